Context: an optimization exercise on an open-source flow, tuned for small area, a short achievable clock period and few clock cycles per item. The choices shown serve that exercise and are no tape-out recipe.
RTL that was checked went through simulation tests only; none was proved equivalent to the original.
Runs are listed by start time; runs that overlapped did not see each other's results, and the first one shown may already differ from the original design.
The series may have gaps, and a smaller design here may also do less where the tests do not look.
No functional check of the RTL was part of runs 2 and 3.

==> design/flow/run.sh <==
#!/bin/bash
# synth_recipe.tcl (not shown) runs the flow's synth.tcl, then flattens the netlist and writes it again
# the make line also repeats each setting of config.mk as NAME=value (left out here)
make -C /OpenROAD-flow-scripts/flow DESIGN_CONFIG=/design/flow/config.mk WORK_HOME=/design/flow/orfs CLKGATE_MAP_FILE= SYNTH_SCRIPT=/design/flow/synth_recipe.tcl finish
==> design/flow/constraint.sdc <==
create_clock -name core_clock -period 10.0 [get_ports {aclk}]
set_input_delay 2.0000 -clock core_clock [delete_from_list [all_inputs] [get_ports {aclk}]]
set_output_delay 2.0000 -clock core_clock [all_outputs]
set_load 0.01 [all_outputs]
==> design/flow/config.mk <==
export PLATFORM = sky130hd
export DESIGN_NAME = accel_tilt_smoother
export DESIGN_NICKNAME = accel_tilt_smoother
export VERILOG_FILES = /design/flow/design.v
export SDC_FILE = /design/flow/constraint.sdc
export NUM_CORES = 4
export LEC_CHECK = 0
export CAP_MARGIN = 20
export CORE_MARGIN = 2
export CORE_UTILIZATION = 40
export SLEW_MARGIN = 20
==> design/flow/design.v <==
package atc_pkg;
    localparam int WINDOW_DEF       = 8;
    localparam int CORDIC_STEPS_DEF = 16;
    localparam int TAB_LEN          = 24;
    localparam int ISQ_W            = 64;
    localparam logic [31:0] ANG_QUARTER = 32'h4000_0000;
    typedef enum logic {
        F_IDLE,
        F_UPD
    } front_state_t;
    typedef enum logic [2:0] {
        B_IDLE,
        B_SQ,
        B_SUM,
        B_ROOT,
        B_TILT,
        B_DONE
    } back_state_t;
    function automatic logic [31:0] step_angle(input logic [4:0] idx);
        logic [31:0] a;
        case (idx)
            5'd0:    a = 32'h20000000;
            5'd1:    a = 32'h12E4051E;
            5'd2:    a = 32'h09FB385B;
            5'd3:    a = 32'h051111D4;
            5'd4:    a = 32'h028B0D43;
            5'd5:    a = 32'h0145D7E1;
            5'd6:    a = 32'h00A2F61E;
            5'd7:    a = 32'h00517C55;
            5'd8:    a = 32'h0028BE53;
            5'd9:    a = 32'h00145F2F;
            5'd10:   a = 32'h000A2F98;
            5'd11:   a = 32'h000517CC;
            5'd12:   a = 32'h00028BE6;
            5'd13:   a = 32'h000145F3;
            5'd14:   a = 32'h0000A2F9;
            5'd15:   a = 32'h0000517C;
            5'd16:   a = 32'h000028BE;
            5'd17:   a = 32'h0000145F;
            5'd18:   a = 32'h00000A2F;
            5'd19:   a = 32'h00000517;
            5'd20:   a = 32'h0000028B;
            5'd21:   a = 32'h00000145;
            5'd22:   a = 32'h000000A2;
            5'd23:   a = 32'h00000051;
            default: a = 32'h00000000;
        endcase
        step_angle = a;
    endfunction
endpackage
module atc_fifo #(
    parameter int DW = 57
) (
    input  logic          aclk,
    input  logic          aresetn,
    input  logic          push,
    input  logic [DW-1:0] push_data,
    output logic          full,
    input  logic          pop,
    output logic          empty,
    output logic [DW-1:0] pop_data
);
    logic [DW-1:0] q_reg [2];
    logic          wr_reg, rd_reg;
    logic [1:0]    cnt_reg;
    assign full     = (cnt_reg == 2'd2);
    assign empty    = (cnt_reg == 2'd0);
    assign pop_data = q_reg[rd_reg];
    always_ff @(posedge aclk) begin
        if (push && !full) begin
            q_reg[wr_reg] <= push_data;
        end
    end
    always_ff @(posedge aclk) begin
        if (!aresetn) begin
            wr_reg  <= 1'b0;
            rd_reg  <= 1'b0;
            cnt_reg <= 2'd0;
        end else begin
            if (push && !full) begin
                wr_reg <= ~wr_reg;
            end
            if (pop && !empty) begin
                rd_reg <= ~rd_reg;
            end
            cnt_reg <= cnt_reg + 2'((push && !full) ? 1 : 0) - 2'((pop && !empty) ? 1 : 0);
        end
    end
endmodule
module atc_cordic #(
    parameter int CW    = 35,
    parameter int STEPS = atc_pkg::CORDIC_STEPS_DEF
) (
    input  logic                 aclk,
    input  logic                 aresetn,
    input  logic                 start,
    input  logic signed [CW-1:0] y_in,
    input  logic signed [CW-1:0] x_in,
    output logic                 busy,
    output logic [15:0]          angle
);
    localparam int NSTEP = (STEPS > atc_pkg::TAB_LEN) ? atc_pkg::TAB_LEN : STEPS;
    localparam int IW    = $clog2(NSTEP);
    logic signed [CW-1:0] x_reg, x_next, y_reg, y_next, dx, dy;
    logic [31:0]          acc_reg, acc_next, rnd;
    logic [IW-1:0]        idx_reg, idx_next;
    logic                 run_reg, run_next, zero_reg, zero_next;
    always_comb begin
        x_next    = x_reg;
        y_next    = y_reg;
        acc_next  = acc_reg;
        idx_next  = idx_reg;
        run_next  = run_reg;
        zero_next = zero_reg;
        dx = x_reg >>> idx_reg;
        dy = y_reg >>> idx_reg;
        if (start) begin
            zero_next = (x_in == '0) && (y_in == '0);
            run_next  = 1'b1;
            idx_next  = '0;
            if (x_in < 0) begin
                if (y_in >= 0) begin
                    x_next   = y_in;
                    y_next   = -x_in;
                    acc_next = atc_pkg::ANG_QUARTER;
                end else begin
                    x_next   = -y_in;
                    y_next   = x_in;
                    acc_next = -atc_pkg::ANG_QUARTER;
                end
            end else begin
                x_next   = x_in;
                y_next   = y_in;
                acc_next = '0;
            end
        end else if (run_reg) begin
            if (y_reg >= 0) begin
                x_next   = x_reg + dy;
                y_next   = y_reg - dx;
                acc_next = acc_reg + atc_pkg::step_angle(5'(idx_reg));
            end else begin
                x_next   = x_reg - dy;
                y_next   = y_reg + dx;
                acc_next = acc_reg - atc_pkg::step_angle(5'(idx_reg));
            end
            if (idx_reg == IW'(NSTEP - 1)) begin
                run_next = 1'b0;
            end else begin
                idx_next = idx_reg + 1'b1;
            end
        end
    end
    assign busy  = run_reg;
    assign rnd   = acc_reg + 32'h0000_8000;
    assign angle = zero_reg ? 16'd0 : rnd[31:16];
    always_ff @(posedge aclk) begin
        x_reg    <= x_next;
        y_reg    <= y_next;
        acc_reg  <= acc_next;
        idx_reg  <= idx_next;
        zero_reg <= zero_next;
    end
    always_ff @(posedge aclk) begin
        if (!aresetn) begin
            run_reg <= 1'b0;
        end else begin
            run_reg <= run_next;
        end
    end
endmodule
module atc_front #(
    parameter int WINDOW = atc_pkg::WINDOW_DEF,
    parameter int SUM_W  = 16 + $clog2(WINDOW)
) (
    input  logic               aclk,
    input  logic               aresetn,
    input  logic               s_valid,
    output logic               s_ready,
    input  logic signed [15:0] s_accel_x,
    input  logic signed [15:0] s_accel_y,
    input  logic signed [15:0] s_accel_z,
    output logic               push,
    input  logic               full,
    output logic [3*SUM_W-1:0] push_data
);
    localparam int WPW = (WINDOW > 1) ? $clog2(WINDOW) : 1;
    atc_pkg::front_state_t state_reg, state_next;
    logic [47:0]       mem [WINDOW];
    logic [47:0]       rd_reg;
    logic [47:0]       smp_reg;
    logic [WPW-1:0]    wp_reg, wp_next;
    logic              wrap_reg, wrap_next;
    logic signed [SUM_W-1:0] sx_reg, sy_reg, sz_reg, sx_next, sy_next, sz_next;
    logic signed [SUM_W-1:0] ox, oy, oz;
    logic              accept;
    assign s_ready = (state_reg == atc_pkg::F_IDLE);
    assign accept  = s_valid && s_ready;
    always_ff @(posedge aclk) begin
        if (accept) begin
            rd_reg  <= mem[wp_reg];
            smp_reg <= {s_accel_x, s_accel_y, s_accel_z};
        end
        if (push) begin
            mem[wp_reg] <= smp_reg;
        end
    end
    always_comb begin
        state_next = state_reg;
        wp_next    = wp_reg;
        wrap_next  = wrap_reg;
        sx_next    = sx_reg;
        sy_next    = sy_reg;
        sz_next    = sz_reg;
        push       = 1'b0;
        ox = wrap_reg ? SUM_W'($signed(rd_reg[47:32])) : '0;
        oy = wrap_reg ? SUM_W'($signed(rd_reg[31:16])) : '0;
        oz = wrap_reg ? SUM_W'($signed(rd_reg[15:0]))  : '0;
        case (state_reg)
            atc_pkg::F_IDLE: begin
                if (accept) begin
                    state_next = atc_pkg::F_UPD;
                end
            end
            atc_pkg::F_UPD: begin
                if (!full) begin
                    push    = 1'b1;
                    sx_next = sx_reg + SUM_W'($signed(smp_reg[47:32])) - ox;
                    sy_next = sy_reg + SUM_W'($signed(smp_reg[31:16])) - oy;
                    sz_next = sz_reg + SUM_W'($signed(smp_reg[15:0]))  - oz;
                    if (wp_reg == WPW'(WINDOW - 1)) begin
                        wp_next   = '0;
                        wrap_next = 1'b1;
                    end else begin
                        wp_next = wp_reg + 1'b1;
                    end
                    state_next = atc_pkg::F_IDLE;
                end
            end
            default: state_next = atc_pkg::F_IDLE;
        endcase
    end
    assign push_data = {sx_next, sy_next, sz_next};
    always_ff @(posedge aclk) begin
        if (!aresetn) begin
            state_reg <= atc_pkg::F_IDLE;
            wp_reg    <= '0;
            wrap_reg  <= 1'b0;
            sx_reg    <= '0;
            sy_reg    <= '0;
            sz_reg    <= '0;
        end else begin
            state_reg <= state_next;
            wp_reg    <= wp_next;
            wrap_reg  <= wrap_next;
            sx_reg    <= sx_next;
            sy_reg    <= sy_next;
            sz_reg    <= sz_next;
        end
    end
endmodule
module atc_back #(
    parameter int WINDOW       = atc_pkg::WINDOW_DEF,
    parameter int CORDIC_STEPS = atc_pkg::CORDIC_STEPS_DEF,
    parameter int SUM_W        = 16 + $clog2(WINDOW)
) (
    input  logic               aclk,
    input  logic               aresetn,
    input  logic               empty,
    output logic               pop,
    input  logic [3*SUM_W-1:0] pop_data,
    output logic               m_valid,
    input  logic               m_ready,
    output logic signed [15:0] m_mean_x,
    output logic signed [15:0] m_mean_y,
    output logic signed [15:0] m_mean_z,
    output logic signed [15:0] m_tilt_x,
    output logic signed [15:0] m_tilt_y,
    output logic [7:0]         m_servo_x,
    output logic [7:0]         m_servo_y
);
    localparam int CW = SUM_W + 11;
    localparam int MK = SUM_W + $clog2(WINDOW);
    localparam logic [MK:0] MR = (MK + 1)'(((64'd1 << MK) + 64'(WINDOW) - 64'd1) / 64'(WINDOW));
    localparam int PW = SUM_W + MK + 1;
    localparam int QW = 2 * SUM_W;
    atc_pkg::back_state_t state_reg, state_next;
    logic signed [SUM_W-1:0] sx_reg, sy_reg, sz_reg;
    logic [QW-1:0]           sqy_reg, sqz_reg;
    logic [15:0]             mx_reg, my_reg, mz_reg;
    logic [atc_pkg::ISQ_W-1:0] n_reg, n_next, res_reg, res_next, one, trial;
    logic [4:0]              bit_reg, bit_next;
    logic                    start_a, start_b, busy_a, busy_b;
    logic [15:0]             ang_a, ang_b, tx;
    logic signed [CW-1:0]    ya, xa, yb, xb;
    logic signed [25:0]      num_x, num_y;
    logic [7:0]              srv_x, srv_y;
    logic                    load_out;
    logic                    m_valid_reg;
    logic [15:0]             omx_reg, omy_reg, omz_reg, otx_reg, oty_reg;
    logic [7:0]              osx_reg, osy_reg;
    function automatic logic [15:0] mean16(input logic signed [SUM_W-1:0] s);
        logic [SUM_W-1:0] m;
        logic [PW-1:0]    p;
        logic [15:0]      q;
        m = (s < 0) ? SUM_W'(-s) : SUM_W'(s);
        m = m + SUM_W'(WINDOW / 2);
        p = PW'(m) * PW'(MR);
        q = 16'(p >> MK);
        mean16 = (s < 0) ? 16'(-q) : q;
    endfunction
    function automatic logic [7:0] servo(input logic signed [25:0] num);
        logic signed [25:0] q;
        logic [7:0]         r;
        q = num >>> 15;
        if (num < 0) begin
            r = 8'd0;
        end else if (q > 26'sd180) begin
            r = 8'd180;
        end else begin
            r = 8'(q);
        end
        servo = r;
    endfunction
    assign ya = CW'(sy_reg) <<< 8;
    assign xa = CW'(sz_reg) <<< 8;
    assign yb = CW'(sx_reg) <<< 8;
    assign xb = CW'($signed({1'b0, res_reg[CW-2:0]}));
    atc_cordic #(.CW(CW), .STEPS(CORDIC_STEPS)) u_cordic_a (
        .aclk(aclk), .aresetn(aresetn), .start(start_a),
        .y_in(ya), .x_in(xa), .busy(busy_a), .angle(ang_a)
    );
    atc_cordic #(.CW(CW), .STEPS(CORDIC_STEPS)) u_cordic_b (
        .aclk(aclk), .aresetn(aresetn), .start(start_b),
        .y_in(yb), .x_in(xb), .busy(busy_b), .angle(ang_b)
    );
    assign one   = atc_pkg::ISQ_W'(1) << {bit_reg, 1'b0};
    assign trial = res_reg + one;
    assign tx    = 16'd0 - ang_a;
    assign num_x = 26'($signed(tx)) * 26'sd180 + 26'sd2949120;
    assign num_y = 26'($signed(ang_b)) * 26'sd360 + 26'sd5898240;
    assign srv_x = servo(num_x);
    assign srv_y = servo(num_y);
    always_comb begin
        state_next = state_reg;
        n_next     = n_reg;
        res_next   = res_reg;
        bit_next   = bit_reg;
        pop        = 1'b0;
        start_a    = 1'b0;
        start_b    = 1'b0;
        load_out   = 1'b0;
        case (state_reg)
            atc_pkg::B_IDLE: begin
                if (!empty) begin
                    pop        = 1'b1;
                    state_next = atc_pkg::B_SQ;
                end
            end
            atc_pkg::B_SQ: begin
                start_a    = 1'b1;
                state_next = atc_pkg::B_SUM;
            end
            atc_pkg::B_SUM: begin
                n_next     = atc_pkg::ISQ_W'({sqy_reg + sqz_reg, 16'd0});
                res_next   = '0;
                bit_next   = 5'd31;
                state_next = atc_pkg::B_ROOT;
            end
            atc_pkg::B_ROOT: begin
                if (n_reg >= trial) begin
                    n_next   = n_reg - trial;
                    res_next = (res_reg >> 1) + one;
                end else begin
                    res_next = res_reg >> 1;
                end
                if (bit_reg == 5'd0) begin
                    state_next = atc_pkg::B_TILT;
                end else begin
                    bit_next = bit_reg - 1'b1;
                end
            end
            atc_pkg::B_TILT: begin
                start_b    = 1'b1;
                state_next = atc_pkg::B_DONE;
            end
            atc_pkg::B_DONE: begin
                if (!busy_a && !busy_b && (!m_valid_reg || m_ready)) begin
                    load_out   = 1'b1;
                    state_next = atc_pkg::B_IDLE;
                end
            end
            default: state_next = atc_pkg::B_IDLE;
        endcase
    end
    always_ff @(posedge aclk) begin
        if (pop) begin
            sx_reg <= pop_data[3*SUM_W-1:2*SUM_W];
            sy_reg <= pop_data[2*SUM_W-1:SUM_W];
            sz_reg <= pop_data[SUM_W-1:0];
        end
        if (state_reg == atc_pkg::B_SQ) begin
            sqy_reg <= QW'(sy_reg * sy_reg);
            sqz_reg <= QW'(sz_reg * sz_reg);
            mx_reg  <= mean16(sx_reg);
            my_reg  <= mean16(sy_reg);
            mz_reg  <= mean16(sz_reg);
        end
        n_reg   <= n_next;
        res_reg <= res_next;
        bit_reg <= bit_next;
        if (load_out) begin
            omx_reg <= mx_reg;
            omy_reg <= my_reg;
            omz_reg <= mz_reg;
            otx_reg <= tx;
            oty_reg <= ang_b;
            osx_reg <= srv_x;
            osy_reg <= srv_y;
        end
    end
    always_ff @(posedge aclk) begin
        if (!aresetn) begin
            state_reg   <= atc_pkg::B_IDLE;
            m_valid_reg <= 1'b0;
        end else begin
            state_reg <= state_next;
            if (load_out) begin
                m_valid_reg <= 1'b1;
            end else if (m_ready) begin
                m_valid_reg <= 1'b0;
            end
        end
    end
    assign m_valid   = m_valid_reg;
    assign m_mean_x  = omx_reg;
    assign m_mean_y  = omy_reg;
    assign m_mean_z  = omz_reg;
    assign m_tilt_x  = otx_reg;
    assign m_tilt_y  = oty_reg;
    assign m_servo_x = osx_reg;
    assign m_servo_y = osy_reg;
endmodule
module accel_tilt_smoother #(
    parameter int WINDOW       = atc_pkg::WINDOW_DEF,
    parameter int CORDIC_STEPS = atc_pkg::CORDIC_STEPS_DEF
) (
    input  logic               aclk,
    input  logic               aresetn,
    input  logic               s_valid,
    output logic               s_ready,
    input  logic signed [15:0] s_accel_x,
    input  logic signed [15:0] s_accel_y,
    input  logic signed [15:0] s_accel_z,
    output logic               m_valid,
    input  logic               m_ready,
    output logic signed [15:0] m_mean_x,
    output logic signed [15:0] m_mean_y,
    output logic signed [15:0] m_mean_z,
    output logic signed [15:0] m_tilt_x,
    output logic signed [15:0] m_tilt_y,
    output logic [7:0]         m_servo_x,
    output logic [7:0]         m_servo_y
);
    localparam int SUM_W = 16 + $clog2(WINDOW);
    logic               push, full, pop, empty;
    logic [3*SUM_W-1:0] push_data, pop_data;
    atc_front #(.WINDOW(WINDOW), .SUM_W(SUM_W)) u_front (
        .aclk(aclk), .aresetn(aresetn),
        .s_valid(s_valid), .s_ready(s_ready),
        .s_accel_x(s_accel_x), .s_accel_y(s_accel_y), .s_accel_z(s_accel_z),
        .push(push), .full(full), .push_data(push_data)
    );
    atc_fifo #(.DW(3 * SUM_W)) u_fifo (
        .aclk(aclk), .aresetn(aresetn),
        .push(push), .push_data(push_data), .full(full),
        .pop(pop), .empty(empty), .pop_data(pop_data)
    );
    atc_back #(.WINDOW(WINDOW), .CORDIC_STEPS(CORDIC_STEPS), .SUM_W(SUM_W)) u_back (
        .aclk(aclk), .aresetn(aresetn),
        .empty(empty), .pop(pop), .pop_data(pop_data),
        .m_valid(m_valid), .m_ready(m_ready),
        .m_mean_x(m_mean_x), .m_mean_y(m_mean_y), .m_mean_z(m_mean_z),
        .m_tilt_x(m_tilt_x), .m_tilt_y(m_tilt_y),
        .m_servo_x(m_servo_x), .m_servo_y(m_servo_y)
    );
endmodule
==> results of run 1 <==
[through the flow]
stage / cells / hold WS [ps]
after CTS: 14800 / 406
after floorplan: 11000 / 400
after global routing: 14800 / 412
final: 14800 / 408
after detailed placement: 14500 / 405
after global placement: 14500 / 402
[cell type report]
cell class / instances / area (um2)
flip-flops and latches: 1328 / 38500
multi-input cells: 7907 / 66200
fillers: 26000 / 155000
repair buffers: 262 / 2370
diodes: 4 / 10.0
clock inverters: 89 / 772
clock buffers: 206 / 4480
well taps: 3705 / 4640
inverters: 1318 / 4960
[synth_stat cells, drive strengths merged (148+ instances only)]
master,n
a21oi,538
clkbuf,358
a21o,198
a22oi,199
nor2,725
fa,790
nand2,996
nand3,170
xor2,320
xnor2,504
edfxtp,1188
and2,255
nor3,148
o21ai,539
ha,785
inv,1301
[layer usage]
layer,track usage,vias up,wire length (um)
li1,-,38300,-
met1,0.292,41000,134000
met2,0.374,2572,151000
met3,0.0306,508,19000
met4,0.0657,2,9490
met5,0,-,7
[worst reg2reg max path, delay by kind of cell, from the launching register on]
kind | cells | cell delay (ps)
flip-flops | 1 | 920
AND/OR/NAND/NOR | 1 | 310
AO/OA/AOI/OAI | 11 | 2920
adder cells (fa/ha/maj) | 8 | 3460
buffers and inverters | 3 | 740
XOR/XNOR | 1 | 120
[placed cells by master, fill, tap and decap left out, types with 30 or more instances in the layout]
cell type	Yosys	layout
a211oi_1	77	77
a21o_1	198	197
a21oi_1	538	536
a22oi_1	199	199
a31o_2	30	30
a31oi_1	106	106
and2_1	253	244
and3_1	80	79
buf_4	3	110
clkbuf_16	0	169
clkdlybuf4s50_1	0	148
clkinv_1	17	42
dfxtp_1	140	132
edfxtp_1	1188	1188
fa_1	790	790
ha_1	785	785
inv_1	1298	1295
mux2_2	99	99
mux2i_1	79	79
mux4_2	112	112
nand2_1	996	994
nand2b_1	116	114
nand3_1	169	169
nand4_1	101	101
nor2_1	724	722
nor2b_1	62	61
nor3_1	147	145
nor4_1	46	45
o211ai_1	60	60
o21a_1	74	74
o21ai_0	534	534
o21bai_1	81	81
o31ai_1	99	98
or2_2	56	56
or3_1	91	91
xnor2_1	504	503
xor2_1	320	320
[final timing paths]
kind,start,to,depth (start not counted),slack (ps)
hold / removal,u_back.mz_reg[10]$_DFFE_PP_,u_back.omz_reg[10]$_DFFE_PP_,0,410
setup reg to reg,u_back.sy_reg[7]$_DFFE_PP_,u_back.sqy_reg[37]$_DFFE_PP_,24,1260
hold reg to reg,u_back.mz_reg[10]$_DFFE_PP_,u_back.omz_reg[10]$_DFFE_PP_,0,410
setup / recovery,u_back.sy_reg[7]$_DFFE_PP_,u_back.sqy_reg[37]$_DFFE_PP_,24,1260
[cells by family (layout without fill, tap and decap cells)]
group                    Yosys count  after routing  synth area share
XOR/XNOR                         826            826            0.0653
flip-flops                      1328           1328             0.346
AO/OA/AOI/OAI                   2239           2239             0.129
adder cells (fa/ha/maj)         1576           1576             0.231
AND/OR/NAND/NOR                 2966           2966             0.127
multiplexers                     300            300            0.0422
other                              0              4                 0
buffers and inverters           1750           1875            0.0596
==> impl_metrics.env, run 1 <==
export IMPL_path_class="reg -> reg"
export IMPL_critPathArrivalTime_ps=9310
export IMPL_path_clk_slew_ps=60
export IMPL_final_period_utilization=0.874
export IMPL_wl_per_cell_um=21.1
export IMPL_grt_overflow=0
export IMPL_yosysWarnings=4
export IMPL_clock_sinks=1328
export IMPL_post_cts_buffers=0
export IMPL_routed_wl_um=313000
export IMPL_ant_nets=0
export IMPL_num_io_pins=150
export IMPL_maxCapViolCount=0
export IMPL_finalSetupViolations=0
export IMPL_syn_area_per_cell_um2=10.1
export IMPL_setup_worst_path_start_class="flop"
export IMPL_fin_util=0.441
export IMPL_synth_top_cell_area_share=0.321
export IMPL_cp_common_cell="fa_1"
export IMPL_crit_buf_inv=3
export IMPL_worst_pin_slew_ps=1090
export IMPL_synth_ff_type="edfxtp_1"
export IMPL_synth_edf_count=1188
export IMPL_ys_top_cells_by_area="edfxtp_1 (32%), fa_1 (14%), ha_1 (8.8%)"
export IMPL_largest_reg_flops=384
export IMPL_path_max_fanout=21
export IMPL_grt_pass1_vias=83500
export IMPL_die_area_um2=282000
export IMPL_drt_drc_violations_left=0
export IMPL_die_y_um=531
export IMPL_vias_per_cell=5.56
export IMPL_final_layout_size_suffix_gt1_frac=0.0655
export IMPL_syn_cell_area_um2=111000
export IMPL_synth_cell_types=106
export IMPL_dpl_cell_area_um2=117000
export IMPL_grt_max_degree=97
export IMPL_required_ps=10570
export IMPL_via_count=82400
export IMPL_cp_slowest_stage_delay_ps=920
export IMPL_fmaxAchievable_mhz=114
export IMPL_clk_latency_ps=870
export IMPL_antenna_found_initial=8
export IMPL_htree_levels=4
export IMPL_die_width_um=531
export IMPL_hold_violations=0
export IMPL_gr_usage_all_layers=0.221
export IMPL_drt_pass1_iter_count=6
export IMPL_globalplace_congestion=0.920
export IMPL_ys_ff_latch=1328
export IMPL_dpl_worst_slack_ps=1380
export IMPL_grt_pass1_wl_um=487000
export IMPL_status="no timing/DRC/antenna violations"
export IMPL_core_um2=276000
export IMPL_min_period_ps=8740
export IMPL_clockBufferDepth=4
export IMPL_cts_root_buf="clkbuf_16"
export IMPL_relSlewSlack=0.276
export IMPL_min_path_type="reg -> reg"
export IMPL_syn_to_final_growth_pct=9.68
export IMPL_crit_chain="clkinv_1 -> nor2_1 -> fa_1 -> fa_1 -> fa_1 -> fa_1 -> inv_1 -> fa_1 -> fa_1 -> inv_1 -> ha_1 -> ha_1 -> a21o_1 -> a21oi_1 -> o21ai_0 -> a21oi_1 -> o31ai_1 -> a221o_1 -> a221o_1 -> a41o_1 -> o22ai_1 -> o21ai_0 -> a311oi_1 -> xnor2_1"
export IMPL_io_buffers=149
export IMPL_drt_iter0_markers=6243
export IMPL_setup_ws_ps=1260
export IMPL_yosysSeqAreaShare=0.346
export IMPL_dp_hpwl_um=234000
export IMPL_critical_path_top_delay_family="adder cells"
export IMPL_start_util=0.402
export IMPL_yosys_area_top_type="edfxtp_1"
export IMPL_slew_viol_final=0
export IMPL_tns_ps=0
export IMPL_numCtsBuffers=165
export IMPL_rsz0062_at_grt="false"
export IMPL_cp_end_kind="flop"
export IMPL_final_nets=12600
export IMPL_cts_hold_buf=0
export IMPL_final_area_um2=122000
export IMPL_synthCells=11000
export IMPL_skew_ps=59.4
export IMPL_synthArstFlopShare=0
export IMPL_cts_tree="done"
export IMPL_rows=193
export IMPL_ctsResizeCount=0
export IMPL_critical_path_slowest_cell="edfxtp_1"
Testbench counts, summed over its fixed seeds: cycles 40,728, items 768.
Power of run 1 is left out: the tool's default activity adds up to more than one toggle a clock period on the data nets, which glitch-free logic cannot reach.
## Run 2: large edit since run 1, in outline
design/flow/design.v: 486 -> 2822 lines; modules unchanged: 0
  atc_fifo: edited, 39 -> 44 lines
  atc_front: edited, 90 -> 64 lines
  atc_back: edited, 182 -> 2670 lines, shown in part
  accel_tilt_smoother: edited, 44 -> 40 lines
  removed: atc_cordic
  code outside the modules changed too, not shown
==> module atc_fifo as of run 2 <==
module atc_fifo (
    input  logic        aclk,
    input  logic        aresetn,
    input  logic        push,
    input  logic [95:0] push_data,
    output logic        en,
    output logic        m_valid,
    input  logic        m_ready,
    output logic [95:0] m_data
);
    logic [95:0] skid;
    logic        skid_v;
    logic        load;
    logic        m_valid_next, skid_v_next;
    assign load = !m_valid || m_ready;
    always_comb begin
        if (load) begin
            m_valid_next = skid_v || push;
            skid_v_next  = 1'b0;
        end else begin
            m_valid_next = 1'b1;
            skid_v_next  = skid_v || push;
        end
    end
    always_ff @(posedge aclk) begin
        if (load) begin
            m_data <= skid_v ? skid : push_data;
        end
        if (en) begin
            skid <= push_data;
        end
    end
    always_ff @(posedge aclk) begin
        if (!aresetn) begin
            m_valid <= 1'b0;
            skid_v  <= 1'b0;
            en      <= 1'b1;
        end else begin
            m_valid <= m_valid_next;
            skid_v  <= skid_v_next;
            en      <= !(m_valid_next && skid_v_next);
        end
    end
endmodule
==> module atc_front as of run 2 <==
module atc_front (
    input  logic               aclk,
    input  logic               aresetn,
    input  logic               en,
    input  logic               s_valid,
    input  logic signed [15:0] s_accel_x,
    input  logic signed [15:0] s_accel_y,
    input  logic signed [15:0] s_accel_z,
    output logic               v0,
    output logic [18:0]        sum_x,
    output logic [18:0]        sum_y,
    output logic [18:0]        sum_z
);
    logic [47:0] in_reg;
    logic        in_v;
    logic [47:0] w [7];
    logic [18:0] tx_reg, ty_reg, tz_reg;
    logic [2:0]  fill;
    logic        full;
    logic [18:0] ox, oy, oz;
    always_ff @(posedge aclk) begin
        if (en) begin
            in_reg <= {s_accel_x, s_accel_y, s_accel_z};
        end
    end
    always_ff @(posedge aclk) begin
        if (!aresetn) begin
            in_v <= 1'b0;
        end else if (en) begin
            in_v <= s_valid;
        end
    end
    assign v0    = in_v;
    assign sum_x = tx_reg + 19'($signed(in_reg[47:32]));
    assign sum_y = ty_reg + 19'($signed(in_reg[31:16]));
    assign sum_z = tz_reg + 19'($signed(in_reg[15:0]));
    assign full = (fill == 3'd7);
    assign ox   = full ? 19'($signed(w[6][47:32])) : 19'd0;
    assign oy   = full ? 19'($signed(w[6][31:16])) : 19'd0;
    assign oz   = full ? 19'($signed(w[6][15:0]))  : 19'd0;
    always_ff @(posedge aclk) begin
        if (en && in_v) begin
            w[0] <= in_reg;
            for (int k = 1; k < 7; k++) begin
                w[k] <= w[k-1];
            end
        end
    end
    always_ff @(posedge aclk) begin
        if (!aresetn) begin
            tx_reg <= '0;
            ty_reg <= '0;
            tz_reg <= '0;
            fill   <= '0;
        end else if (en && in_v) begin
            tx_reg <= sum_x - ox;
            ty_reg <= sum_y - oy;
            tz_reg <= sum_z - oz;
            if (!full) begin
                fill <= fill + 3'd1;
            end
        end
    end
endmodule
==> module atc_back, changes in run 2, first 43 of 2844 lines <==
@@ -1,182 +1,2670 @@
-module atc_back #(
-    parameter int WINDOW       = atc_pkg::WINDOW_DEF,
-    parameter int CORDIC_STEPS = atc_pkg::CORDIC_STEPS_DEF,
-    parameter int SUM_W        = 16 + $clog2(WINDOW)
-) (
-    input  logic               aclk,
-    input  logic               aresetn,
-    input  logic               empty,
-    output logic               pop,
-    input  logic [3*SUM_W-1:0] pop_data,
-    output logic               m_valid,
-    input  logic               m_ready,
-    output logic signed [15:0] m_mean_x,
-    output logic signed [15:0] m_mean_y,
-    output logic signed [15:0] m_mean_z,
-    output logic signed [15:0] m_tilt_x,
-    output logic signed [15:0] m_tilt_y,
-    output logic [7:0]         m_servo_x,
-    output logic [7:0]         m_servo_y
+module atc_back (
+    input  logic        aclk,
+    input  logic        aresetn,
+    input  logic        en,
+    input  logic        v0,
+    input  logic [18:0] sum_x,
+    input  logic [18:0] sum_y,
+    input  logic [18:0] sum_z,
+    output logic        out_valid,
+    output logic [95:0] out_data
 );
-    localparam int CW = SUM_W + 11;
-    localparam int MK = SUM_W + $clog2(WINDOW);
-    localparam logic [MK:0] MR = (MK + 1)'(((64'd1 << MK) + 64'(WINDOW) - 64'd1) / 64'(WINDOW));
-    localparam int PW = SUM_W + MK + 1;
-    localparam int QW = 2 * SUM_W;
-    atc_pkg::back_state_t state_reg, state_next;
-    logic signed [SUM_W-1:0] sx_reg, sy_reg, sz_reg;
-    logic [QW-1:0]           sqy_reg, sqz_reg;
-    logic [15:0]             mx_reg, my_reg, mz_reg;
-    logic [atc_pkg::ISQ_W-1:0] n_reg, n_next, res_reg, res_next, one, trial;
-    logic [4:0]              bit_reg, bit_next;
-    logic                    start_a, start_b, busy_a, busy_b;
==> module accel_tilt_smoother as of run 2 <==
module accel_tilt_smoother (
    input  logic               aclk,
    input  logic               aresetn,
    input  logic               s_valid,
    output logic               s_ready,
    input  logic signed [15:0] s_accel_x,
    input  logic signed [15:0] s_accel_y,
    input  logic signed [15:0] s_accel_z,
    output logic               m_valid,
    input  logic               m_ready,
    output logic signed [15:0] m_mean_x,
    output logic signed [15:0] m_mean_y,
    output logic signed [15:0] m_mean_z,
    output logic signed [15:0] m_tilt_x,
    output logic signed [15:0] m_tilt_y,
    output logic [7:0]         m_servo_x,
    output logic [7:0]         m_servo_y
);
    logic        en, v0, out_valid;
    logic [18:0] sum_x, sum_y, sum_z;
    logic [95:0] out_data, m_data;
    assign s_ready = en;
    atc_front u_front (
        .aclk(aclk), .aresetn(aresetn), .en(en),
        .s_valid(s_valid),
        .s_accel_x(s_accel_x), .s_accel_y(s_accel_y), .s_accel_z(s_accel_z),
        .v0(v0), .sum_x(sum_x), .sum_y(sum_y), .sum_z(sum_z)
    );
    atc_back u_back (
        .aclk(aclk), .aresetn(aresetn), .en(en), .v0(v0),
        .sum_x(sum_x), .sum_y(sum_y), .sum_z(sum_z),
        .out_valid(out_valid), .out_data(out_data)
    );
    atc_fifo u_out (
        .aclk(aclk), .aresetn(aresetn),
        .push(en && out_valid), .push_data(out_data),
        .en(en), .m_valid(m_valid), .m_ready(m_ready), .m_data(m_data)
    );
    assign {m_mean_x, m_mean_y, m_mean_z, m_tilt_x, m_tilt_y, m_servo_x, m_servo_y} = m_data;
endmodule
==> impl_metrics.env, run 2 <==
export IMPL_layout_common_cells="edfxtp_1 (4798), ha_1 (1741), xnor2_1 (1711), nor2_1 (1231), inv_1 (1149)"
export IMPL_dpl_worst_slack_ps=-1410
export IMPL_skew_ps=66.3
export IMPL_final_layout_size_suffix_gt1_frac=0.0848
export IMPL_synthCells=19600
export IMPL_rsz0062_at_grt="true"
export IMPL_ys_ff_latch=5051
export IMPL_dp_cells=28300
export IMPL_syn_cell_area_um2=258000
export IMPL_largest_reg_flops=336
export IMPL_finalSetupViolations=0
export IMPL_yosysWarnings=4
export IMPL_status="no timing/DRC/antenna violations"
export IMPL_synth_top_cell_area_share=0.559
export IMPL_critical_path_slowest_cell="fa_1"
export IMPL_syn_to_final_growth_pct=12.6
export IMPL_htree_levels=6
export IMPL_die_width_um=807
export IMPL_path_max_fanout=8
export IMPL_ys_top_cells_by_count="edfxtp_1 (4798), ha_1 (1774), xnor2_1 (1718)"
export IMPL_path_class="reg -> reg"
export IMPL_clk_latency_ps=1100
export IMPL_synth_cell_types=113
export IMPL_min_path_type="reg -> reg"
export IMPL_final_nets=22600
export IMPL_cp_slowest_stage_delay_ps=570
export IMPL_die_area_um2=651000
export IMPL_synthArstFlopShare=0
export IMPL_wl_per_cell_um=17.9
export IMPL_min_period_ps=9810
export IMPL_routed_wl_um=524000
export IMPL_start_util=0.402
export IMPL_relSlewSlack=0.289
export IMPL_worst_pin_slew_ps=1070
export IMPL_cp_common_cell="fa_2"
export IMPL_stdcell_count=29300
export IMPL_maxCapViolCount=0
export IMPL_synth_edf_count=4798
export IMPL_critPathArrivalTime_ps=10650
export IMPL_grt_max_degree=214
export IMPL_grt_pass1_vias=146000
export IMPL_yosysSeqAreaShare=0.579
export IMPL_die_y_um=807
export IMPL_grt_pass1_wl_um=821000
export IMPL_numCtsBuffers=563
export IMPL_required_ps=10840
export IMPL_cp_end_kind="flop"
export IMPL_clock_sinks=5051
export IMPL_final_period_utilization=0.981
export IMPL_hold_violations=0
export IMPL_drt_drc_violations_left=0
export IMPL_cts_hold_buf=0
export IMPL_via_count=147000
export IMPL_syn_area_per_cell_um2=13.1
export IMPL_synth_most_common_cell="edfxtp_1"
export IMPL_ys_top_cells_by_area="edfxtp_1 (56%), ha_1 (8.6%), xnor2_1 (5.8%)"
export IMPL_grt_overflow=0
export IMPL_rows=294
export IMPL_cts_root_buf="clkbuf_16"
export IMPL_dp_hpwl_um=383000
export IMPL_antenna_found_initial=22
export IMPL_drt_pass1_iter_count=7
export IMPL_fin_util=0.452
export IMPL_ant_nets=0
export IMPL_io_buffers=149
export IMPL_yosys_area_top_type="edfxtp_1"
export IMPL_core_um2=642000
export IMPL_fmaxAchievable_mhz=102
export IMPL_top_register="u_front.w"
export IMPL_vias_per_cell=5.01
export IMPL_final_common_cell="edfxtp_1"
export IMPL_slew_viol_final=0
export IMPL_num_io_pins=150
export IMPL_synth_ff_type="edfxtp_1"
export IMPL_globalplace_congestion=0.848
export IMPL_gr_usage_all_layers=0.157
export IMPL_clockBufferDepth=4
export IMPL_path_clk_slew_ps=60
export IMPL_cts_tree="done"
export IMPL_drt_iter0_markers=9706
export IMPL_setup_ws_ps=187
export IMPL_setup_worst_path_start_class="flop"
==> run 2: cell types whose count changed after synthesis, moves of 193 or more <==
cell / delta
a21o_1: +193
nor2_1: +514
edfxtp_1: +3610
xor2_1: +626
ha_1: +989
fa_1: -271
xnor2_1: +1214
a21oi_1: +576
==> run 2: critical path: cells and delay by family, from the launching register on <==
family,cells,cell delay (ps)
adders and majority gates,24,8240
buffers and inverters,8,560
DFF,1,480
and+or+nand+nor,1,240
==> run 2: kinds of logic after synthesis <==
group                      count (synthesis)  synth area share
AOI/OAI and AO/OA                       3589            0.0899
other                                      1         0.0000146
muxes                                    320            0.0136
xor gates and xnor gates                2665            0.0906
and+or+nand+nor                         4166            0.0781
adders and majority gates               2293             0.126
DFF                                     5051             0.579
buffers and inverters                   1533            0.0226
==> run 2: worst paths after layout <==
path                                   start                         end  slack (ps)  depth (start not counted)
setup / recovery  u_back.Sz_s1[18]$_DFFE_PP_  u_back.qa_s2[36]$_DFFE_PP_         190                         33
hold / removal    u_front.w[1][13]$_DFFE_PP_  u_front.w[2][13]$_DFFE_PP_         360                          0
setup reg to reg  u_back.Sz_s1[18]$_DFFE_PP_  u_back.qa_s2[36]$_DFFE_PP_         190                         33
hold reg to reg   u_front.w[1][13]$_DFFE_PP_  u_front.w[2][13]$_DFFE_PP_         360                          0
==> run 2: area by class of cell <==
cell class,instances,area (um2)
Multi-Input combinational cell,13000,103000
Antenna cell,6,15.0
Timing Repair Buffer,416,3890
Clock buffer,711,15000
Tap cell,8584,10700
Inverter,1182,4460
Sequential cell,5051,149000
Fill cell,57600,351000
Clock inverter,302,3530
==> run 2: through the flow <==
step                hold slack, ps  TNS (ps)  cell area (um2)
finish                         361         0           290000
global route                   370      -118           290000
CTS                            356         0           290000
detailed placement             405     -4740           271000
global placement               400     -4930           271000
floorplan                      400         -           258000
==> run 2: timing repair <==
action / CTS / global route
resized for setup: 98 / 45
setup endpoints to repair: 5 / 2
pin swaps: 49 / 22
setup buffers: 9 / 3
cloned: 2 / 1
==> run 2: layer usage <==
metal / wire (um) / track usage / part of all wire
met5: 13 / 0 / 0.000025
met4: 13800 / 0.0406 / 0.026
met3: 18800 / 0.0197 / 0.036
met2: 246000 / 0.263 / 0.47
met1: 245000 / 0.218 / 0.47
Power of run 2 is left out for the same reason.
--- run 3: outline of the changes from run 2 ---
design/flow/design.v: 2822 -> 2264 lines; modules unchanged: 3
  atc_back: edited, 2670 -> 2112 lines, shown in part
==> module atc_back, changes in run 3, first 71 of 2768 lines <==
@@ -10,5 +10,5 @@
     output logic [95:0] out_data
 );
-    logic [31:0] v;
+    logic [14:0] v;
     logic [18:0] Sx_s0;
     logic [18:0] Sx_s1;
@@ -18,34 +18,15 @@
     logic [18:0] Sx_s5;
     logic [18:0] Sx_s6;
-    logic [18:0] Sx_s7;
-    logic [18:0] Sx_s8;
-    logic [18:0] Sx_s9;
-    logic [18:0] Sx_s10;
-    logic [18:0] Sx_s11;
-    logic [18:0] Sx_s12;
-    logic [18:0] Sx_s13;
-    logic [18:0] Sx_s14;
     logic [18:0] Sy_s0;
-    logic [18:0] Sy_s1;
     logic [18:0] Sz_s0;
-    logic [18:0] Sz_s1;
+    logic [15:0] mx_s6;
+    logic [15:0] mx_s7;
+    logic [15:0] mx_s8;
+    logic [15:0] mx_s9;
+    logic [15:0] mx_s10;
+    logic [15:0] mx_s11;
+    logic [15:0] mx_s12;
+    logic [15:0] mx_s13;
     logic [15:0] mx_s14;
-    logic [15:0] mx_s15;
-    logic [15:0] mx_s16;
-    logic [15:0] mx_s17;
-    logic [15:0] mx_s18;
-    logic [15:0] mx_s19;
-    logic [15:0] mx_s20;
-    logic [15:0] mx_s21;
-    logic [15:0] mx_s22;
-    logic [15:0] mx_s23;
-    logic [15:0] mx_s24;
-    logic [15:0] mx_s25;
-    logic [15:0] mx_s26;
-    logic [15:0] mx_s27;
-    logic [15:0] mx_s28;
-    logic [15:0] mx_s29;
-    logic [15:0] mx_s30;
-    logic [15:0] mx_s31;
     logic [15:0] my_s0;
     logic [15:0] my_s1;
@@ -63,21 +44,4 @@
     logic [15:0] my_s13;
     logic [15:0] my_s14;
-    logic [15:0] my_s15;
-    logic [15:0] my_s16;
-    logic [15:0] my_s17;
-    logic [15:0] my_s18;
-    logic [15:0] my_s19;
-    logic [15:0] my_s20;
-    logic [15:0] my_s21;
-    logic [15:0] my_s22;
-    logic [15:0] my_s23;
-    logic [15:0] my_s24;
-    logic [15:0] my_s25;
-    logic [15:0] my_s26;
-    logic [15:0] my_s27;
-    logic [15:0] my_s28;
-    logic [15:0] my_s29;
-    logic [15:0] my_s30;
-    logic [15:0] my_s31;
     logic [15:0] mz_s0;
==> impl_metrics.env, run 3 <==
export IMPL_status="complete, but fails checks"
export IMPL_so_violations="setup timing"
export IMPL_min_from="u_back.cad2_s2$_DFFE_PP_"
export IMPL_drt_iter0_markers=7096
export IMPL_hold_path_end="u_back.cad2_s3$_DFFE_PP_"
export IMPL_syn_area_per_cell_um2=10.7
export IMPL_synthCells=17700
export IMPL_grt_overflow=0
export IMPL_num_io_pins=150
export IMPL_yosysWarnings=4
export IMPL_ant_nets=0
export IMPL_dp_hpwl_um=378000
export IMPL_critPathArrivalTime_ps=12610
export IMPL_yosys_area_top_type="edfxtp_1"
export IMPL_start_util=0.402
export IMPL_path_clk_slew_ps=70
export IMPL_gr_usage_met2=0.358
export IMPL_path_max_fanout=8
export IMPL_antenna_found_initial=8
export IMPL_wl_per_cell_um=18.4
export IMPL_synth_cell_types=122
export IMPL_clock_sinks=2745
export IMPL_synthArstFlopShare=0
export IMPL_synth_edf_count=2509
export IMPL_ys_ff_latch=2745
export IMPL_rows=252
export IMPL_cp_end_kind="flop"
export IMPL_grtUsageMet3=0.0181
export IMPL_slew_viol_final=0
export IMPL_r2r_slack_ps=-1930
export IMPL_critical_path_top_delay_family="adder cells"
export IMPL_grt_pass1_vias=134000
export IMPL_clk_latency_ps=960
export IMPL_htree_levels=5
export IMPL_r2r_end="u_back.qp26_s1[1]$_DFFE_PP_"
export IMPL_synth_ff_type="edfxtp_1"
export IMPL_hold_violations=0
export IMPL_die_area_um2=479000
export IMPL_die_y_um=692
export IMPL_setup_ws_ps=-1930
export IMPL_startpoint="u_front.in_reg[16]$_DFFE_PP_"
export IMPL_grt_pass1_wl_um=749000
export IMPL_grt_max_degree=187
export IMPL_tns_ps=-62810
export IMPL_setup_worst_path_start_class="flop"
export IMPL_multi_input_area_um2=107000
export IMPL_fmaxAchievable_mhz=83.8
export IMPL_drt_pass1_iter_count=6
export IMPL_routed_wl_um=481000
export IMPL_cp_common_cell="fa_2"
export IMPL_syn_to_final_growth_pct=19.7
export IMPL_filler_cell_count=42900
export IMPL_final_layout_size_suffix_gt1_frac=0.170
export IMPL_ys_top_cells_by_count="edfxtp_1 (2509), xnor2_1 (1837), ha_1 (1765)"
export IMPL_syn_cell_area_um2=189000
export IMPL_top_register="u_front.w"
export IMPL_skew_ps=80.6
export IMPL_gr_usage_all_layers=0.196
export IMPL_clockBufferDepth=4
export IMPL_worst_pin_slew_ps=1120
export IMPL_min_path_type="reg -> reg"
export IMPL_cp_slowest_stage_delay_ps=590
export IMPL_dpl_worst_slack_ps=-3740
export IMPL_cts_tree="done"
export IMPL_final_common_cell="edfxtp_1"
export IMPL_largest_reg_flops=336
export IMPL_final_period_utilization=1.19
export IMPL_critical_path_slowest_cell="fa_1"
export IMPL_finalSetupViolations=94
export IMPL_use_met1=0.239
export IMPL_reg2regPathDepth=48
export IMPL_maxCapViolCount=0
export IMPL_vias_per_cell=5.12
export IMPL_ys_top_cells_by_area="edfxtp_1 (40%), ha_1 (12%), xnor2_1 (8.5%)"
export IMPL_crit_buf_inv=10
export IMPL_min_period_ps=11930
export IMPL_io_buffers=149
export IMPL_rsz0062_at_grt="true"
export IMPL_cts_root_buf="clkbuf_16"
export IMPL_via_count=134000
export IMPL_synth_top_cell_area_share=0.398
export IMPL_die_width_um=692
export IMPL_final_nets=22000
export IMPL_relSlewSlack=0.251
export IMPL_seq_area_um2=80100
export IMPL_yosysSeqAreaShare=0.423
export IMPL_synth_most_common_cell="edfxtp_1"
export IMPL_core_um2=471000
export IMPL_globalplace_congestion=0.916
export IMPL_path_class="reg -> reg"
export IMPL_busiest_layer="met2"
export IMPL_r2r_start="u_front.in_reg[16]$_DFFE_PP_"
export IMPL_layout_common_cells="edfxtp_1 (2509), xnor2_1 (1819), buf_4 (1794), ha_1 (1655), nor2_1 (1278)"
export IMPL_required_ps=10680
export IMPL_worstHoldPathCells=0
export IMPL_numCtsBuffers=311
export IMPL_drt_drc_violations_left=0
[run 3: cell count changes after synthesis, sizes merged, moves of 45 or more]
| cell | change |
|---|---|
| xnor2 | +119 |
| inv | +103 |
| clkbuf | +60 |
| edfxtp | -2289 |
| nand2 | +174 |
| or2 | -48 |
| nor2 | +120 |
| mux2 | -70 |
| a21boi | +78 |
| o21a | -45 |
| o21bai | +62 |
| xor2 | -188 |
| o21ai | +129 |
[run 3: final cells by class]
cell class                 instances  area share
multi-input combinational      13300       0.472
timing repair buffer            2048      0.0726
sequential                      2745       0.353
inverter                        1295      0.0218
antenna                            4   0.0000442
timing repair inverter             2   0.0000552
tap                             6223      0.0344
clock buffer                     382      0.0366
clock inverter                   190     0.00928
[run 3: worst max-delay path by stage]
stage | cells after the start | endpoint | slack (ps)
2_1_floorplan | 12 | u_back.cag0[30]$_DFF_P_ | -6620
3_3_place_gp | 47 | u_back.qp26_s1[1]$_DFFE_PP_ | -3830
3_5_place_dp | 48 | u_back.qp26_s1[1]$_DFFE_PP_ | -3740
4_1_cts | 47 | u_back.qp26_s1[1]$_DFFE_PP_ | -1900
5_1_grt | 48 | u_back.qp26_s1[1]$_DFFE_PP_ | -2310
6_report | 48 | u_back.qp26_s1[1]$_DFFE_PP_ | -1930
[run 3: kinds of logic (layout without fill, tap and decap cells)]
family	Yosys count	count (layout)	share of synthesized area
and+or+nand+nor	4411	4414	0.111
AOI/OAI and AO/OA	3736	3736	0.126
DFF	2745	2745	0.423
xor gates and xnor gates	2596	2596	0.120
adders and majority gates	2281	2281	0.171
buffers and inverters	1685	3917	0.0338
muxes	267	267	0.0157
other	0	4	0
[run 3: timing repair]
action | 4_1_cts | 5_1_grt
pin swaps | 283 | 194
endpoints found under the setup margin | 100 | 100
hold buffers | 0 | 0
setup buffers | 218 | 74
cloned | 15 | 0
gates resized for setup | 605 | 303
[run 3: worst reg2reg max path: cells and delay by family (launching register included)]
kind | cells | cell delay (ps)
AOI/OAI and AO/OA | 6 | 910
xor gates and xnor gates | 1 | 130
adders and majority gates | 26 | 8770
buffers and inverters | 10 | 780
DFF | 1 | 350
and+or+nand+nor | 5 | 710
[run 3: metrics by stage]
stage	utilization	area, um2	cells	hold slack (ps)
floorplan	-	190000	17700	400
global placement	0.446	210000	25300	400
detailed placement	0.446	210000	25300	405
CTS	0.477	225000	26100	395
global route	0.481	227000	26200	398
finish	0.481	227000	26200	391
[run 3: routing by layer]
metal | vias up | part of all wire
met3 | 782 | 0.026
met2 | 1897 | 0.51
met5 | - | 0.000033
met4 | 2 | 0.041
li1 | 67300 | -
met1 | 64100 | 0.43
Power of run 3 is left out for the same reason.
## Run 4: large edit since run 3, in outline
design/flow/design.v: 2264 -> 2296 lines; modules unchanged: 0
  atc_fifo: edited, 44 -> 44 lines
  atc_front: edited, 64 -> 66 lines
  atc_back: edited, 2112 -> 2143 lines, shown in part
  accel_tilt_smoother: edited, 40 -> 39 lines
==> module atc_fifo, changes in run 4 <==
@@ -4,5 +4,5 @@
     input  logic        push,
     input  logic [95:0] push_data,
-    output logic        en,
+    output logic        room,
     output logic        m_valid,
     input  logic        m_ready,
@@ -27,5 +27,5 @@
             m_data <= skid_v ? skid : push_data;
         end
-        if (en) begin
+        if (room) begin
             skid <= push_data;
         end
@@ -35,9 +35,9 @@
             m_valid <= 1'b0;
             skid_v  <= 1'b0;
-            en      <= 1'b1;
+            room    <= 1'b1;
         end else begin
             m_valid <= m_valid_next;
             skid_v  <= skid_v_next;
-            en      <= !(m_valid_next && skid_v_next);
+            room    <= !(m_valid_next && skid_v_next);
         end
     end
==> module atc_front as of run 4 <==
module atc_front (
    input  logic               aclk,
    input  logic               aresetn,
    input  logic               recirc,
    input  logic               s_valid,
    output logic               s_ready,
    input  logic signed [15:0] s_accel_x,
    input  logic signed [15:0] s_accel_y,
    input  logic signed [15:0] s_accel_z,
    output logic               entering,
    output logic [18:0]        sum_x,
    output logic [18:0]        sum_y,
    output logic [18:0]        sum_z
);
    logic [47:0] in_reg;
    logic        in_v;
    logic [47:0] w [7];
    logic [18:0] tx_reg, ty_reg, tz_reg;
    logic [2:0]  fill;
    logic        full;
    logic [18:0] ox, oy, oz;
    assign s_ready  = !in_v || !recirc;
    assign entering = in_v && !recirc;
    always_ff @(posedge aclk) begin
        if (s_ready) begin
            in_reg <= {s_accel_x, s_accel_y, s_accel_z};
        end
    end
    always_ff @(posedge aclk) begin
        if (!aresetn) begin
            in_v <= 1'b0;
        end else if (s_ready) begin
            in_v <= s_valid;
        end
    end
    assign sum_x = tx_reg + 19'($signed(in_reg[47:32]));
    assign sum_y = ty_reg + 19'($signed(in_reg[31:16]));
    assign sum_z = tz_reg + 19'($signed(in_reg[15:0]));
    assign full = (fill == 3'd7);
    assign ox   = full ? 19'($signed(w[6][47:32])) : 19'd0;
    assign oy   = full ? 19'($signed(w[6][31:16])) : 19'd0;
    assign oz   = full ? 19'($signed(w[6][15:0]))  : 19'd0;
    always_ff @(posedge aclk) begin
        if (entering) begin
            w[0] <= in_reg;
            for (int k = 1; k < 7; k++) begin
                w[k] <= w[k-1];
            end
        end
    end
    always_ff @(posedge aclk) begin
        if (!aresetn) begin
            tx_reg <= '0;
            ty_reg <= '0;
            tz_reg <= '0;
            fill   <= '0;
        end else if (entering) begin
            tx_reg <= sum_x - ox;
            ty_reg <= sum_y - oy;
            tz_reg <= sum_z - oz;
            if (!full) begin
                fill <= fill + 3'd1;
            end
        end
    end
endmodule
==> module atc_back, changes in run 4, first 68 of 3765 lines <==
@@ -2,13 +2,15 @@
     input  logic        aclk,
     input  logic        aresetn,
-    input  logic        en,
-    input  logic        v0,
+    input  logic        room,
+    input  logic        entering,
     input  logic [18:0] sum_x,
     input  logic [18:0] sum_y,
     input  logic [18:0] sum_z,
-    output logic        out_valid,
+    output logic        recirc,
+    output logic        deliver,
     output logic [95:0] out_data
 );
-    logic [14:0] v;
+    logic [21:0] v;
+    logic [4:0] next_tag, exp_tag;
     logic [18:0] Sx_s0;
     logic [18:0] Sx_s1;
@@ -18,1286 +20,1250 @@
     logic [18:0] Sx_s5;
     logic [18:0] Sx_s6;
+    logic [18:0] Sx_s7;
+    logic [18:0] Sx_s8;
+    logic [18:0] Sx_s9;
+    logic [18:0] Sx_s10;
+    logic [18:0] Sx_s11;
+    logic [18:0] Sx_s12;
+    logic [18:0] Sx_s13;
+    logic [18:0] Sx_s14;
+    logic [18:0] Sx_s15;
+    logic [18:0] Sx_s16;
+    logic [18:0] Sx_s17;
+    logic [18:0] Sx_s18;
+    logic [18:0] Sx_s19;
+    logic [18:0] Sx_s20;
+    logic [18:0] Sx_s21;
     logic [18:0] Sy_s0;
+    logic [18:0] Sy_s1;
+    logic [18:0] Sy_s2;
+    logic [18:0] Sy_s3;
+    logic [18:0] Sy_s4;
+    logic [18:0] Sy_s5;
+    logic [18:0] Sy_s6;
+    logic [18:0] Sy_s7;
+    logic [18:0] Sy_s8;
+    logic [18:0] Sy_s9;
+    logic [18:0] Sy_s10;
+    logic [18:0] Sy_s11;
+    logic [18:0] Sy_s12;
+    logic [18:0] Sy_s13;
+    logic [18:0] Sy_s14;
+    logic [18:0] Sy_s15;
+    logic [18:0] Sy_s16;
+    logic [18:0] Sy_s17;
+    logic [18:0] Sy_s18;
+    logic [18:0] Sy_s19;
+    logic [18:0] Sy_s20;
+    logic [18:0] Sy_s21;
     logic [18:0] Sz_s0;
-    logic [15:0] mx_s6;
-    logic [15:0] mx_s7;
-    logic [15:0] mx_s8;
-    logic [15:0] mx_s9;
-    logic [15:0] mx_s10;
-    logic [15:0] mx_s11;
-    logic [15:0] mx_s12;
==> module accel_tilt_smoother as of run 4 <==
module accel_tilt_smoother (
    input  logic               aclk,
    input  logic               aresetn,
    input  logic               s_valid,
    output logic               s_ready,
    input  logic signed [15:0] s_accel_x,
    input  logic signed [15:0] s_accel_y,
    input  logic signed [15:0] s_accel_z,
    output logic               m_valid,
    input  logic               m_ready,
    output logic signed [15:0] m_mean_x,
    output logic signed [15:0] m_mean_y,
    output logic signed [15:0] m_mean_z,
    output logic signed [15:0] m_tilt_x,
    output logic signed [15:0] m_tilt_y,
    output logic [7:0]         m_servo_x,
    output logic [7:0]         m_servo_y
);
    logic        room, recirc, deliver, entering;
    logic [18:0] sum_x, sum_y, sum_z;
    logic [95:0] out_data, m_data;
    atc_front u_front (
        .aclk(aclk), .aresetn(aresetn), .recirc(recirc),
        .s_valid(s_valid), .s_ready(s_ready),
        .s_accel_x(s_accel_x), .s_accel_y(s_accel_y), .s_accel_z(s_accel_z),
        .entering(entering), .sum_x(sum_x), .sum_y(sum_y), .sum_z(sum_z)
    );
    atc_back u_back (
        .aclk(aclk), .aresetn(aresetn), .room(room), .entering(entering),
        .sum_x(sum_x), .sum_y(sum_y), .sum_z(sum_z),
        .recirc(recirc), .deliver(deliver), .out_data(out_data)
    );
    atc_fifo u_out (
        .aclk(aclk), .aresetn(aresetn),
        .push(deliver), .push_data(out_data),
        .room(room), .m_valid(m_valid), .m_ready(m_ready), .m_data(m_data)
    );
    assign {m_mean_x, m_mean_y, m_mean_z, m_tilt_x, m_tilt_y, m_servo_x, m_servo_y} = m_data;
endmodule
==> impl_metrics.env, run 4 <==
export IMPL_synth_cell_types=118
export IMPL_min_period_ps=8470
export IMPL_path_max_fanout=18
export IMPL_gr_usage_all_layers=0.185
export IMPL_synth_most_common_cell="dfxtp_1"
export IMPL_largest_reg_flops=336
export IMPL_clock_sinks=3491
export IMPL_cp_end_kind="flop"
export IMPL_post_cts_buffers=0
export IMPL_antenna_found_initial=11
export IMPL_synthCells=18500
export IMPL_via_count=127000
export IMPL_grt_max_degree=201
export IMPL_rows=250
export IMPL_setup_worst_path_start_class="flop"
export IMPL_rsz0062_at_grt="false"
export IMPL_maxCapViolCount=0
export IMPL_yosys_area_top_type="dfxtp_1"
export IMPL_start_util=0.401
export IMPL_globalplace_congestion=0.898
export IMPL_final_nets=21000
export IMPL_stdcell_count=25200
export IMPL_die_width_um=686
export IMPL_core_um2=463000
export IMPL_drt_drc_violations_left=0
export IMPL_critical_path_slowest_cell="ha_1"
export IMPL_status="no timing/DRC/antenna violations"
export IMPL_clockBufferDepth=4
export IMPL_cts_hold_buf=0
export IMPL_final_layout_size_suffix_gt1_frac=0.0637
export IMPL_yosysSeqAreaShare=0.407
export IMPL_syn_cell_area_um2=186000
export IMPL_wl_per_cell_um=17.8
export IMPL_final_period_utilization=0.847
export IMPL_skew_ps=55.2
export IMPL_grt_pass1_wl_um=698000
export IMPL_syn_area_per_cell_um2=10.1
export IMPL_filler_cell_count=43700
export IMPL_ys_ff_latch=3491
export IMPL_ys_top_cells_by_count="dfxtp_1 (2915), xnor2_1 (1874), ha_1 (1769)"
export IMPL_final_common_cell="dfxtp_1"
export IMPL_layout_common_cells="dfxtp_1 (2901), xnor2_1 (1869), ha_1 (1768), inv_1 (1272), nor2_1 (1265)"
export IMPL_synth_top_cell_area_share=0.314
export IMPL_synthArstFlopShare=0
export IMPL_relSlewSlack=0.256
export IMPL_numCtsBuffers=357
export IMPL_syn_to_final_growth_pct=11.3
export IMPL_die_area_um2=470000
export IMPL_routed_wl_um=448000
export IMPL_required_ps=10840
export IMPL_yosysWarnings=4
export IMPL_critPathArrivalTime_ps=9310
export IMPL_num_io_pins=150
export IMPL_ant_nets=0
export IMPL_finalSetupViolations=0
export IMPL_ys_top_cells_by_area="dfxtp_1 (31%), ha_1 (12%), edfxtp_1 (9.3%)"
export IMPL_dp_cells=24500
export IMPL_cp_slowest_stage_delay_ps=740
export IMPL_grt_pass1_vias=124000
export IMPL_synth_edf_count=576
export IMPL_hold_violations=0
export IMPL_htree_levels=5
export IMPL_cts_tree="done"
export IMPL_fmaxAchievable_mhz=118
export IMPL_clk_latency_ps=980
export IMPL_drt_iter0_markers=7102
export IMPL_io_buffers=149
export IMPL_min_path_type="reg -> reg"
export IMPL_drt_pass1_iter_count=6
export IMPL_path_clk_slew_ps=60
export IMPL_path_class="reg -> reg"
export IMPL_dp_hpwl_um=352000
export IMPL_worst_pin_slew_ps=1110
export IMPL_cp_common_cell="fa_1"
export IMPL_synth_ff_type="dfxtp_1"
export IMPL_die_y_um=686
export IMPL_ctsResizeCount=0
export IMPL_vias_per_cell=5.03
export IMPL_tns_ps=0
export IMPL_slew_viol_final=0
export IMPL_top_register="u_front.w"
export IMPL_grt_overflow=0
export IMPL_cts_root_buf="clkbuf_16"
export IMPL_fin_util=0.447
==> run 4: final timing paths <==
path	slack, ps	cells after the start	start	endpoint
worst max-delay path	1530	29	u_front.in_reg[16]$_DFFE_PP_	u_back.qb_s1[19]$_DFF_P_
worst min-delay path	310	0	u_back.Sz_s6[1]$_DFF_P_	u_back.Sz_s7[1]$_DFF_P_
worst max register to register	1530	29	u_front.in_reg[16]$_DFFE_PP_	u_back.qb_s1[19]$_DFF_P_
worst min register to register	310	0	u_back.Sz_s6[1]$_DFF_P_	u_back.Sz_s7[1]$_DFF_P_
==> run 4: stage by stage <==
stage / hold slack [ps] / worst slack, ps / area [um2]
final: 310 / 1530 / 207000
after CTS: 299 / 1470 / 207000
after detailed placement: 312 / 1490 / 195000
after global routing: 311 / 1080 / 207000
after global placement: 310 / 1480 / 195000
after floorplan: 310 / 593 / 186000
==> run 4: layer usage <==
metal	track usage	wire length, um
met1	0.259	219000
met2	0.303	201000
met3	0.0204	16300
met4	0.0467	11400
met5	0	12
==> run 4: area by class of cell <==
cell class | instances | area, um2 | area share
Inverter | 1294 | 4870 | 0.0235
Clock inverter | 177 | 2070 | 0.0100
Antenna cell | 5 | 12.5 | 0.0000605
Timing Repair Buffer | 239 | 2180 | 0.0105
Tap cell | 6174 | 7720 | 0.0373
Multi-Input combinational cell | 13300 | 104000 | 0.503
Sequential cell | 3491 | 75700 | 0.366
Clock buffer | 485 | 10200 | 0.0495
==> run 4: worst max-delay path: cells and delay by family (launching register included) <==
kind	cells	cell delay (ps)
buf+inv	5	520
fa+ha+maj	10	4630
compound gates	10	2250
simple gates	3	310
xor+xnor	1	240
flops	1	390
==> run 4: cells by family (layout without fill, tap and decap cells) <==
logic type | count (synthesis) | after routing | share of synthesized area
muxes | 308 | 308 | 0.0182
buffers and inverters | 1679 | 2195 | 0.0341
AOI/OAI and AO/OA | 3882 | 3882 | 0.134
adders and majority gates | 2269 | 2269 | 0.173
and+or+nand+nor | 4186 | 4186 | 0.108
DFF | 3491 | 3491 | 0.407
xor gates and xnor gates | 2670 | 2670 | 0.126
other | 0 | 5 | 0
Testbench counts for the RTL of run 4, summed over its fixed seeds: cycles 952, items 768.
Power of run 4 is left out for the same reason.
## Run 5: large edit since run 4, in outline
design/flow/design.v: 2296 -> 2979 lines; modules unchanged: 0
  atc_fifo: edited, 44 -> 46 lines
  atc_front: edited, 66 -> 70 lines
  atc_back: edited, 2143 -> 2820 lines, shown in part
  accel_tilt_smoother: edited, 39 -> 39 lines
==> module atc_fifo, changes in run 5 <==
@@ -5,4 +5,5 @@
     input  logic [95:0] push_data,
     output logic        room,
+    output logic        room_next,
     output logic        m_valid,
     input  logic        m_ready,
@@ -13,5 +14,6 @@
     logic        load;
     logic        m_valid_next, skid_v_next;
-    assign load = !m_valid || m_ready;
+    assign load      = !m_valid || m_ready;
+    assign room_next = !(m_valid_next && skid_v_next);
     always_comb begin
         if (load) begin
@@ -39,5 +41,5 @@
             m_valid <= m_valid_next;
             skid_v  <= skid_v_next;
-            room    <= !(m_valid_next && skid_v_next);
+            room    <= room_next;
         end
     end
==> module atc_front, changes in run 5 <==
@@ -3,4 +3,5 @@
     input  logic               aresetn,
     input  logic               recirc,
+    input  logic               recirc_next,
     input  logic               s_valid,
     output logic               s_ready,
@@ -20,6 +21,7 @@
     logic        full;
     logic [18:0] ox, oy, oz;
-    assign s_ready  = !in_v || !recirc;
-    assign entering = in_v && !recirc;
+    logic in_v_next;
+    assign entering  = in_v && !recirc;
+    assign in_v_next = s_ready ? s_valid : in_v;
     always_ff @(posedge aclk) begin
         if (s_ready) begin
@@ -29,7 +31,9 @@
     always_ff @(posedge aclk) begin
         if (!aresetn) begin
-            in_v <= 1'b0;
-        end else if (s_ready) begin
-            in_v <= s_valid;
+            in_v    <= 1'b0;
+            s_ready <= 1'b1;
+        end else begin
+            in_v    <= in_v_next;
+            s_ready <= !in_v_next || !recirc_next;
         end
     end
==> module atc_back, changes in run 5, first 68 of 4292 lines <==
@@ -2,5 +2,5 @@
     input  logic        aclk,
     input  logic        aresetn,
-    input  logic        room,
+    input  logic        room_next,
     input  logic        entering,
     input  logic [18:0] sum_x,
@@ -8,9 +8,10 @@
     input  logic [18:0] sum_z,
     output logic        recirc,
+    output logic        recirc_next,
     output logic        deliver,
     output logic [95:0] out_data
 );
-    logic [21:0] v;
-    logic [4:0] next_tag, exp_tag;
+    logic [33:0] v;
+    logic [5:0] next_tag, exp_tag;
     logic [18:0] Sx_s0;
     logic [18:0] Sx_s1;
@@ -35,4 +36,16 @@
     logic [18:0] Sx_s20;
     logic [18:0] Sx_s21;
+    logic [18:0] Sx_s22;
+    logic [18:0] Sx_s23;
+    logic [18:0] Sx_s24;
+    logic [18:0] Sx_s25;
+    logic [18:0] Sx_s26;
+    logic [18:0] Sx_s27;
+    logic [18:0] Sx_s28;
+    logic [18:0] Sx_s29;
+    logic [18:0] Sx_s30;
+    logic [18:0] Sx_s31;
+    logic [18:0] Sx_s32;
+    logic [18:0] Sx_s33;
     logic [18:0] Sy_s0;
     logic [18:0] Sy_s1;
@@ -57,4 +70,16 @@
     logic [18:0] Sy_s20;
     logic [18:0] Sy_s21;
+    logic [18:0] Sy_s22;
+    logic [18:0] Sy_s23;
+    logic [18:0] Sy_s24;
+    logic [18:0] Sy_s25;
+    logic [18:0] Sy_s26;
+    logic [18:0] Sy_s27;
+    logic [18:0] Sy_s28;
+    logic [18:0] Sy_s29;
+    logic [18:0] Sy_s30;
+    logic [18:0] Sy_s31;
+    logic [18:0] Sy_s32;
+    logic [18:0] Sy_s33;
     logic [18:0] Sz_s0;
     logic [18:0] Sz_s1;
@@ -79,168 +104,154 @@
     logic [18:0] Sz_s20;
     logic [18:0] Sz_s21;
-    logic [15:0] mx_s21;
-    logic [15:0] my_s21;
-    logic [15:0] mz_s21;
-    logic [37:0] qa_s0;
-    logic [37:0] qa_s1;
-    logic [37:0] qb_s0;
-    logic [37:0] qb_s1;
-    logic [37:0] Q_s1;
-    logic [1:0] qp8_s1;
-    logic [1:0] qp8_s2;
-    logic [1:0] qp8_s3;
==> module accel_tilt_smoother as of run 5 <==
module accel_tilt_smoother (
    input  logic               aclk,
    input  logic               aresetn,
    input  logic               s_valid,
    output logic               s_ready,
    input  logic signed [15:0] s_accel_x,
    input  logic signed [15:0] s_accel_y,
    input  logic signed [15:0] s_accel_z,
    output logic               m_valid,
    input  logic               m_ready,
    output logic signed [15:0] m_mean_x,
    output logic signed [15:0] m_mean_y,
    output logic signed [15:0] m_mean_z,
    output logic signed [15:0] m_tilt_x,
    output logic signed [15:0] m_tilt_y,
    output logic [7:0]         m_servo_x,
    output logic [7:0]         m_servo_y
);
    logic        room, room_next, recirc, recirc_next, deliver, entering;
    logic [18:0] sum_x, sum_y, sum_z;
    logic [95:0] out_data, m_data;
    atc_front u_front (
        .aclk(aclk), .aresetn(aresetn), .recirc(recirc), .recirc_next(recirc_next),
        .s_valid(s_valid), .s_ready(s_ready),
        .s_accel_x(s_accel_x), .s_accel_y(s_accel_y), .s_accel_z(s_accel_z),
        .entering(entering), .sum_x(sum_x), .sum_y(sum_y), .sum_z(sum_z)
    );
    atc_back u_back (
        .aclk(aclk), .aresetn(aresetn), .room_next(room_next), .entering(entering),
        .sum_x(sum_x), .sum_y(sum_y), .sum_z(sum_z),
        .recirc(recirc), .recirc_next(recirc_next), .deliver(deliver), .out_data(out_data)
    );
    atc_fifo u_out (
        .aclk(aclk), .aresetn(aresetn),
        .push(deliver), .push_data(out_data),
        .room(room), .room_next(room_next), .m_valid(m_valid), .m_ready(m_ready), .m_data(m_data)
    );
    assign {m_mean_x, m_mean_y, m_mean_z, m_tilt_x, m_tilt_y, m_servo_x, m_servo_y} = m_data;
endmodule
--- a/design/flow/config.mk
+++ b/design/flow/config.mk
@@ -6,4 +6,5 @@
 export NUM_CORES = 4
 export LEC_CHECK = 0
+export ABC_AREA = 1
 export CAP_MARGIN = 20
 export CORE_MARGIN = 2
==> impl_metrics.env, run 5 <==
export IMPL_synth_most_common_cell="nand2_1"
export IMPL_crit_chain="buf_4 -> clkdlybuf4s50_1"
export IMPL_maxCapViolCount=0
export IMPL_num_io_pins=150
export IMPL_critPathArrivalTime_ps=2390
export IMPL_clock_sinks=5508
export IMPL_r2r_start="u_back.rem11_s14[1]$_SDFF_PN1_"
export IMPL_synthArstFlopShare=0
export IMPL_wl_per_cell_um=18.2
export IMPL_synth_cell_types=90
export IMPL_syn_area_per_cell_um2=9.12
export IMPL_cp_end_kind="primary output"
export IMPL_crit_buf_inv=2
export IMPL_r2r_end="u_back.rem12_s15[16]$_DFF_P_"
export IMPL_rows=293
export IMPL_startpoint="u_front.s_ready$_SDFF_PN1_"
export IMPL_cts_hold_buf=0
export IMPL_final_area_um2=286000
export IMPL_syn_to_final_growth_pct=12.2
export IMPL_tns_ps=0
export IMPL_r2r_slack_ps=6190
export IMPL_path_class="reg -> out"
export IMPL_finalSetupViolations=0
export IMPL_endpoint="s_ready"
export IMPL_core_um2=636000
export IMPL_dpl_cell_area_um2=265000
export IMPL_min_path_type="reg -> reg"
export IMPL_die_width_um=802
export IMPL_critical_path_top_delay_family="buffers and inverters"
export IMPL_dpl_worst_slack_ps=5590
export IMPL_rsz0062_at_grt="false"
export IMPL_largest_reg_flops=336
export IMPL_clk_latency_ps=1100
export IMPL_routed_wl_um=678000
export IMPL_synthCells=27900
export IMPL_fin_util=0.450
export IMPL_final_common_cell="nand2_1"
export IMPL_yosysSeqAreaShare=0.455
export IMPL_setup_ws_ps=5610
export IMPL_critical_path_slowest_cell="clkdlybuf4s50_1"
export IMPL_fmaxAchievable_mhz=228
export IMPL_drt_iter0_markers=13100
export IMPL_synth_edf_count=576
export IMPL_globalplace_congestion=0.959
export IMPL_slew_viol_final=0
export IMPL_path_max_fanout=19
export IMPL_final_layout_size_suffix_gt1_frac=0.0509
export IMPL_die_area_um2=643000
export IMPL_grt_max_degree=145
export IMPL_syn_cell_area_um2=255000
export IMPL_cts_tree="done"
export IMPL_layout_common_cells="nand2_1 (5210), dfxtp_1 (4910), inv_1 (2856), nor2_1 (2044), ha_1 (1963)"
export IMPL_die_y_um=802
export IMPL_drt_drc_violations_left=0
export IMPL_drt_pass1_iter_count=7
export IMPL_ys_top_cells_by_count="nand2_1 (5210), dfxtp_1 (4932), inv_1 (2857)"
export IMPL_post_cts_buffers=0
export IMPL_yosysWarnings=4
export IMPL_dp_hpwl_um=542000
export IMPL_clockBufferDepth=4
export IMPL_synth_top_cell_area_share=0.388
export IMPL_final_nets=31100
export IMPL_vias_per_cell=4.96
export IMPL_worst_pin_slew_ps=1070
export IMPL_hold_violations=0
export IMPL_relSlewSlack=0.277
export IMPL_filler_cell_count=61300
export IMPL_cp_slowest_stage_delay_ps=630
export IMPL_synth_ff_type="dfxtp_1"
export IMPL_cp_depth=2
export IMPL_cts_root_buf="clkbuf_16"
export IMPL_start_util=0.401
export IMPL_min_period_ps=4390
export IMPL_ys_ff_latch=5508
export IMPL_ctsResizeCount=0
export IMPL_reg2regPathDepth=14
export IMPL_skew_ps=79.4
export IMPL_path_clk_slew_ps=60
export IMPL_grt_pass1_wl_um=1050000
export IMPL_top_register="u_front.w"
export IMPL_io_buffers=149
export IMPL_grt_overflow=0
export IMPL_ant_nets=0
export IMPL_setup_worst_path_start_class="flop"
export IMPL_numCtsBuffers=575
export IMPL_required_ps=8000
export IMPL_grt_pass1_vias=184000
export IMPL_status="no timing/DRC/antenna violations"
export IMPL_yosys_area_top_type="dfxtp_1"
export IMPL_final_period_utilization=0.439
export IMPL_gr_usage_all_layers=0.204
export IMPL_antenna_found_initial=26
export IMPL_htree_levels=6
export IMPL_via_count=185000
export IMPL_ys_top_cells_by_area="dfxtp_1 (39%), ha_1 (9.6%), nand2_1 (7.7%)"
## run 5: kinds of logic (layout without fill, tap and decap cells)
| family | Yosys count | after routing | synth area share |
|---|---|---|---|
| fa+ha+maj | 2643 | 2643 | 0.150 |
| other cells | 1 | 17 | 0.0000147 |
| compound gates | 4166 | 4166 | 0.0920 |
| simple gates | 9634 | 9634 | 0.160 |
| xor+xnor | 2692 | 2692 | 0.0926 |
| flops | 5508 | 5508 | 0.455 |
| buf+inv | 3290 | 4191 | 0.0502 |
## run 5: worst min-delay path by stage
stage	depth (start not counted)	start	slack, ps	endpoint
2_1_floorplan	0	u_back.Sx_s9[0]$_DFF_P_	310	u_back.Sx_s10[0]$_DFF_P_
3_3_place_gp	0	u_back.Sx_s14[2]$_DFF_P_	310	u_back.Sx_s15[2]$_DFF_P_
3_5_place_dp	0	u_back.Sx_s21[4]$_DFF_P_	310	u_back.Sx_s22[4]$_DFF_P_
4_1_cts	0	u_back.Sy_s9[14]$_DFF_P_	280	u_back.Sy_s10[14]$_DFF_P_
5_1_grt	0	u_back.Sy_s8[17]$_DFF_P_	290	u_back.Sy_s9[17]$_DFF_P_
6_report	0	u_back.Sy_s9[14]$_DFF_P_	280	u_back.Sy_s10[14]$_DFF_P_
## run 5: layout make-up
class                      count  area, um2  area share
multi-input combinational  19100     126000       0.441
sequential                  5508     116000       0.406
clock buffer                 765      16300      0.0572
inverter                    2939      11000      0.0386
tap                         8407      10500      0.0368
clock inverter               286       4030      0.0141
timing repair buffer         201       1900     0.00665
antenna                       14       35.0    0.000123
## run 5: per-stage QoR
stage	hold WS, ps	instances
floorplan	310	27900
global route	292	37300
global placement	310	36200
finish	279	37300
CTS	281	37200
detailed placement	312	36200
## run 5: worst reg2reg max path: stages (launching register included)
cell and delay (ps):
dfxtp_1 700, inv_1 250, ha_1 260, nor2_1 190, inv_1 80, ha_1 290
nand3_1 100, nand3_2 100, a21oi_2 210, o21bai_1 170, nand2_1 110, nand3_2 430
inv_2 530, a21oi_1 80, a21oi_1 230
## run 5: per-layer routing
layer  part of all wire  up-vias  track usage
li1                   -    92500            -
met1               0.45    87000        0.272
met2               0.47     4191        0.349
met3              0.041     1070       0.0211
met4              0.034        0       0.0650
met5                  0        -            0
Testbench counts for the RTL of run 5, summed over its fixed seeds: cycles 1,048, items 768.
Power of run 5 is left out for the same reason.
==> run 6: changes to the inputs <==
--- a/design/flow/design.v
+++ b/design/flow/design.v
@@ -71,9 +71,11 @@
     logic        full;
     logic [18:0] ox, oy, oz;
-    logic in_v_next;
+    logic in_v_next, ready, ready_q;
+    assign ready     = !in_v || !recirc;
     assign entering  = in_v && !recirc;
-    assign in_v_next = s_ready ? s_valid : in_v;
+    assign in_v_next = ready ? s_valid : in_v;
+    assign s_ready   = ready_q;
     always_ff @(posedge aclk) begin
-        if (s_ready) begin
+        if (ready) begin
             in_reg <= {s_accel_x, s_accel_y, s_accel_z};
         end
@@ -82,8 +84,8 @@
         if (!aresetn) begin
             in_v    <= 1'b0;
-            s_ready <= 1'b1;
+            ready_q <= 1'b1;
         end else begin
             in_v    <= in_v_next;
-            s_ready <= !in_v_next || !recirc_next;
+            ready_q <= !in_v_next || !recirc_next;
         end
     end
==> impl_metrics.env, run 6 <==
export IMPL_reg2regPathDepth=13
export IMPL_dpl_worst_slack_ps=5900
export IMPL_die_width_um=801
export IMPL_numCtsBuffers=580
export IMPL_setup_worst_path_start_class="flop"
export IMPL_yosysSeqAreaShare=0.457
export IMPL_ant_nets=0
export IMPL_min_period_ps=4220
export IMPL_maxCapViolCount=0
export IMPL_die_area_um2=641000
export IMPL_synthCells=27900
export IMPL_globalplace_congestion=0.954
export IMPL_critical_path_top_delay_family="buffers and inverters"
export IMPL_grt_max_degree=171
export IMPL_rows=292
export IMPL_synth_most_common_cell="nand2_1"
export IMPL_final_nets=31000
export IMPL_syn_cell_area_um2=254000
export IMPL_num_io_pins=150
export IMPL_cp_slowest_stage_delay_ps=610
export IMPL_required_ps=8000
export IMPL_vias_per_cell=5.01
export IMPL_hold_path_end="u_back.cad0_s26$_DFF_P_"
export IMPL_path_clk_slew_ps=60
export IMPL_top_register="u_front.w"
export IMPL_cts_hold_buf=0
export IMPL_critPathArrivalTime_ps=2220
export IMPL_die_y_um=801
export IMPL_status="no timing/DRC/antenna violations"
export IMPL_drt_iter0_markers=13800
export IMPL_crit_chain="clkdlybuf4s50_1"
export IMPL_clk_latency_ps=1080
export IMPL_post_cts_buffers=0
export IMPL_core_um2=632000
export IMPL_final_layout_size_suffix_gt1_frac=0.0456
export IMPL_path_max_fanout=1
export IMPL_min_from="u_back.cad0_s25$_DFF_P_"
export IMPL_grt_overflow=0
export IMPL_syn_area_per_cell_um2=9.10
export IMPL_antenna_found_initial=28
export IMPL_finalSetupViolations=0
export IMPL_synthArstFlopShare=0
export IMPL_fmaxAchievable_mhz=237
export IMPL_skew_ps=77.9
export IMPL_rsz0062_at_grt="false"
export IMPL_final_period_utilization=0.422
export IMPL_drt_drc_violations_left=0
export IMPL_wl_per_cell_um=19.2
export IMPL_cts_root_buf="clkbuf_16"
export IMPL_worst_pin_slew_ps=1040
export IMPL_r2r_slack_ps=6020
export IMPL_tns_ps=0
export IMPL_final_area_um2=285000
export IMPL_yosys_area_top_type="dfxtp_1"
export IMPL_ys_top_cells_by_area="dfxtp_1 (39%), ha_1 (9.7%), nand2_1 (7.8%)"
export IMPL_clock_sinks=5508
export IMPL_path_class="reg -> out"
export IMPL_grt_pass1_wl_um=1080000
export IMPL_routed_wl_um=717000
export IMPL_gr_usage_all_layers=0.214
export IMPL_startpoint="u_out.m_data[2]$_DFFE_PN_"
export IMPL_yosysWarnings=4
export IMPL_worstHoldPathCells=0
export IMPL_relSlewSlack=0.301
export IMPL_synth_edf_count=576
export IMPL_cts_tree="done"
export IMPL_via_count=186000
export IMPL_filler_cell_count=60700
export IMPL_ys_top_cells_by_count="nand2_1 (5273), dfxtp_1 (4932), inv_1 (2876)"
export IMPL_setup_ws_ps=5780
export IMPL_dp_hpwl_um=577000
export IMPL_syn_to_final_growth_pct=12.3
export IMPL_layout_common_cells="nand2_1 (5272), dfxtp_1 (4911), inv_1 (2875), nor2_1 (1975), ha_1 (1964)"
export IMPL_synth_top_cell_area_share=0.389
export IMPL_fin_util=0.451
export IMPL_largest_reg_flops=336
export IMPL_r2r_start="u_back.root8_s11[11]$_DFF_P_"
export IMPL_slew_viol_final=0
export IMPL_htree_levels=6
export IMPL_clockBufferDepth=4
export IMPL_io_buffers=149
export IMPL_drt_pass1_iter_count=8
export IMPL_final_common_cell="nand2_1"
export IMPL_ys_ff_latch=5508
export IMPL_start_util=0.401
export IMPL_cp_end_kind="primary output"
export IMPL_hold_violations=0
export IMPL_crit_buf_inv=1
export IMPL_ctsResizeCount=0
export IMPL_synth_ff_type="dfxtp_1"
export IMPL_synth_cell_types=88
export IMPL_min_path_type="reg -> reg"
export IMPL_r2r_end="u_back.rem9_s12[14]$_DFF_P_"
export IMPL_dpl_cell_area_um2=265000
export IMPL_critical_path_slowest_cell="clkdlybuf4s50_1"
export IMPL_grt_pass1_vias=181000
==> run 6: changes by cell type in the layout (fill, tap and decap cells not counted), moves of 19 or more <==
cell / change
inv_1: +19
nand3_2: -22
o21bai_1: +20
clkinv_2: -23
diode_2: +33
nand3_1: +37
nor2_1: -69
nand2_1: +62
o21ai_1: -25
==> run 6: worst max-delay path by stage <==
| stage | to | cells past startpoint | slack, ps |
|---|---|---|---|
| global placement | u_back.recirc$_SDFF_PN0_ | 9 | 5850 |
| global route | m_servo_y[2] | 1 | 5640 |
| CTS | m_servo_y[2] | 1 | 5590 |
| finish | m_servo_y[2] | 1 | 5780 |
| detailed placement | u_front.ready_q$_SDFF_PN1_ | 10 | 5900 |
| floorplan | u_back.next_tag[4]$_SDFF_PN0_ | 11 | 3450 |
==> run 6: cell type report <==
class                           count  area (um2)  area share
Antenna cell                       47         118    0.000412
Clock buffer                      774       16400      0.0574
Clock inverter                    288        3920      0.0137
Inverter                         2933       11000      0.0386
Multi-Input combinational cell  19100      125000       0.439
Sequential cell                  5508      116000       0.407
Tap cell                         8379       10500      0.0368
Timing Repair Buffer              214        1990     0.00698
==> run 6: per-stage QoR <==
| stage | hold WS (ps) | std cells |
|---|---|---|
| 2_1_floorplan | 310 | 27900 |
| 3_3_place_gp | 310 | 36100 |
| 3_5_place_dp | 312 | 36100 |
| 4_1_cts | 245 | 37200 |
| 5_1_grt | 250 | 37200 |
| 6_report | 270 | 37200 |
==> run 6: cell families (layout without fill, tap and decap cells) <==
kind of cell | count (synthesis) | after routing | share of synthesized area
other | 1 | 50 | 0.0000148
xor gates and xnor gates | 2688 | 2688 | 0.0928
muxes | 1 | 1 | 0.0000394
AOI/OAI and AO/OA | 4155 | 4155 | 0.0915
and+or+nand+nor | 9613 | 9613 | 0.158
adders and majority gates | 2644 | 2644 | 0.150
DFF | 5508 | 5508 | 0.457
buffers and inverters | 3292 | 4209 | 0.0498
==> run 6: routing by layer <==
layer,routed length [um],global-route usage,part of all wire
met2,322000,0.345,0.45
met5,27,0,0.000038
met1,333000,0.299,0.46
met3,35600,0.0262,0.050
met4,26200,0.0712,0.037
Testbench counts for the RTL of run 6, summed over its fixed seeds: cycles 1,048, items 768.
Power of run 6 is left out for the same reason.
==> run 7: changes to the inputs <==
--- a/design/flow/design.v
+++ b/design/flow/design.v
@@ -71,4 +71,5 @@
     logic        full;
     logic [18:0] ox, oy, oz;
+    logic [18:0] cx_s, cx_c, cy_s, cy_c, cz_s, cz_c;
     logic in_v_next, ready, ready_q;
     assign ready     = !in_v || !recirc;
@@ -93,8 +94,17 @@
     assign sum_y = ty_reg + 19'($signed(in_reg[31:16]));
     assign sum_z = tz_reg + 19'($signed(in_reg[15:0]));
-    assign full = (fill == 3'd7);
     assign ox   = full ? 19'($signed(w[6][47:32])) : 19'd0;
     assign oy   = full ? 19'($signed(w[6][31:16])) : 19'd0;
     assign oz   = full ? 19'($signed(w[6][15:0]))  : 19'd0;
+    function automatic logic [37:0] csa3(input logic [18:0] a, input logic [18:0] b,
+                                         input logic [18:0] c);
+        logic [18:0] s, k;
+        s = a ^ b ^ c;
+        k = (a & b) | (a & c) | (b & c);
+        csa3 = {s, k[17:0], 1'b0};
+    endfunction
+    assign {cx_s, cx_c} = csa3(tx_reg, 19'($signed(in_reg[47:32])), ~ox);
+    assign {cy_s, cy_c} = csa3(ty_reg, 19'($signed(in_reg[31:16])), ~oy);
+    assign {cz_s, cz_c} = csa3(tz_reg, 19'($signed(in_reg[15:0])), ~oz);
     always_ff @(posedge aclk) begin
         if (entering) begin
@@ -111,10 +121,12 @@
             tz_reg <= '0;
             fill   <= '0;
+            full   <= 1'b0;
         end else if (entering) begin
-            tx_reg <= sum_x - ox;
-            ty_reg <= sum_y - oy;
-            tz_reg <= sum_z - oz;
+            tx_reg <= cx_s + cx_c + 19'd1;
+            ty_reg <= cy_s + cy_c + 19'd1;
+            tz_reg <= cz_s + cz_c + 19'd1;
             if (!full) begin
                 fill <= fill + 3'd1;
+                full <= (fill == 3'd6);
             end
         end
==> design/flow/flow/run.sh (new file) <==
#!/bin/bash
# Layout flow: the standard layout (standard.sh: the standard synthesis and
# the ORFS steps to finish, same SDC and clock period), with two changes in how
# the layout is made:
#  - the buffers that buffer_ports puts on every input and output port are
#    sky130_fd_sc_hd__buf_2 cells instead of the library's default choice
#  - timing repair works to a 6.6 ns setup margin on the 10 ns clock, so that
#    it speeds up every path slower than 3.4 ns
# make's full output goes to standard.log here; each ORFS step also keeps its
# own log under orfs/logs/.
set -euo pipefail
cd "$(dirname "${BASH_SOURCE[0]}")/.."
export BUFFER_PORTS_ARGS="-buffer_cell sky130_fd_sc_hd__buf_2"
export SETUP_SLACK_MARGIN=6.6
bash standard.sh > standard.log 2>&1
==> design/flow/standard.sh (new file) <==
#!/bin/bash
# synth_recipe.tcl (not shown) runs the flow's synth.tcl, then flattens the netlist and writes it again
# the make line also repeats each setting of config.mk as NAME=value (left out here)
make -C /OpenROAD-flow-scripts/flow DESIGN_CONFIG=/design/flow/config.mk WORK_HOME=/design/flow/orfs CLKGATE_MAP_FILE= SYNTH_SCRIPT=/design/flow/synth_recipe.tcl "${@:-finish}"
removed: design/flow/run.sh
==> impl_metrics.env, run 7 <==
export IMPL_path_clk_slew_ps=60
export IMPL_grt_pass1_vias=186000
export IMPL_yosysSeqAreaShare=0.452
export IMPL_ys_top_cells_by_area="dfxtp_1 (38%), ha_1 (9.6%), nand2_1 (7.9%)"
export IMPL_min_period_ps=3950
export IMPL_stdcell_count=37800
export IMPL_syn_to_final_growth_pct=12.4
export IMPL_cp_slowest_stage_delay_ps=670
export IMPL_via_count=188000
export IMPL_final_period_utilization=0.395
export IMPL_layout_common_cells="nand2_1 (5364), dfxtp_1 (4864), inv_1 (3104), nor2_1 (2003), a21oi_1 (1950)"
export IMPL_cp_end_kind="primary output"
export IMPL_vias_per_cell=4.97
export IMPL_io_buffers=149
export IMPL_relSlewSlack=0.296
export IMPL_synthCells=28400
export IMPL_reg2regPathDepth=15
export IMPL_cts_tree="done"
export IMPL_yosysWarnings=4
export IMPL_cts_hold_buf=0
export IMPL_worst_pin_slew_ps=1060
export IMPL_clock_sinks=5509
export IMPL_gr_usage_all_layers=0.207
export IMPL_synth_edf_count=576
export IMPL_ys_top_cells_by_count="nand2_1 (5384), dfxtp_1 (4933), inv_1 (3117)"
export IMPL_critPathArrivalTime_ps=1950
export IMPL_yosys_area_top_type="dfxtp_1"
export IMPL_numCtsBuffers=574
export IMPL_wl_per_cell_um=18.3
export IMPL_die_y_um=805
export IMPL_largest_reg_flops=336
export IMPL_globalplace_congestion=0.958
export IMPL_required_ps=8000
export IMPL_rows=294
export IMPL_top_register="u_front.w"
export IMPL_critical_path_slowest_cell="edfxtp_1"
export IMPL_drt_iter0_markers=12600
export IMPL_setup_worst_path_start_class="flop"
export IMPL_syn_area_per_cell_um2=9.03
export IMPL_crit_buf_inv=1
export IMPL_die_width_um=805
export IMPL_clockBufferDepth=4
export IMPL_status="no timing/DRC/antenna violations"
export IMPL_num_io_pins=150
export IMPL_min_path_type="reg -> reg"
export IMPL_ys_ff_latch=5509
export IMPL_antenna_found_initial=23
export IMPL_skew_ps=70.4
export IMPL_hold_violations=0
export IMPL_final_common_cell="nand2_1"
export IMPL_finalSetupViolations=0
export IMPL_maxCapViolCount=0
export IMPL_critical_path_top_delay_family="flip-flops"
export IMPL_start_util=0.401
export IMPL_synth_ff_type="dfxtp_1"
export IMPL_htree_levels=6
export IMPL_drt_drc_violations_left=0
export IMPL_final_nets=31600
export IMPL_grt_max_degree=169
export IMPL_dp_cells=36700
export IMPL_synthArstFlopShare=0
export IMPL_path_max_fanout=1
export IMPL_synth_top_cell_area_share=0.385
export IMPL_clk_latency_ps=1090
export IMPL_crit_chain="buf_2"
export IMPL_rsz0062_at_grt="true"
export IMPL_final_layout_size_suffix_gt1_frac=0.0556
export IMPL_drt_pass1_iter_count=7
export IMPL_die_area_um2=648000
export IMPL_dp_hpwl_um=552000
export IMPL_syn_cell_area_um2=257000
export IMPL_tns_ps=0
export IMPL_cp_depth=1
export IMPL_synth_most_common_cell="nand2_1"
export IMPL_routed_wl_um=693000
export IMPL_synth_cell_types=76
export IMPL_worstHoldPathCells=0
export IMPL_core_um2=640000
export IMPL_grt_overflow=0
export IMPL_cts_root_buf="clkbuf_16"
export IMPL_fmaxAchievable_mhz=253
export IMPL_slew_viol_final=0
export IMPL_path_class="reg -> out"
export IMPL_ant_nets=0
export IMPL_grt_pass1_wl_um=1060000
[run 7: cells by family (layout without fill, tap and decap cells)]
family,Yosys count,in the layout,synth area share
flip-flops,5509,5509,0.452
AND/OR/NAND/NOR,9786,9791,0.160
AO/OA/AOI/OAI,4243,4243,0.0919
adder cells (fa/ha/maj),2694,2694,0.153
other,1,18,0.0000146
XOR/XNOR,2655,2655,0.0907
buffers and inverters,3511,4454,0.0525
[run 7: final timing paths]
check,startpoint,endpoint,slack [ps]
max,u_out.m_data[35]$_DFFE_PN_,m_tilt_x[3],6050
min,u_back.Sx_s10[1]$_DFF_P_,u_back.Sx_s11[1]$_DFF_P_,270
max reg2reg,u_back.ty_s33[4]$_SDFF_PP0_,u_out.m_data[6]$_DFFE_PN_,6680
min reg2reg,u_back.Sx_s10[1]$_DFF_P_,u_back.Sx_s11[1]$_DFF_P_,270
[run 7: metrics by stage]
step | instance area, um2 | setup slack, ps | utilization | hold WS, ps
5_1_grt | 288000 | 5920 | 0.450 | 268
3_5_place_dp | 267000 | 5360 | 0.417 | 312
2_1_floorplan | 257000 | 6090 | - | 310
6_report | 288000 | 6050 | 0.450 | 274
3_3_place_gp | 267000 | 5400 | 0.417 | 310
4_1_cts | 287000 | 5830 | 0.449 | 272
[run 7: cell type report]
type / count / area (um2)
well taps: 8436 / 10600
clock buffers: 756 / 16100
clock inverters: 279 / 3850
repair buffers: 252 / 1710
flip-flops and latches: 5509 / 116000
diodes: 15 / 37.5
fillers: 61800 / 352000
inverters: 3164 / 11900
repair inverters: 3 / 22.5
multi-input cells: 19400 / 128000
[run 7: per-layer routing]
layer	vias up	share of wire	track usage
met2	4605	0.46	0.350
met3	1120	0.046	0.0231
met4	4	0.032	0.0610
met1	88100	0.46	0.278
met5	-	0.000039	0
li1	93900	-	-
[run 7: what timing repair did]
action / 4_1_cts / 5_1_grt
gates resized for setup: 82 / 195
setup buffers: 11 / 27
endpoints found under the hold margin: 0 / 0
pin swaps: 5 / 45
setup endpoints to repair: 473 / 412
gates cloned: 5 / 3
Testbench counts for the RTL of run 7, summed over its fixed seeds: cycles 1,048, items 768.
Power of run 7 is left out for the same reason.
==> run 8: changes to the inputs <==
--- a/design/flow/design.v
+++ b/design/flow/design.v
@@ -877,6 +877,6 @@
     assign v[0]    = recirc || entering;
     assign Sx_s0   = recirc ? Sx_s33 : sum_x;
-    assign Sy_s0   = recirc ? Sy_s33 : sum_y;
-    assign Sz_s0   = recirc ? Sz_s33 : sum_z;
+    assign Sy_s0   = recirc ? Sy_s33 : {sum_y[18], sum_y[17:0] ^ {18{sum_y[18]}}};
+    assign Sz_s0   = recirc ? Sz_s33 : {sum_z[18], sum_z[17:0] ^ {18{sum_z[18]}}};
     assign tag_s0  = recirc ? tag_s33 : next_tag;
     always_ff @(posedge aclk) begin
@@ -893,6 +893,6 @@
         end
     end
-    wire [17:0] sqa_y = Sy_s1[17:0] ^ {18{Sy_s1[18]}};
-    wire [17:0] sqa_z = Sz_s1[17:0] ^ {18{Sz_s1[18]}};
+    wire [17:0] sqa_y = Sy_s1[17:0];
+    wire [17:0] sqa_z = Sz_s1[17:0];
     wire sqt0_s0 = (sqa_y[0] & sqa_y[15]) ^ (sqa_y[1] & sqa_y[14]);
     wire sqt0_c0 = (sqa_y[0] & sqa_y[15]) & (sqa_y[1] & sqa_y[14]);
@@ -1943,6 +1943,8 @@
     assign root14_s16 = {root13_s16, srdig_13};
     assign M_s16 = 27'(root14_s16);
-    wire signed [26:0] ca_yi = {Sy_s16, 8'd0};
-    wire signed [26:0] ca_xi = {Sz_s16, 8'd0};
+    wire [18:0] ca_sy = {Sy_s16[18], Sy_s16[17:0] ^ {18{Sy_s16[18]}}};
+    wire [18:0] ca_sz = {Sz_s16[18], Sz_s16[17:0] ^ {18{Sz_s16[18]}}};
+    wire signed [26:0] ca_yi = {ca_sy, 8'd0};
+    wire signed [26:0] ca_xi = {ca_sz, 8'd0};
     wire [27:0] ca_ny = 28'(-$signed(ca_yi));
     wire [27:0] ca_nx = 28'(-$signed(ca_xi));
@@ -2357,7 +2359,10 @@
     wire [31:0] cbacc = cbc2s + cbc2c;
     assign ty_s32 = cbz_s32 ? 16'd0 : cbacc[31:16];
-    assign my_s33 = 16'(($signed(Sy_s33) + (Sy_s33[18] ? 19'sd3 : 19'sd4)) >>> 3);
-    assign mz_s33 = 16'(($signed(Sz_s33) + (Sz_s33[18] ? 19'sd3 : 19'sd4)) >>> 3);
-    assign mx_s33 = 16'(($signed(Sx_s33) + (Sx_s33[18] ? 19'sd3 : 19'sd4)) >>> 3);
+    wire [18:0] mnc_my = {Sy_s33[18], Sy_s33[17:0] ^ {18{Sy_s33[18]}}};
+    assign my_s33 = 16'(($signed(mnc_my) + (mnc_my[18] ? 19'sd3 : 19'sd4)) >>> 3);
+    wire [18:0] mnc_mz = {Sz_s33[18], Sz_s33[17:0] ^ {18{Sz_s33[18]}}};
+    assign mz_s33 = 16'(($signed(mnc_mz) + (mnc_mz[18] ? 19'sd3 : 19'sd4)) >>> 3);
+    wire [18:0] mnc_mx = Sx_s33;
+    assign mx_s33 = 16'(($signed(mnc_mx) + (mnc_mx[18] ? 19'sd3 : 19'sd4)) >>> 3);
     wire [21:0] svx_t = 22'($signed(tx_s33));
     wire [21:0] svx_a = svx_t << 5;
--- a/design/flow/config.mk
+++ b/design/flow/config.mk
@@ -9,4 +9,5 @@
 export CAP_MARGIN = 20
 export CORE_MARGIN = 2
-export CORE_UTILIZATION = 40
+export CORE_UTILIZATION = 50
+export PLACE_DENSITY = 0.62
 export SLEW_MARGIN = 20
==> impl_metrics.env, run 8 <==
export IMPL_path_class="reg -> out"
export IMPL_vias_per_cell=5.17
export IMPL_ant_nets=0
export IMPL_dpl_worst_slack_ps=5720
export IMPL_drt_iter0_markers=13800
export IMPL_ys_top_cells_by_area="dfxtp_1 (38%), ha_1 (9.2%), nand2_1 (9.1%)"
export IMPL_drt_pass1_iter_count=6
export IMPL_min_path_type="reg -> reg"
export IMPL_rsz0062_at_grt="true"
export IMPL_path_clk_slew_ps=60
export IMPL_ys_ff_latch=5488
export IMPL_cp_end_kind="primary output"
export IMPL_layout_common_cells="nand2_1 (6323), dfxtp_1 (4821), inv_1 (3489), nor2_1 (1967), ha_1 (1895)"
export IMPL_gr_usage_all_layers=0.256
export IMPL_syn_to_final_growth_pct=11.3
export IMPL_ys_top_cells_by_count="nand2_1 (6334), dfxtp_1 (4912), inv_1 (3513)"
export IMPL_htree_levels=6
export IMPL_tns_ps=0
export IMPL_synth_most_common_cell="nand2_1"
export IMPL_routed_wl_um=698000
export IMPL_top_register="u_front.w"
export IMPL_die_area_um2=529000
export IMPL_hold_path_end="u_back.Sy_s20[17]$_DFF_P_"
export IMPL_yosys_area_top_type="dfxtp_1"
export IMPL_fin_hold_ws_ps=275
export IMPL_r2r_start="u_back.root11_s14[8]$_DFF_P_"
export IMPL_min_period_ps=3820
export IMPL_critical_path_slowest_cell="edfxtp_1"
export IMPL_dp_hpwl_um=552000
export IMPL_setup_worst_path_start_class="flop"
export IMPL_wl_per_cell_um=18.5
export IMPL_worst_pin_slew_ps=1220
export IMPL_synth_ff_type="dfxtp_1"
export IMPL_met1Wirelength_um=317000
export IMPL_final_nets=33000
export IMPL_synthArstFlopShare=0
export IMPL_worstHoldPathCells=0
export IMPL_fmaxAchievable_mhz=262
export IMPL_critPathArrivalTime_ps=1820
export IMPL_crit_buf_inv=1
export IMPL_relSlewSlack=0.185
export IMPL_num_io_pins=150
export IMPL_maxCapViolCount=0
export IMPL_hold_violations=0
export IMPL_dp_cells=36600
export IMPL_r2r_end="u_back.rem12_s15[18]$_DFF_P_"
export IMPL_yosysSeqAreaShare=0.442
export IMPL_numCtsBuffers=564
export IMPL_rows=265
export IMPL_cts_root_buf="clkbuf_16"
export IMPL_io_buffers=149
export IMPL_grt_pass1_wl_um=1080000
export IMPL_final_period_utilization=0.382
export IMPL_cp_slowest_stage_delay_ps=550
export IMPL_filler_cell_count=47500
export IMPL_via_count=195000
export IMPL_die_y_um=727
export IMPL_syn_cell_area_um2=261000
export IMPL_grt_overflow=0
export IMPL_skew_ps=102
export IMPL_r2r_slack_ps=6670
export IMPL_min_from="u_back.Sy_s19[17]$_DFF_P_"
export IMPL_final_common_cell="nand2_1"
export IMPL_setup_ws_ps=6180
export IMPL_clk_latency_ps=1090
export IMPL_crit_chain="buf_2"
export IMPL_synth_edf_count=576
export IMPL_drt_drc_violations_left=0
export IMPL_reg2regPathDepth=16
export IMPL_cts_tree="done"
export IMPL_globalplace_congestion=0.970
export IMPL_antenna_found_initial=20
export IMPL_slew_viol_final=0
export IMPL_core_um2=521000
export IMPL_required_ps=8000
export IMPL_yosysWarnings=4
export IMPL_synth_top_cell_area_share=0.376
export IMPL_startpoint="u_out.m_data[63]$_DFFE_PN_"
export IMPL_path_max_fanout=1
export IMPL_finalSetupViolations=0
export IMPL_clockBufferDepth=4
export IMPL_critical_path_top_delay_family="flip-flops"
export IMPL_largest_reg_flops=336
export IMPL_final_layout_size_suffix_gt1_frac=0.0525
export IMPL_status="no timing/DRC/antenna violations"
export IMPL_start_util=0.502
export IMPL_wl_met3_um=31300
export IMPL_synthCells=29800
export IMPL_met2_length_um=328000
export IMPL_grt_pass1_vias=190000
export IMPL_die_width_um=727
export IMPL_highest_layer="met5"
export IMPL_grt_max_degree=205
export IMPL_stdcell_count=37700
export IMPL_syn_area_per_cell_um2=8.76
export IMPL_cts_hold_buf=0
export IMPL_synth_cell_types=83
export IMPL_clock_sinks=5488
-- run 8: cell count changes in the layout (fill, tap and decap cells not counted), moves of 24 or more --
cell,previous run,this run
nand2_1,5364,6323
inv_1,3104,3489
nand3_1,1310,1499
a21oi_1,1950,1885
nand4_1,339,402
dfxtp_1,4864,4821
o21ai_0,1245,1202
a31oi_1,149,109
nor3_1,322,360
nor2_1,2003,1967
nand3b_1,58,87
ha_1,1919,1895
-- run 8: cell families (layout without fill, tap and decap cells) --
kind of cell | Yosys count | count (layout) | share of synthesized area
AO/OA/AOI/OAI | 4064 | 4064 | 0.0863
XOR/XNOR | 2649 | 2649 | 0.0891
adder cells (fa/ha/maj) | 2660 | 2660 | 0.148
buffers and inverters | 3943 | 4840 | 0.0576
flip-flops | 5488 | 5488 | 0.442
multiplexers | 3 | 3 | 0.000129
other | 1 | 19 | 0.0000143
AND/OR/NAND/NOR | 11000 | 11000 | 0.176
-- run 8: what timing repair did --
| action | CTS | global route |
|---|---|---|
| setup endpoints to repair | 224 | 315 |
| resized for setup | 96 | 201 |
| setup buffers | 6 | 25 |
| pin swaps | 3 | 19 |
| gates cloned | 1 | 4 |
-- run 8: worst max-delay path by stage --
stage,depth (start not counted),end,slack (ps)
5_1_grt,1,m_mean_z[15],6080
3_3_place_gp,5,u_out.m_data[40]$_DFFE_PN_,5760
3_5_place_dp,5,u_out.m_data[39]$_DFFE_PN_,5720
2_1_floorplan,8,u_front.ready_q$_SDFF_PN1_,5900
6_report,1,m_mean_z[15],6180
4_1_cts,1,m_mean_z[15],6090
-- run 8: final cells by class --
cell class,count,area [um2],share of cell area
multi-input combinational,20400,131000,0.452
sequential,5488,116000,0.398
clock buffer,732,15500,0.0534
inverter,3543,13400,0.0459
tap,6942,8690,0.0298
clock inverter,299,4350,0.0149
timing repair buffer,264,1820,0.00624
antenna,17,42.5,0.000146
timing repair inverter,2,15.0,0.0000516
-- run 8: routing by layer --
layer  track usage  vias to the layer above
met5             0                        -
met3        0.0266                     1134
li1              -                    97700
met2         0.436                     4719
met4        0.0756                        4
met1         0.346                    91100
-- run 8: metrics by stage --
stage / util / area, um2
final: 0.559 / 291000
after CTS: 0.557 / 290000
after floorplan: - / 261000
after detailed placement: 0.518 / 270000
after global placement: 0.518 / 270000
after global routing: 0.559 / 291000
Testbench counts for the RTL of run 8, summed over its fixed seeds: cycles 1,048, items 768.
Power of run 8 is left out for the same reason.
==> run 9: changes to the inputs <==
--- a/design/flow/design.v
+++ b/design/flow/design.v
@@ -54,4 +54,6 @@
     input  logic               recirc,
     input  logic               recirc_next,
+    input  logic               replay,
+    input  logic               replay_next,
     input  logic               s_valid,
     output logic               s_ready,
@@ -73,6 +75,6 @@
     logic [18:0] cx_s, cx_c, cy_s, cy_c, cz_s, cz_c;
     logic in_v_next, ready, ready_q;
-    assign ready     = !in_v || !recirc;
-    assign entering  = in_v && !recirc;
+    assign ready     = !in_v || (!recirc && !replay);
+    assign entering  = in_v && !recirc && !replay;
     assign in_v_next = ready ? s_valid : in_v;
     assign s_ready   = ready_q;
@@ -88,5 +90,5 @@
         end else begin
             in_v    <= in_v_next;
-            ready_q <= !in_v_next || !recirc_next;
+            ready_q <= !in_v_next || (!recirc_next && !replay_next);
         end
     end
@@ -143,9 +145,12 @@
     output logic        recirc,
     output logic        recirc_next,
+    output logic        replay,
+    output logic        replay_next,
     output logic        deliver,
     output logic [95:0] out_data
 );
     logic [33:0] v;
-    logic [5:0] next_tag, exp_tag;
+    logic [5:0] vcount, vcount_next, blk, blk_next;
+    logic            fail;
     logic [18:0] Sx_s0;
     logic [18:0] Sx_s1;
@@ -837,58 +842,27 @@
     logic [7:0] sx_s33;
     logic [7:0] sy_s33;
-    logic [5:0] tag_s0;
-    logic [5:0] tag_s1;
-    logic [5:0] tag_s2;
-    logic [5:0] tag_s3;
-    logic [5:0] tag_s4;
-    logic [5:0] tag_s5;
-    logic [5:0] tag_s6;
-    logic [5:0] tag_s7;
-    logic [5:0] tag_s8;
-    logic [5:0] tag_s9;
-    logic [5:0] tag_s10;
-    logic [5:0] tag_s11;
-    logic [5:0] tag_s12;
-    logic [5:0] tag_s13;
-    logic [5:0] tag_s14;
-    logic [5:0] tag_s15;
-    logic [5:0] tag_s16;
-    logic [5:0] tag_s17;
-    logic [5:0] tag_s18;
-    logic [5:0] tag_s19;
-    logic [5:0] tag_s20;
-    logic [5:0] tag_s21;
-    logic [5:0] tag_s22;
-    logic [5:0] tag_s23;
-    logic [5:0] tag_s24;
-    logic [5:0] tag_s25;
-    logic [5:0] tag_s26;
-    logic [5:0] tag_s27;
-    logic [5:0] tag_s28;
-    logic [5:0] tag_s29;
-    logic [5:0] tag_s30;
-    logic [5:0] tag_s31;
-    logic [5:0] tag_s32;
-    logic [5:0] tag_s33;
-    logic [5:0] exp_next;
     assign deliver     = v[33] && !recirc;
-    assign exp_next    = exp_tag + 6'(deliver);
-    assign recirc_next = v[32] && !((tag_s32 == exp_next) && room_next);
+    assign fail        = recirc && (blk == '0);
+    assign blk_next    = fail ? 6'(32) : ((blk == '0) ? blk : blk - 6'(1));
+    assign vcount_next = vcount + 6'(entering) - 6'(deliver);
+    assign replay_next = (replay || fail) && (vcount_next != '0);
+    assign recirc_next = v[32] && !(room_next && (blk_next == '0));
     assign v[0]    = recirc || entering;
     assign Sx_s0   = recirc ? Sx_s33 : sum_x;
     assign Sy_s0   = recirc ? Sy_s33 : {sum_y[18], sum_y[17:0] ^ {18{sum_y[18]}}};
     assign Sz_s0   = recirc ? Sz_s33 : {sum_z[18], sum_z[17:0] ^ {18{sum_z[18]}}};
-    assign tag_s0  = recirc ? tag_s33 : next_tag;
     always_ff @(posedge aclk) begin
         if (!aresetn) begin
             v[33:1]  <= '0;
             recirc   <= 1'b0;
-            next_tag <= '0;
-            exp_tag  <= '0;
+            vcount   <= '0;
+            blk      <= '0;
+            replay   <= 1'b0;
         end else begin
             v[33:1]  <= v[32:0];
             recirc   <= recirc_next;
-            next_tag <= next_tag + 6'(entering);
-            exp_tag  <= exp_next;
+            vcount   <= vcount_next;
+            blk      <= blk_next;
+            replay   <= replay_next;
         end
     end
@@ -2393,5 +2367,4 @@
         Sy_s1 <= Sy_s0;
         Sz_s1 <= Sz_s0;
-        tag_s1 <= tag_s0;
         Sx_s2 <= Sx_s1;
         Sy_s2 <= Sy_s1;
@@ -2406,5 +2379,4 @@
         qr0_7_s2 <= qr0_7_s1;
         qr0_8_s2 <= qr0_8_s1;
-        tag_s2 <= tag_s1;
         Sx_s3 <= Sx_s2;
         Sy_s3 <= Sy_s2;
@@ -2412,5 +2384,4 @@
         qr1_0_s3 <= qr1_0_s2;
         qr1_1_s3 <= qr1_1_s2;
-        tag_s3 <= tag_s2;
         Sx_s4 <= Sx_s3;
         Sy_s4 <= Sy_s3;
@@ -2426,5 +2397,4 @@
         q4_8_s4 <= q4_8_s3;
         q4_9_s4 <= q4_9_s3;
-        tag_s4 <= tag_s3;
         Sx_s5 <= Sx_s4;
         Sy_s5 <= Sy_s4;
@@ -2440,5 +2410,4 @@
         rem2_s5 <= rem2_s4;
         root2_s5 <= root2_s4;
-        tag_s5 <= tag_s4;
         Sx_s6 <= Sx_s5;
         Sy_s6 <= Sy_s5;
@@ -2453,5 +2422,4 @@
         rem3_s6 <= rem3_s5;
         root3_s6 <= root3_s5;
-        tag_s6 <= tag_s5;
         Sx_s7 <= Sx_s6;
         Sy_s7 <= Sy_s6;
@@ -2465,5 +2433,4 @@
         rem4_s7 <= rem4_s6;
         root4_s7 <= root4_s6;
-        tag_s7 <= tag_s6;
         Sx_s8 <= Sx_s7;
         Sy_s8 <= Sy_s7;
@@ -2476,5 +2443,4 @@
         rem5_s8 <= rem5_s7;
         root5_s8 <= root5_s7;
-        tag_s8 <= tag_s7;
         Sx_s9 <= Sx_s8;
         Sy_s9 <= Sy_s8;
@@ -2486,5 +2452,4 @@
         rem6_s9 <= rem6_s8;
         root6_s9 <= root6_s8;
-        tag_s9 <= tag_s8;
         Sx_s10 <= Sx_s9;
         Sy_s10 <= Sy_s9;
@@ -2495,5 +2460,4 @@
         rem7_s10 <= rem7_s9;
         root7_s10 <= root7_s9;
-        tag_s10 <= tag_s9;
         Sx_s11 <= Sx_s10;
         Sy_s11 <= Sy_s10;
@@ -2503,5 +2467,4 @@
         rem8_s11 <= rem8_s10;
         root8_s11 <= root8_s10;
-        tag_s11 <= tag_s10;
         Sx_s12 <= Sx_s11;
         Sy_s12 <= Sy_s11;
@@ -2510,5 +2473,4 @@
         rem9_s12 <= rem9_s11;
         root9_s12 <= root9_s11;
-        tag_s12 <= tag_s11;
         Sx_s13 <= Sx_s12;
         Sy_s13 <= Sy_s12;
@@ -2516,5 +2478,4 @@
         rem10_s13 <= rem10_s12;
         root10_s13 <= root10_s12;
-        tag_s13 <= tag_s12;
         Sx_s14 <= Sx_s13;
         Sy_s14 <= Sy_s13;
@@ -2522,5 +2483,4 @@
         rem11_s14 <= rem11_s13;
         root11_s14 <= root11_s13;
-        tag_s14 <= tag_s13;
         Sx_s15 <= Sx_s14;
         Sy_s15 <= Sy_s14;
@@ -2528,5 +2488,4 @@
         rem12_s15 <= rem12_s14;
         root12_s15 <= root12_s14;
-        tag_s15 <= tag_s14;
         Sx_s16 <= Sx_s15;
         Sy_s16 <= Sy_s15;
@@ -2534,5 +2493,4 @@
         rem13_s16 <= rem13_s15;
         root13_s16 <= root13_s15;
-        tag_s16 <= tag_s15;
         Sx_s17 <= Sx_s16;
         Sy_s17 <= Sy_s16;
@@ -2545,5 +2503,4 @@
         cby0_s17 <= cby0_s16;
         cbz_s17 <= cbz_s16;
-        tag_s17 <= tag_s16;
         Sx_s18 <= Sx_s17;
         Sy_s18 <= Sy_s17;
@@ -2558,5 +2515,4 @@
         cby1_s18 <= cby1_s17;
         cbx1_s18 <= cbx1_s17;
-        tag_s18 <= tag_s17;
         Sx_s19 <= Sx_s18;
         Sy_s19 <= Sy_s18;
@@ -2573,5 +2529,4 @@
         cby2_s19 <= cby2_s18;
         cbx2_s19 <= cbx2_s18;
-        tag_s19 <= tag_s18;
         Sx_s20 <= Sx_s19;
         Sy_s20 <= Sy_s19;
@@ -2590,5 +2545,4 @@
         cby3_s20 <= cby3_s19;
         cbx3_s20 <= cbx3_s19;
-        tag_s20 <= tag_s19;
         Sx_s21 <= Sx_s20;
         Sy_s21 <= Sy_s20;
@@ -2609,5 +2563,4 @@
         cby4_s21 <= cby4_s20;
         cbx4_s21 <= cbx4_s20;
-        tag_s21 <= tag_s20;
         Sx_s22 <= Sx_s21;
         Sy_s22 <= Sy_s21;
@@ -2630,5 +2583,4 @@
         cby5_s22 <= cby5_s21;
         cbx5_s22 <= cbx5_s21;
-        tag_s22 <= tag_s21;
         Sx_s23 <= Sx_s22;
         Sy_s23 <= Sy_s22;
@@ -2653,5 +2605,4 @@
         cby6_s23 <= cby6_s22;
         cbx6_s23 <= cbx6_s22;
-        tag_s23 <= tag_s22;
         Sx_s24 <= Sx_s23;
         Sy_s24 <= Sy_s23;
@@ -2678,5 +2629,4 @@
         cby7_s24 <= cby7_s23;
         cbx7_s24 <= cbx7_s23;
-        tag_s24 <= tag_s23;
         Sx_s25 <= Sx_s24;
         Sy_s25 <= Sy_s24;
@@ -2705,5 +2655,4 @@
         cby8_s25 <= cby8_s24;
         cbx8_s25 <= cbx8_s24;
-        tag_s25 <= tag_s24;
         Sx_s26 <= Sx_s25;
         Sy_s26 <= Sy_s25;
@@ -2734,5 +2683,4 @@
         cby9_s26 <= cby9_s25;
         cbx9_s26 <= cbx9_s25;
-        tag_s26 <= tag_s25;
         Sx_s27 <= Sx_s26;
         Sy_s27 <= Sy_s26;
@@ -2765,5 +2713,4 @@
         cby10_s27 <= cby10_s26;
         cbx10_s27 <= cbx10_s26;
-        tag_s27 <= tag_s26;
         Sx_s28 <= Sx_s27;
         Sy_s28 <= Sy_s27;
@@ -2798,5 +2745,4 @@
         cby11_s28 <= cby11_s27;
         cbx11_s28 <= cbx11_s27;
-        tag_s28 <= tag_s27;
         Sx_s29 <= Sx_s28;
         Sy_s29 <= Sy_s28;
@@ -2833,5 +2779,4 @@
         cby12_s29 <= cby12_s28;
         cbx12_s29 <= cbx12_s28;
-        tag_s29 <= tag_s28;
         Sx_s30 <= Sx_s29;
         Sy_s30 <= Sy_s29;
@@ -2870,5 +2815,4 @@
         cby13_s30 <= cby13_s29;
         cbx13_s30 <= cbx13_s29;
-        tag_s30 <= tag_s29;
         Sx_s31 <= Sx_s30;
         Sy_s31 <= Sy_s30;
@@ -2909,5 +2853,4 @@
         cby14_s31 <= cby14_s30;
         cbx14_s31 <= cbx14_s30;
-        tag_s31 <= tag_s30;
         Sx_s32 <= Sx_s31;
         Sy_s32 <= Sy_s31;
@@ -2948,5 +2891,4 @@
         cbd14_s32 <= cbd14_s31;
         cbd15_s32 <= cbd15_s31;
-        tag_s32 <= tag_s31;
         Sx_s33 <= Sx_s32;
         Sy_s33 <= Sy_s32;
@@ -2954,5 +2896,4 @@
         tx_s33 <= tx_s32;
         ty_s33 <= ty_s32;
-        tag_s33 <= tag_s32;
     end
     assign out_data = {mx_s33, my_s33, mz_s33, tx_s33, ty_s33, sx_s33, sy_s33};
@@ -2977,8 +2918,10 @@
 );
     logic        room, room_next, recirc, recirc_next, deliver, entering;
+    logic        replay, replay_next;
     logic [18:0] sum_x, sum_y, sum_z;
     logic [95:0] out_data, m_data;
     atc_front u_front (
         .aclk(aclk), .aresetn(aresetn), .recirc(recirc), .recirc_next(recirc_next),
+        .replay(replay), .replay_next(replay_next),
         .s_valid(s_valid), .s_ready(s_ready),
         .s_accel_x(s_accel_x), .s_accel_y(s_accel_y), .s_accel_z(s_accel_z),
@@ -2988,5 +2931,7 @@
         .aclk(aclk), .aresetn(aresetn), .room_next(room_next), .entering(entering),
         .sum_x(sum_x), .sum_y(sum_y), .sum_z(sum_z),
-        .recirc(recirc), .recirc_next(recirc_next), .deliver(deliver), .out_data(out_data)
+        .recirc(recirc), .recirc_next(recirc_next),
+        .replay(replay), .replay_next(replay_next),
+        .deliver(deliver), .out_data(out_data)
     );
     atc_fifo u_out (
--- a/design/flow/config.mk
+++ b/design/flow/config.mk
@@ -9,5 +9,4 @@
 export CAP_MARGIN = 20
 export CORE_MARGIN = 2
-export CORE_UTILIZATION = 50
-export PLACE_DENSITY = 0.62
+export CORE_UTILIZATION = 40
 export SLEW_MARGIN = 20
==> impl_metrics.env, run 9 <==
export IMPL_layout_common_cells="nand2_1 (5854), dfxtp_1 (4644), inv_1 (3340), a21oi_1 (1950), ha_1 (1895)"
export IMPL_synthCells=28800
export IMPL_grt_pass1_vias=187000
export IMPL_clk_latency_ps=1090
export IMPL_final_period_utilization=0.401
export IMPL_final_common_cell="nand2_1"
export IMPL_gr_usage_all_layers=0.210
export IMPL_synthArstFlopShare=0
export IMPL_filler_cell_count=61400
export IMPL_status="no timing/DRC/antenna violations"
export IMPL_yosysWarnings=4
export IMPL_fin_hold_ws_ps=267
export IMPL_path_class="reg -> out"
export IMPL_grt_pass1_wl_um=1080000
export IMPL_critical_path_top_delay_family="flip-flops"
export IMPL_die_y_um=801
export IMPL_rows=292
export IMPL_grt_max_degree=180
export IMPL_maxCapViolCount=0
export IMPL_vias_per_cell=4.99
export IMPL_rsz0062_at_grt="true"
export IMPL_seq_area_um2=112000
export IMPL_finalSetupViolations=0
export IMPL_syn_cell_area_um2=254000
export IMPL_via_count=190000
export IMPL_die_area_um2=642000
export IMPL_grt_overflow=0
export IMPL_fmaxAchievable_mhz=249
export IMPL_setup_worst_path_start_class="flop"
export IMPL_worst_pin_slew_ps=1040
export IMPL_ant_nets=0
export IMPL_dpl_worst_slack_ps=6010
export IMPL_hold_violations=0
export IMPL_slew_viol_final=0
export IMPL_drt_pass1_iter_count=9
export IMPL_numCtsBuffers=556
export IMPL_yosysSeqAreaShare=0.439
export IMPL_crit_chain="buf_2"
export IMPL_final_nets=32000
export IMPL_critPathArrivalTime_ps=2010
export IMPL_crit_buf_inv=1
export IMPL_cts_root_buf="clkbuf_16"
export IMPL_relSlewSlack=0.305
export IMPL_clockBufferDepth=4
export IMPL_setup_ws_ps=5990
export IMPL_multi_input_area_um2=129000
export IMPL_syn_to_final_growth_pct=12.5
export IMPL_die_width_um=801
export IMPL_largest_reg_flops=336
export IMPL_synth_edf_count=576
export IMPL_synth_cell_types=87
export IMPL_synth_ff_type="dfxtp_1"
export IMPL_syn_area_per_cell_um2=8.84
export IMPL_tns_ps=0
export IMPL_ys_ff_latch=5292
export IMPL_path_max_fanout=1
export IMPL_synth_top_cell_area_share=0.371
export IMPL_ys_top_cells_by_area="dfxtp_1 (37%), ha_1 (9.5%), nand2_1 (8.7%)"
export IMPL_globalplace_congestion=0.954
export IMPL_start_util=0.402
export IMPL_routed_wl_um=702000
export IMPL_min_path_type="reg -> reg"
export IMPL_htree_levels=6
export IMPL_io_buffers=149
export IMPL_skew_ps=88.9
export IMPL_core_um2=633000
export IMPL_dp_hpwl_um=556000
export IMPL_ys_top_cells_by_count="nand2_1 (5882), dfxtp_1 (4716), inv_1 (3368)"
export IMPL_synth_most_common_cell="nand2_1"
export IMPL_path_clk_slew_ps=60
export IMPL_cts_tree="done"
export IMPL_cp_end_kind="primary output"
export IMPL_drt_iter0_markers=13400
export IMPL_top_register="u_front.w"
export IMPL_min_period_ps=4010
export IMPL_final_layout_size_suffix_gt1_frac=0.0562
export IMPL_critical_path_slowest_cell="edfxtp_1"
export IMPL_antenna_found_initial=30
export IMPL_wl_per_cell_um=18.4
export IMPL_required_ps=8000
export IMPL_yosys_area_top_type="dfxtp_1"
export IMPL_cp_slowest_stage_delay_ps=730
export IMPL_clock_sinks=5292
export IMPL_drt_drc_violations_left=0
export IMPL_num_io_pins=150
[run 9: through the flow]
| step | util | instance area (um2) | cells |
|---|---|---|---|
| floorplan | - | 254000 | 28800 |
| global placement | 0.418 | 265000 | 37000 |
| detailed placement | 0.418 | 265000 | 37000 |
| CTS | 0.450 | 285000 | 38000 |
| global route | 0.452 | 286000 | 38100 |
| finish | 0.452 | 286000 | 38100 |
[run 9: cell families after synthesis]
| group | Yosys count | share of synthesized area |
|---|---|---|
| simple gates | 10200 | 0.167 |
| fa+ha+maj | 2670 | 0.153 |
| mux | 3 | 0.000133 |
| buf+inv | 3782 | 0.0569 |
| compound gates | 4197 | 0.0913 |
| flops | 5292 | 0.439 |
| other cells | 1 | 0.0000147 |
| xor+xnor | 2691 | 0.0930 |
[run 9: final cells by class]
cell class / instances / area share
timing repair inverter: 4 / 0.000105
timing repair buffer: 273 / 0.00648
clock inverter: 268 / 0.0142
multi-input combinational: 19700 / 0.452
inverter: 3390 / 0.0447
sequential: 5292 / 0.391
antenna: 18 / 0.000157
tap: 8379 / 0.0366
clock buffer: 740 / 0.0547
[run 9: routing by layer]
metal / global-route usage / vias to the layer above / share of wire
li1: - / 94700 / -
met1: 0.280 / 89800 / 0.45
met2: 0.361 / 4467 / 0.47
met3: 0.0228 / 1074 / 0.045
met4: 0.0608 / 4 / 0.031
met5: 0 / - / 0.000038
[run 9: final timing paths]
kind / startpoint / to / slack [ps] / cells after the start
worst min-delay path: u_back.Sx_s30[14]$_DFF_P_ / u_back.Sx_s31[14]$_DFF_P_ / 270 / 0
worst max register to register: u_back.root11_s14[8]$_DFF_P_ / u_back.rem12_s15[18]$_DFF_P_ / 6640 / 14
worst min register to register: u_back.Sx_s30[14]$_DFF_P_ / u_back.Sx_s31[14]$_DFF_P_ / 270 / 0
worst max-delay path: u_out.m_data[8]$_DFFE_PN_ / m_servo_x[0] / 5990 / 1
[run 9: what timing repair did]
item	CTS	global route
cloned	2	6
hold buffers	0	0
endpoints found under the setup margin	311	310
gates resized for setup	119	237
setup buffers	8	28
pin swaps	5	58
Testbench counts for the RTL of run 9, summed over its fixed seeds: cycles 1,048, items 768.
Power of run 9 is left out for the same reason.
==> run 10: changes to the inputs <==
--- a/design/flow/config.mk
+++ b/design/flow/config.mk
@@ -10,3 +10,5 @@
 export CORE_MARGIN = 2
 export CORE_UTILIZATION = 40
+export CTS_CLUSTER_DIAMETER = 120
+export CTS_CLUSTER_SIZE = 24
 export SLEW_MARGIN = 20
==> impl_metrics.env, run 10 <==
export IMPL_status="no timing/DRC/antenna violations"
export IMPL_synth_ff_type="dfxtp_1"
export IMPL_synthArstFlopShare=0
export IMPL_critical_path_slowest_cell="edfxtp_1"
export IMPL_gr_usage_all_layers=0.208
export IMPL_synthXorXnorAreaFrac=0.0930
export IMPL_rows=292
export IMPL_path_clk_slew_ps=100
export IMPL_numCtsBuffers=268
export IMPL_syn_to_final_growth_pct=7.89
export IMPL_cp_slowest_stage_delay_ps=760
export IMPL_setup_worst_path_start_class="flop"
export IMPL_die_area_um2=642000
export IMPL_slew_viol_final=0
export IMPL_finalSetupViolations=0
export IMPL_fmaxAchievable_mhz=252
export IMPL_yosysWarnings=4
export IMPL_synth_edf_count=576
export IMPL_final_layout_size_suffix_gt1_frac=0.0388
export IMPL_synth_comb_area_leader="simple AND/OR/NAND/NOR gates"
export IMPL_clockBufferDepth=4
export IMPL_clock_sinks=5292
export IMPL_reg2regPathDepth=13
export IMPL_yosys_area_top_type="dfxtp_1"
export IMPL_worstHoldPathCells=0
export IMPL_critPathArrivalTime_ps=1970
export IMPL_start_util=0.402
export IMPL_drt_pass1_iter_count=8
export IMPL_ys_ff_latch=5292
export IMPL_final_period_utilization=0.397
export IMPL_setup_ws_ps=6030
export IMPL_wl_per_cell_um=18.5
export IMPL_path_class="reg -> out"
export IMPL_final_nets=31700
export IMPL_rsz0062_at_grt="true"
export IMPL_drt_drc_violations_left=0
export IMPL_dpl_worst_slack_ps=6010
export IMPL_num_io_pins=150
export IMPL_maxCapViolCount=0
export IMPL_hold_violations=0
export IMPL_fin_util=0.433
export IMPL_core_um2=633000
export IMPL_min_from="u_back.Sz_s3[16]$_DFF_P_"
export IMPL_min_path_type="reg -> reg"
export IMPL_drt_iter0_markers=13400
export IMPL_vias_per_cell=5.01
export IMPL_globalplace_congestion=0.954
export IMPL_die_width_um=801
export IMPL_dp_hpwl_um=556000
export IMPL_ys_top_cells_by_area="dfxtp_1 (37%), ha_1 (9.5%), nand2_1 (8.7%)"
export IMPL_antenna_found_initial=32
export IMPL_final_common_cell="nand2_1"
export IMPL_tns_ps=0
export IMPL_htree_levels=5
export IMPL_cp_end_kind="primary output"
export IMPL_critical_path_top_delay_family="flip-flops"
export IMPL_skew_ps=105
export IMPL_path_max_fanout=1
export IMPL_crit_chain="buf_2"
export IMPL_clk_latency_ps=1010
export IMPL_die_y_um=801
export IMPL_synth_top_cell_area_share=0.371
export IMPL_synth_most_common_cell="nand2_1"
export IMPL_grt_pass1_vias=183000
export IMPL_cts_hold_buf=0
export IMPL_via_count=188000
export IMPL_routed_wl_um=694000
export IMPL_muxShareOfSynthArea=0.000133
export IMPL_synth_compound_area_frac=0.0913
export IMPL_ys_top_cells_by_count="nand2_1 (5882), dfxtp_1 (4716), inv_1 (3368)"
export IMPL_required_ps=8000
export IMPL_yosysSeqAreaShare=0.439
export IMPL_min_period_ps=3970
export IMPL_cts_root_buf="clkbuf_16"
export IMPL_r2r_start="u_back.root11_s14[4]$_DFF_P_"
export IMPL_grt_max_degree=180
export IMPL_crit_buf_inv=1
export IMPL_worst_pin_slew_ps=1040
export IMPL_relSlewSlack=0.308
export IMPL_synth_cell_types=87
export IMPL_startpoint="u_out.m_data[8]$_DFFE_PN_"
export IMPL_ant_nets=0
export IMPL_grt_pass1_wl_um=1060000
export IMPL_syn_area_per_cell_um2=8.84
export IMPL_grt_overflow=0
export IMPL_io_buffers=149
export IMPL_post_synth_and_or_nand_nor_area_fraction=0.167
export IMPL_top_register="u_front.w"
export IMPL_synthCells=28800
export IMPL_syn_cell_area_um2=254000
export IMPL_layout_common_cells="nand2_1 (5848), dfxtp_1 (4636), inv_1 (3331), a21oi_1 (1949), ha_1 (1891)"
export IMPL_cts_tree="done"
export IMPL_cp_depth=1
export IMPL_synth_fa_ha_area_frac=0.153
export IMPL_largest_reg_flops=336
==> run 10: cell counts after synthesis <==
Identical to the previous run, type by type.
==> run 10: repair_timing <==
| item | CTS | global route |
|---|---|---|
| setup endpoints to repair | 252 | 400 |
| setup buffers | 17 | 42 |
| gates resized for setup | 121 | 275 |
| pin swaps | 4 | 77 |
| gates cloned | 3 | 5 |
==> run 10: path summary, 6_finish.rpt <==
path	slack (ps)	endpoint
min reg2reg	280	u_back.Sz_s4[16]$_DFF_P_
min	280	u_back.Sz_s4[16]$_DFF_P_
max	6030	m_servo_x[0]
max reg2reg	6670	u_back.rem12_s15[18]$_DFF_P_
==> run 10: area by class of cell <==
type | count | area [um2]
diodes | 20 | 50.0
clock buffers | 313 | 6980
clock inverters | 48 | 763
fillers | 62500 | 359000
inverters | 3390 | 12800
multi-input cells | 19700 | 129000
flip-flops and latches | 5292 | 112000
well taps | 8379 | 10500
repair buffers | 296 | 2020
repair inverters | 4 | 30.0
==> run 10: per-layer routing <==
layer / share of wire / track usage
met1: 0.45 / 0.280
met2: 0.47 / 0.359
met3: 0.042 / 0.0177
met4: 0.029 / 0.0549
met5: 0.000059 / 0
==> run 10: logic make-up (layout without fill, tap and decap cells) <==
kind of cell,count (synthesis),in the layout
XOR/XNOR,2691,2691
multiplexers,3,3
adder cells (fa/ha/maj),2670,2670
buffers and inverters,3782,4051
AND/OR/NAND/NOR,10200,10200
AO/OA/AOI/OAI,4197,4197
flip-flops,5292,5292
other,1,22
==> run 10: per-stage QoR <==
step / instances / instance area (um2) / hold slack, ps
after floorplan: 28800 / 254000 / 310
after global placement: 37000 / 265000 / 310
after detailed placement: 37000 / 265000 / 312
after CTS: 37400 / 273000 / 271
after global routing: 37400 / 274000 / 284
final: 37500 / 274000 / 282
Power of run 10 is left out for the same reason.
==> run 11: changes to the inputs <==
--- a/design/flow/config.mk
+++ b/design/flow/config.mk
@@ -9,6 +9,7 @@
 export CAP_MARGIN = 20
 export CORE_MARGIN = 2
-export CORE_UTILIZATION = 40
+export CORE_UTILIZATION = 50
 export CTS_CLUSTER_DIAMETER = 120
 export CTS_CLUSTER_SIZE = 24
+export PLACE_DENSITY = 0.62
 export SLEW_MARGIN = 20
==> impl_metrics.env, run 11 <==
export IMPL_min_path_type="reg -> reg"
export IMPL_crit_chain="buf_2"
export IMPL_drt_drc_violations_left=0
export IMPL_clock_sinks=5292
export IMPL_ys_ff_latch=5292
export IMPL_final_nets=31700
export IMPL_routed_wl_um=734000
export IMPL_core_um2=506000
export IMPL_slew_viol_final=0
export IMPL_min_period_ps=4050
export IMPL_skew_ps=80.0
export IMPL_path_max_fanout=1
export IMPL_synth_ff_type="dfxtp_1"
export IMPL_fin_hold_ws_ps=293
export IMPL_yosys_area_top_type="dfxtp_1"
export IMPL_clk_latency_ps=990
export IMPL_synthCells=28800
export IMPL_final_common_cell="nand2_1"
export IMPL_wl_per_cell_um=20.5
export IMPL_crit_buf_inv=1
export IMPL_via_count=189000
export IMPL_die_width_um=717
export IMPL_syn_area_per_cell_um2=8.84
export IMPL_filler_cell_count=47300
export IMPL_start_util=0.503
export IMPL_cp_slowest_stage_delay_ps=780
export IMPL_fmaxAchievable_mhz=247
export IMPL_cts_root_buf="clkbuf_16"
export IMPL_die_y_um=717
export IMPL_synth_cell_types=87
export IMPL_syn_cell_area_um2=254000
export IMPL_maxCapViolCount=0
export IMPL_rsz0062_at_grt="true"
export IMPL_top_register="u_front.w"
export IMPL_status="no timing/DRC/antenna violations"
export IMPL_vias_per_cell=5.28
export IMPL_final_layout_size_suffix_gt1_frac=0.0370
export IMPL_hold_violations=0
export IMPL_grt_overflow=0
export IMPL_fin_util=0.538
export IMPL_yosysWarnings=4
export IMPL_antenna_found_initial=49
export IMPL_grt_pass1_wl_um=1100000
export IMPL_rows=261
export IMPL_ys_top_cells_by_area="dfxtp_1 (37%), ha_1 (9.5%), nand2_1 (8.7%)"
export IMPL_required_ps=8000
export IMPL_tns_ps=0
export IMPL_syn_to_final_growth_pct=7.05
export IMPL_path_clk_slew_ps=100
export IMPL_final_period_utilization=0.405
export IMPL_largest_reg_flops=336
export IMPL_dp_hpwl_um=593000
export IMPL_path_class="reg -> out"
export IMPL_io_buffers=149
export IMPL_layout_common_cells="nand2_1 (5858), dfxtp_1 (4601), inv_1 (3346), a21oi_1 (1959), ha_1 (1898)"
export IMPL_htree_levels=5
export IMPL_dp_cells=35300
export IMPL_clockBufferDepth=4
export IMPL_drt_pass1_iter_count=6
export IMPL_critPathArrivalTime_ps=2050
export IMPL_worst_pin_slew_ps=1110
export IMPL_gr_usage_all_layers=0.277
export IMPL_relSlewSlack=0.258
export IMPL_grt_max_degree=130
export IMPL_synth_edf_count=576
export IMPL_drt_iter0_markers=14800
export IMPL_stdcell_count=35800
export IMPL_yosysSeqAreaShare=0.439
export IMPL_finalSetupViolations=0
export IMPL_grt_pass1_vias=181000
export IMPL_critical_path_top_delay_family="flip-flops"
export IMPL_ant_nets=0
export IMPL_ys_top_cells_by_count="nand2_1 (5882), dfxtp_1 (4716), inv_1 (3368)"
export IMPL_critical_path_slowest_cell="edfxtp_1"
export IMPL_globalplace_congestion=0.979
export IMPL_num_io_pins=150
export IMPL_die_area_um2=515000
export IMPL_setup_worst_path_start_class="flop"
export IMPL_synth_top_cell_area_share=0.371
export IMPL_synthArstFlopShare=0
export IMPL_numCtsBuffers=269
export IMPL_cp_end_kind="primary output"
export IMPL_cts_hold_buf=0
export IMPL_synth_most_common_cell="nand2_1"
export IMPL_cts_tree="done"
[run 11: logic make-up after synthesis]
family | Yosys count | share of synthesized area
other cells | 1 | 0.0000147
flops | 5292 | 0.439
fa+ha+maj | 2670 | 0.153
compound gates | 4197 | 0.0913
mux | 3 | 0.000133
simple gates | 10200 | 0.167
xor+xnor | 2691 | 0.0930
buf+inv | 3782 | 0.0569
[run 11: path summary, 6_finish.rpt]
| kind | slack (ps) | from | end | cells after the start |
|---|---|---|---|---|
| setup / recovery | 5950 | u_out.m_data[2]$_DFFE_PN_ | m_servo_y[2] | 1 |
| hold / removal | 290 | u_back.Sz_s32[4]$_DFF_P_ | u_back.Sz_s33[4]$_DFF_P_ | 0 |
| setup reg to reg | 6710 | u_back.root10_s13[2]$_DFF_P_ | u_back.rem11_s14[9]$_DFF_P_ | 14 |
| hold reg to reg | 290 | u_back.Sz_s32[4]$_DFF_P_ | u_back.Sz_s33[4]$_DFF_P_ | 0 |
[run 11: through the flow]
step	cell area, um2	setup slack [ps]
floorplan	254000	5950
global placement	263000	5640
detailed placement	263000	5580
CTS	271000	5800
global route	272000	5910
finish	272000	5950
[run 11: worst register-to-register path: stages, from the launching register on]
cell and delay, ps:
dfxtp_2 500, inv_1 250, fa_1 540, ha_1 370, a21oi_1 210, o21ai_1 140
a21boi_2 250, inv_1 70, nand2_1 60, nand3_1 110, buf_12 200, clkinvlp_4 110
buf_12 130, nand3_1 140, o21ai_0 120
[run 11: what timing repair did]
action,in CTS,in global routing
setup buffers,12,22
setup endpoints to repair,330,385
resized for setup,178,241
pin swaps,5,28
cloned,2,6
[run 11: final cells by class]
cell class | count | area (um2) | share of cell area
flip-flops and latches | 5292 | 112000 | 0.411
clock buffers | 320 | 6990 | 0.0256
clock inverters | 49 | 853 | 0.00313
diodes | 31 | 77.6 | 0.000285
repair inverters | 4 | 30.0 | 0.000110
inverters | 3390 | 12800 | 0.0470
multi-input cells | 19700 | 129000 | 0.475
well taps | 6706 | 8390 | 0.0308
repair buffers | 266 | 2020 | 0.00742
[run 11: routing by layer]
layer,up-vias,wire length (um),part of all wire,track usage
li1,93700,-,-,-
met3,909,36000,0.049,0.0284
met1,89600,340000,0.46,0.389
met4,10,22300,0.030,0.0741
met2,4715,336000,0.46,0.455
met5,-,68,0.000093,0
Power of run 11 is left out for the same reason.

-- what the ideal ports hide --
No port has a modelled driver above. Below, the same layouts with a new extraction and two added sets of constraints.
Step 1 (the two cells are an assumption about what drives the block):
set clk [get_ports {aclk}]
set_driving_cell -lib_cell sky130_fd_sc_hd__clkbuf_16 $clk
set_driving_cell -lib_cell sky130_fd_sc_hd__buf_2 [delete_from_list [all_inputs] $clk]
Step 2 also shifts input and output timing later by t, the mid clock arrival at the registers, as if the neighbouring blocks saw the same clock.
a / b / c = ideal / step 1 / step 2; a / b = the first two.
run	shift t [ns]	setup slack, ns	cell pins on the clock port's net
run 1	0.931	1.262 / 1.262 / 1.262	1
run 2	1.200	0.187 / 0.187 / 0.187	1
run 3	1.043	-1.927 / -1.927 / -1.927	1
run 4	1.066	1.526 / 1.526 / 1.526	1
run 5	1.183	5.608 / 5.483 / 5.564	1
run 6	1.183	5.784 / 5.662 / 5.913	1
run 7	1.183	6.047 / 5.916 / 6.106	1
run 8	1.164	6.180 / 6.062 / 5.712	1
run 9	1.174	5.986 / 5.862 / 6.035	1
run 10	1.092	6.029 / 5.902 / 6.058	1
run 11	1.082	5.951 / 5.827 / 5.872	1
For run 8, which loses most, drivers alone change the setup slack by -0.118 ns; drivers and shift together by -0.468 ns.
